Context: an optimization exercise on an open-source flow, tuned for small area and a short achievable clock period. The choices shown serve that exercise and are no tape-out recipe.
RTL that was checked went through simulation tests only; none was proved equivalent to the original.
Runs are listed by start time; runs that overlapped did not see each other's results, and the first one shown may already differ from the original design.
Some runs may be left out. An edit can pass the tests and still lose a function that they never use.
No functional check of the RTL was part of runs 2 and 3.
No activity file was given, so power comes from the tool's default toggle rates.

--- flow/design.v ---
module k423_if_ras_stk #(
  parameter int RAS_DEPTH = 16,
  parameter int RAS_PTR_W = $clog2(RAS_DEPTH),
  parameter int XLEN      = 32,
  parameter int CNT_W     = $clog2(RAS_DEPTH+1),
  parameter int RC_EN     = 0
) (
  input  logic                      clk_i,
  input  logic                      rst_i,
  input  logic                      fire_i,
  input  logic                      call_i,
  input  logic                      ret_i,
  input  logic [XLEN-1:0]           pc_i,
  input  logic                      ld_i,
  input  logic [RAS_DEPTH*XLEN-1:0] ld_ent_i,
  input  logic [RAS_DEPTH*8-1:0]    ld_rc_i,
  input  logic [RAS_PTR_W-1:0]      ld_ptr_i,
  input  logic [CNT_W-1:0]          ld_cnt_i,
  output logic [RAS_DEPTH*XLEN-1:0] nxt_ent_o,
  output logic [RAS_DEPTH*8-1:0]    nxt_rc_o,
  output logic [RAS_PTR_W-1:0]      nxt_ptr_o,
  output logic [CNT_W-1:0]          nxt_cnt_o,
  output logic [XLEN-1:0]           top_o,
  output logic [CNT_W-1:0]          cnt_o
);
  logic [RAS_DEPTH*XLEN-1:0] ent_q;
  logic [RAS_DEPTH*8-1:0]    rc_q;
  logic [RAS_PTR_W-1:0]      ptr_q;
  logic [CNT_W-1:0]          cnt_q;
  logic [RAS_DEPTH*XLEN-1:0] ent_n;
  logic [RAS_DEPTH*8-1:0]    rc_n;
  logic [RAS_PTR_W-1:0]      ptr_n;
  logic [CNT_W-1:0]          cnt_n;
  logic [XLEN-1:0]      ra;
  logic [RAS_PTR_W-1:0] up;
  logic [XLEN-1:0]      top_ent;
  logic [7:0]           top_rc;
  logic                 bump;
  logic                 unwind;
  assign ra      = pc_i + 4;
  assign up      = ptr_q + 1'b1;
  assign top_ent = ent_q[ptr_q*XLEN +: XLEN];
  assign top_rc  = rc_q[ptr_q*8 +: 8];
  assign bump    = (RC_EN != 0) && (cnt_q != '0) && (top_ent == ra) && (top_rc != 8'hFF);
  assign unwind  = (RC_EN != 0) && (cnt_q != '0) && (top_rc != 8'h00);
  always_comb begin
    ent_n = ent_q;
    rc_n  = rc_q;
    ptr_n = ptr_q;
    cnt_n = cnt_q;
    if (fire_i) begin
      if (call_i && !ret_i) begin
        if (bump) begin
          for (int i = 0; i < RAS_DEPTH; i++)
            if (ptr_q == i) rc_n[i*8 +: 8] = top_rc + 8'd1;
        end else begin
          ptr_n = up;
          for (int i = 0; i < RAS_DEPTH; i++)
            if (up == i) begin
              ent_n[i*XLEN +: XLEN] = ra;
              rc_n[i*8 +: 8]        = 8'h00;
            end
          if (cnt_q != RAS_DEPTH)
            cnt_n = cnt_q + 1'b1;
        end
      end else if (ret_i && !call_i) begin
        if (unwind) begin
          for (int i = 0; i < RAS_DEPTH; i++)
            if (ptr_q == i) rc_n[i*8 +: 8] = top_rc - 8'd1;
        end else if (cnt_q != '0) begin
          ptr_n = ptr_q - 1'b1;
          cnt_n = cnt_q - 1'b1;
        end
      end else if (call_i && ret_i) begin
        for (int i = 0; i < RAS_DEPTH; i++)
          if (ptr_q == i || (cnt_q == '0 && up == i)) begin
            ent_n[i*XLEN +: XLEN] = ra;
            rc_n[i*8 +: 8]        = 8'h00;
          end
        if (cnt_q == '0) begin
          ptr_n = up;
          cnt_n = 1'b1;
        end
      end
    end
  end
  always_ff @(posedge clk_i or posedge rst_i) begin
    if (rst_i) begin
      ent_q <= '0;
      rc_q  <= '0;
      ptr_q <= RAS_DEPTH-1;
      cnt_q <= '0;
    end else if (ld_i) begin
      ent_q <= ld_ent_i;
      rc_q  <= ld_rc_i;
      ptr_q <= ld_ptr_i;
      cnt_q <= ld_cnt_i;
    end else begin
      ent_q <= ent_n;
      rc_q  <= rc_n;
      ptr_q <= ptr_n;
      cnt_q <= cnt_n;
    end
  end
  assign nxt_ent_o = ent_n;
  assign nxt_rc_o  = rc_n;
  assign nxt_ptr_o = ptr_n;
  assign nxt_cnt_o = cnt_n;
  assign top_o     = top_ent;
  assign cnt_o     = cnt_q;
endmodule
module k423_if_ras #(
  parameter int RAS_DEPTH = 16,
  parameter int RAS_PTR_W = $clog2(RAS_DEPTH)
) (
  input  logic                            clk_i,
  input  logic                            rst_i,
  input  logic                            flush_i,
  input  logic                            if_vld_i,
  input  logic [32-1:0]           if_pc_i,
  input  logic                            dec_call_i,
  input  logic                            dec_ret_i,
  input  logic                            cmt_vld_i,
  input  logic [32-1:0]           cmt_pc_i,
  input  logic                            cmt_call_i,
  input  logic                            cmt_ret_i,
  output logic                            ras_vld_o,
  output logic [32-1:0]           ras_tgt_o,
  output logic [$clog2(RAS_DEPTH+1)-1:0]  ras_cnt_o
);
  localparam int XLEN  = 32;
  localparam int CNT_W = $clog2(RAS_DEPTH+1);
  localparam int RC_EN = 1;
  logic [RAS_DEPTH*XLEN-1:0] cmt_ent_d;
  logic [RAS_DEPTH*8-1:0]    cmt_rc_d;
  logic [RAS_PTR_W-1:0]      cmt_ptr_d;
  logic [CNT_W-1:0]          cmt_cnt_d;
  logic [RAS_DEPTH*XLEN-1:0] spec_ent_d_unused;
  logic [RAS_DEPTH*8-1:0]    spec_rc_d_unused;
  logic [RAS_PTR_W-1:0]      spec_ptr_d_unused;
  logic [CNT_W-1:0]          spec_cnt_d_unused;
  logic [XLEN-1:0]           cmt_top_unused;
  logic [CNT_W-1:0]          cmt_cnt_unused;
  logic [CNT_W-1:0]          spec_cnt;
  k423_if_ras_stk #(
    .RAS_DEPTH(RAS_DEPTH), .RAS_PTR_W(RAS_PTR_W), .XLEN(XLEN), .CNT_W(CNT_W), .RC_EN(RC_EN)
  ) u_cmt (
    .clk_i    (clk_i),
    .rst_i    (rst_i),
    .fire_i   (cmt_vld_i),
    .call_i   (cmt_call_i),
    .ret_i    (cmt_ret_i),
    .pc_i     (cmt_pc_i),
    .ld_i     (1'b0),
    .ld_ent_i ('0),
    .ld_rc_i  ('0),
    .ld_ptr_i ('0),
    .ld_cnt_i ('0),
    .nxt_ent_o(cmt_ent_d),
    .nxt_rc_o (cmt_rc_d),
    .nxt_ptr_o(cmt_ptr_d),
    .nxt_cnt_o(cmt_cnt_d),
    .top_o    (cmt_top_unused),
    .cnt_o    (cmt_cnt_unused)
  );
  k423_if_ras_stk #(
    .RAS_DEPTH(RAS_DEPTH), .RAS_PTR_W(RAS_PTR_W), .XLEN(XLEN), .CNT_W(CNT_W), .RC_EN(RC_EN)
  ) u_spec (
    .clk_i    (clk_i),
    .rst_i    (rst_i),
    .fire_i   (if_vld_i),
    .call_i   (dec_call_i),
    .ret_i    (dec_ret_i),
    .pc_i     (if_pc_i),
    .ld_i     (flush_i),
    .ld_ent_i (cmt_ent_d),
    .ld_rc_i  (cmt_rc_d),
    .ld_ptr_i (cmt_ptr_d),
    .ld_cnt_i (cmt_cnt_d),
    .nxt_ent_o(spec_ent_d_unused),
    .nxt_rc_o (spec_rc_d_unused),
    .nxt_ptr_o(spec_ptr_d_unused),
    .nxt_cnt_o(spec_cnt_d_unused),
    .top_o    (ras_tgt_o),
    .cnt_o    (spec_cnt)
  );
  assign ras_vld_o = (spec_cnt != '0);
  assign ras_cnt_o = spec_cnt;
endmodule
--- flow/run.sh ---
#!/bin/bash
# synth_recipe.tcl (not shown) runs the flow's synth.tcl, then flattens the netlist and writes it again
# the make line also repeats each setting of config.mk as NAME=value (left out here)
make -C /OpenROAD-flow-scripts/flow DESIGN_CONFIG=/design/flow/config.mk WORK_HOME=/design/flow/orfs CLKGATE_MAP_FILE= SYNTH_SCRIPT=/design/flow/synth_recipe.tcl finish
--- flow/config.mk ---
export PLATFORM = sky130hd
export DESIGN_NAME = k423_if_ras
export DESIGN_NICKNAME = k423_if_ras
export VERILOG_FILES = /design/flow/design.v
export SDC_FILE = /design/flow/constraint.sdc
export NUM_CORES = 4
export LEC_CHECK = 0
export CAP_MARGIN = 20
export CORE_MARGIN = 2
export CORE_UTILIZATION = 40
export SLEW_MARGIN = 20
--- flow/constraint.sdc ---
create_clock -name core_clock -period 7.0 [get_ports {clk_i}]
set_input_delay 1.4000 -clock core_clock [delete_from_list [all_inputs] [get_ports {clk_i}]]
set_output_delay 1.4000 -clock core_clock [all_outputs]
set_load 0.01 [all_outputs]
==> results of run 1 <==
## registers in the layout, indices dropped and copies added (netlist names)
register,cells
u_cmt.ent_q,512
u_spec.ent_q,512
u_cmt.rc_q,128
u_spec.rc_q,128
u_cmt.cnt_q,5
u_spec.cnt_q,5
u_cmt.ptr_q,4
u_spec.ptr_q,4
## power breakdown
group	switching, mW	internal (mW)
logic	11.0	7.87
clock network	3.39	4.68
registers	2.15	10.5
total	16.5	23.0
## worst max-delay path, cell delays in order (launching register included)
cell and delay, ps:
dfstp_4 1250, buf_12 480, mux4_2 610, a2bb2oi_1 150, a22oi_1 710, a311o_1 380
and3_1 230, and4_1 420, nand4_1 230, buf_12 220, buf_4 180, nor3_1 570
buf_4 230, nand2_1 60, o211a_1 150, a221o_1 340
## Yosys cell counts (all sizes together), types with 79 or more instances
cell type,instances
clkbuf,442
a21oi,603
a22oi,103
o211ai,79
a31oi,95
nor2,393
nand3,91
o21ai,655
nand2,839
buf,174
mux2,459
mux4,337
dfrtp,1290
## worst paths after layout
path	endpoint	slack (ps)	cells past startpoint
min in group asynchronous	u_cmt.rc_q[52]	1130	2
setup reg to reg	u_spec.rc_q[12]	590	15
hold reg to reg	u_spec.ent_q[318]	470	2
max in group asynchronous	u_cmt.ent_q[422]	4290	4
hold / removal	u_spec.ent_q[318]	470	2
setup / recovery	u_spec.rc_q[12]	590	15
## final cells by class
| cell class | count | area, um^2 |
|---|---|---|
| Sequential cell | 1298 | 32500 |
| Timing Repair Buffer | 505 | 5130 |
| Tap cell | 2370 | 2970 |
| Clock inverter | 45 | 654 |
| Fill cell | 16700 | 97100 |
| Clock buffer | 215 | 4320 |
| Multi-Input combinational cell | 4958 | 37400 |
| Antenna cell | 4 | 10.0 |
| Inverter | 61 | 233 |
## kinds of logic after synthesis
kind of cell | share of synthesized area (%)
and+or+nand+nor | 10.9
adders and majority gates | 0.536
buffers and inverters | 4.06
muxes | 18.5
AOI/OAI and AO/OA | 19.7
DFF | 44.9
xor gates and xnor gates | 1.39
## layer usage
| layer | track usage, % | vias to the layer above | part of all wire [%] |
|---|---|---|---|
| met2 | 49.8 | 3993 | 44 |
| met3 | 7.46 | 964 | 9.9 |
| met4 | 22.5 | 6 | 7.9 |
| li1 | - | 25900 | - |
| met1 | 43.9 | 31800 | 39 |
| met5 | 0 | - | 0.013 |
## stage by stage
step	hold WS, ps	instances	total power, mW
after CTS	474	9452	39.1
final	473	9456	39.5
after global placement	456	9192	30.7
after global routing	491	9453	41.0
after detailed placement	462	9192	31.0
after floorplan	443	6933	23.3
==> reports/qor.txt, run 1 <==
status = timing/DRC/antenna clean
Root Buffer Master = clkbuf_16
WP data arrival = 7090 ps
total congestion overflow = 0
most frequent cells in the layout = 1,290 x dfrtp_1, 824 x nand2_1, 629 x o21ai_0
count of final max-slew check failures = 0
critical path fanouts, max = 54
initial antenna violation count = 9
core area = 180,000 um^2
# Post-CTS Setup Buffers = 0
Critical Path End Type = flip-flop
Syn Area/Cell = 10.4 um^2
CTS Hold Buffers Added = 0
commonest non-fill, non-tap cell in the layout = dfrtp_1
pre-CTS setup slack = -94.8 ps
DR iter-0 viols = 8,699
design area = 83,200 um^2
WS Path Type = reg2reg
Clock Sinks = 1,298
hold path start = u_spec.ent_q[318]
Antenna Violating Nets Remaining = 0
number of port buffers = 110
maxcap violations = 0
Peak VDD IR = 0.351 mV
Ports = 111
Synth warnings = 1
fin nets = 7,077
clock buffer depth = 3
Synth area leaders = dfrtp_1 45%, mux4_2 10%, mux2_2 6.2%, o21ai_0 4.4%, nand2_1 4.4%
CTS tree = done
Post-synth ARST share = 100%
worst slew pin tran = 1220 ps
initial core utilization = 40.1%
largest net degree at the start of global routing = 169
Clock Skew = 66.6 ps
reg-to-reg startpoint = u_cmt.ptr_q[1]
fmax = 156 MHz
HPWL Detailed = 213,000 um
Post-Route WL = 314,000 um
Critical Path Source Type = flip-flop
number of synthesized flops with an enable pin = 0
final worst slack = 593 ps
Initial DRT Pass Iterations = 7
RSZ-0062 raised after global routing = false
depth of the CTS H-tree = 4
DRC = 0
Lkg Pwr = 34.7 nW
Rows = 156
die boundary height = 429 um
layout cell share with drive strength beyond 1 = 21.8%
Vias/cell = 6.63
Tcrit/Tclk final = 91.5%
Setup TNS = 0 ps
WP data required = 7690 ps
placed cell area = 78,200 um^2
min Tclk post-route = 6410 ps
Synth Flop Type = dfrtp_1
Clock Latency Late Sink = 840 ps
first-pass GRT wire length = 449,000 um
power per cell area = 475 nW/um^2
Die W = 429 um
Worst Hold Class = reg2reg
Inserted Clock Buffers = 149
Total Routing Usage GR = 33.5%
cts repair resizes = 0
top-area cell type share of the netlist area = 44.6%
die area = 184,000 um^2
Relative slew margins = 18.0%
final setup fails = 0
Final Hold Viols = 0
Yosys cell types = 102
Final Util = 46.1%
Post-Syn Area = 72,400 um^2
Synth area leader = dfrtp_1
Syn Nets = 7,037
beginning of the critical path = u_cmt.ptr_q[1]
vias in the first global route = 60,900
Via Count = 62,700
synthesized flop and latch total = 1,298
area grow syn2layout = 15.0%
Reg clk slew, reported paths = 60 ps
Routed WL per cell = 33.2 um
share of the yosys chip area belonging to registers = 44.9%
cells after synthesis = 6,933
GPL Wtd Cong = 1.04
==> inputs of run 2 (changes only) <==
==> flow/design.v (replaced) <==
module k423_if_ras_ctl #(
  parameter int NS   = 16,
  parameter int PW   = 4,
  parameter int XLEN = 32,
  parameter int CW   = 5
) (
  input  logic            fire_i,
  input  logic            call_i,
  input  logic            ret_i,
  input  logic [XLEN-1:0] pc_i,
  input  logic [PW-1:0]   ptr_i,
  input  logic [CW-1:0]   cnt_i,
  input  logic [XLEN-1:0] top_i,      
  input  logic [XLEN-1:0] tg_i,       
  input  logic [7:0]      rc_i,
  input  logic [XLEN-1:0] rd_a_i,     
  input  logic [7:0]      rd_rc_i,
  output logic [NS-1:0]   we_o,       
  output logic [XLEN-1:0] top_o,
  output logic [XLEN-1:0] tg_o,
  output logic [7:0]      rc_o,
  output logic [PW-1:0]   ptr_o,
  output logic [CW-1:0]   cnt_o
);
  logic            ne, full, eq, sat, rcz;
  logic            push, pop, both, same, wr;
  logic            bump, unwind, newup, repl, rem, ld;
  logic [XLEN-1:0] ra, rd4;
  logic [PW-1:0]   up, dn;
  logic [7:0]      rc_inc, rc_dec;
  logic [CW-1:0]   cnt_inc, cnt_dec;
  assign ra[1:0]  = pc_i[1:0];
  assign rd4[1:0] = rd_a_i[1:0];
  assign ra[2]    = ~pc_i[2];
  assign rd4[2]   = ~rd_a_i[2];
  for (genvar k = 3; k < XLEN; k++) begin : g_a
    assign ra[k]  = pc_i[k]   ^ (&pc_i[k-1:2]);
    assign rd4[k] = rd_a_i[k] ^ (&rd_a_i[k-1:2]);
  end
  assign rc_inc[0] = ~rc_i[0];
  assign rc_dec[0] = ~rc_i[0];
  for (genvar k = 1; k < 8; k++) begin : g_r
    assign rc_inc[k] = rc_i[k] ^ (&rc_i[k-1:0]);
    assign rc_dec[k] = rc_i[k] ^ ~(|rc_i[k-1:0]);
  end
  assign cnt_inc[0] = ~cnt_i[0];
  assign cnt_dec[0] = ~cnt_i[0];
  for (genvar k = 1; k < CW; k++) begin : g_c
    assign cnt_inc[k] = cnt_i[k] ^ (&cnt_i[k-1:0]);
    assign cnt_dec[k] = cnt_i[k] ^ ~(|cnt_i[k-1:0]);
  end
  assign up[0] = ~ptr_i[0];
  assign dn[0] = ~ptr_i[0];
  for (genvar k = 1; k < PW; k++) begin : g_p
    assign up[k] = ptr_i[k] ^ (&ptr_i[k-1:0]);
    assign dn[k] = ptr_i[k] ^ ~(|ptr_i[k-1:0]);
  end
  assign ne    = (cnt_i != '0);
  assign full  = cnt_i[CW-1];
  assign eq    = (top_i == pc_i);            
  assign sat   = &rc_i;
  assign rcz   = ~|rc_i;
  assign push   = fire_i & call_i & ~ret_i;
  assign pop    = fire_i & ret_i & ~call_i;
  assign both   = fire_i & call_i & ret_i;
  assign same   = ne & eq & ~sat;
  assign wr     = fire_i & call_i & ~(ret_i & ne);    
  assign bump   = push & same;
  assign newup  = (push & ~same) | (both & ~ne);
  assign repl   = both & ne;
  assign unwind = pop & ne & ~rcz;
  assign rem    = pop & ne & rcz;
  assign ld     = newup | repl;
  always_comb
    for (int i = 0; i < NS; i++)
      we_o[i] = wr & (up == i);
  assign top_o = ld ? pc_i : (rem ? rd_a_i : top_i);
  assign tg_o  = ld ? ra : (rem ? rd4 : tg_i);
  assign rc_o  = ld ? 8'h00 : (rem ? rd_rc_i : (bump ? rc_inc : (unwind ? rc_dec : rc_i)));
  assign ptr_o = newup ? up : (rem ? dn : ptr_i);
  assign cnt_o = (newup & ~full) ? cnt_inc : (rem ? cnt_dec : cnt_i);
endmodule
module k423_if_ras #(
  parameter int RAS_DEPTH = 16,
  parameter int RAS_PTR_W = $clog2(RAS_DEPTH)
) (
  input  logic                            clk_i,
  input  logic                            rst_i,
  input  logic                            flush_i,
  input  logic                            if_vld_i,
  input  logic [32-1:0]           if_pc_i,
  input  logic                            dec_call_i,
  input  logic                            dec_ret_i,
  input  logic                            cmt_vld_i,
  input  logic [32-1:0]           cmt_pc_i,
  input  logic                            cmt_call_i,
  input  logic                            cmt_ret_i,
  output logic                            ras_vld_o,
  output logic [32-1:0]           ras_tgt_o,
  output logic [$clog2(RAS_DEPTH+1)-1:0]  ras_cnt_o
);
  localparam int NS   = RAS_DEPTH;
  localparam int PW   = RAS_PTR_W;
  localparam int XLEN = 32;
  localparam int CW   = $clog2(RAS_DEPTH+1);
  logic [XLEN-1:0] c_top, c_top_n, c_rd_a, c_tg, c_tg_n;
  logic [7:0]      c_rc, c_rc_n, c_rd_rc;
  logic [XLEN-1:0] c_sa [NS];
  logic [7:0]      c_sr [NS];
  logic [PW-1:0]   c_ptr, c_ptr_n;
  logic [NS-1:0]   c_we;
  logic [CW-1:0]   c_cnt, c_cnt_n;
  logic [XLEN-1:0] s_top, s_top_n, s_rd_a, s_tg, s_tg_n;
  logic [7:0]      s_rc, s_rc_n, s_rd_rc;
  logic [XLEN-1:0] s_sa [NS];
  logic [7:0]      s_sr [NS];
  logic [PW-1:0]   s_ptr, s_ptr_n;
  logic [NS-1:0]   s_we;
  logic [CW-1:0]   s_cnt, s_cnt_n;
  always_comb begin
    c_rd_a = '0; c_rd_rc = '0; s_rd_a = '0; s_rd_rc = '0;
    for (int i = 0; i < NS; i++) begin
      c_rd_a  = c_rd_a  | ({XLEN{c_ptr == i}} & c_sa[i]);
      c_rd_rc = c_rd_rc | ({8{c_ptr == i}}    & c_sr[i]);
      s_rd_a  = s_rd_a  | ({XLEN{s_ptr == i}} & s_sa[i]);
      s_rd_rc = s_rd_rc | ({8{s_ptr == i}}    & s_sr[i]);
    end
  end
  k423_if_ras_ctl #(.NS(NS), .PW(PW), .XLEN(XLEN), .CW(CW)) u_cctl (
    .fire_i(cmt_vld_i), .call_i(cmt_call_i), .ret_i(cmt_ret_i), .pc_i(cmt_pc_i),
    .ptr_i(c_ptr), .cnt_i(c_cnt), .top_i(c_top), .tg_i(c_tg), .rc_i(c_rc),
    .rd_a_i(c_rd_a), .rd_rc_i(c_rd_rc),
    .we_o(c_we), .top_o(c_top_n), .tg_o(c_tg_n), .rc_o(c_rc_n), .ptr_o(c_ptr_n), .cnt_o(c_cnt_n)
  );
  k423_if_ras_ctl #(.NS(NS), .PW(PW), .XLEN(XLEN), .CW(CW)) u_sctl (
    .fire_i(if_vld_i), .call_i(dec_call_i), .ret_i(dec_ret_i), .pc_i(if_pc_i),
    .ptr_i(s_ptr), .cnt_i(s_cnt), .top_i(s_top), .tg_i(s_tg), .rc_i(s_rc),
    .rd_a_i(s_rd_a), .rd_rc_i(s_rd_rc),
    .we_o(s_we), .top_o(s_top_n), .tg_o(s_tg_n), .rc_o(s_rc_n), .ptr_o(s_ptr_n), .cnt_o(s_cnt_n)
  );
  logic [NS-1:0]   m_we, s_g, s_f, s_h;
  logic [XLEN-1:0] m_a;
  logic [7:0]      m_r;
  assign m_we = flush_i ? c_we : s_we;
  assign m_a  = flush_i ? c_top : s_top;
  assign m_r  = flush_i ? c_rc  : s_rc;
  assign s_g  = m_we;
  assign s_f  = ~m_we & {NS{flush_i}};
  assign s_h  = ~m_we & {NS{~flush_i}};
  always_ff @(posedge clk_i) begin
    for (int i = 0; i < NS; i++) begin
      if (c_we[i]) begin
        c_sa[i] <= c_top;
        c_sr[i] <= c_rc;
      end
      s_sa[i] <= ({XLEN{s_g[i]}} & m_a) | ({XLEN{s_f[i]}} & c_sa[i]) | ({XLEN{s_h[i]}} & s_sa[i]);
      s_sr[i] <= ({8{s_g[i]}}    & m_r) | ({8{s_f[i]}}    & c_sr[i]) | ({8{s_h[i]}}    & s_sr[i]);
    end
    c_top <= c_top_n;
    c_tg  <= c_tg_n;
    c_rc  <= c_rc_n;
    s_top <= flush_i ? c_top_n : s_top_n;
    s_tg  <= flush_i ? c_tg_n  : s_tg_n;
    s_rc  <= flush_i ? c_rc_n  : s_rc_n;
  end
  always_ff @(posedge clk_i or posedge rst_i) begin
    if (rst_i) begin
      c_ptr <= '0;
      c_cnt <= '0;
      s_ptr <= '0;
      s_cnt <= '0;
    end else begin
      c_ptr <= c_ptr_n;
      c_cnt <= c_cnt_n;
      s_ptr <= flush_i ? c_ptr_n : s_ptr_n;
      s_cnt <= flush_i ? c_cnt_n : s_cnt_n;
    end
  end
  assign ras_tgt_o = s_tg;
  assign ras_vld_o = (s_cnt != '0);
  assign ras_cnt_o = s_cnt;
endmodule
--- a/flow/config.mk
+++ b/flow/config.mk
@@ -9,3 +9,4 @@
 export CORE_MARGIN = 2
-export CORE_UTILIZATION = 40
+export CORE_UTILIZATION = 55
+export SETUP_SLACK_MARGIN = 4.0
 export SLEW_MARGIN = 20
==> reports/qor.txt, run 2 <==
number of synthesized flops with an enable pin = 712
Post-Syn Area = 62,100 um^2
Inserted Clock Buffers = 156
depth of the CTS H-tree = 4
share of the yosys chip area belonging to registers = 58.1%
Syn Area/Cell = 11.2 um^2
status = stopped before the end
Syn Nets = 5,654
error msg = [ERROR RSZ-0074] Failed to build tree from global routes for pin 'rebuffer664/X' and net 'net664' at grid (106950, 169050): found route to 5 pins, expected 6
clock buffer depth = 3
Ports = 111
synthesized flop and latch total = 1,442
die boundary height = 340 um
Root Buffer Master = clkbuf_16
Synth area leader = edfxtp_1
placed cell count = 6,862
initial core utilization = 55.4%
Die W = 340 um
top-area cell type share of the netlist area = 34.4%
most frequent cell after synthesis = a22oi_1
HPWL Detailed = 192,000 um
cells after synthesis = 5,538
Synth Flop Type = edfxtp_1
Post-synth ARST share = 1.25%
Clock Sinks = 1,442
Commonest cells post-synth = 916 x a22oi_1, 779 x o21ai_0, 712 x dfxtp_1, 712 x edfxtp_1, 360 x clkbuf_1
largest net degree at the start of global routing = 56
Fail Step = global routing (5_1_grt)
Yosys cell types = 96
Synth area leaders = edfxtp_1 34%, dfxtp_1 23%, a22oi_1 11%, o21ai_0 6.3%, mux2i_1 2.4%
Rows = 123
CTS Hold Buffers Added = 0
Synth warnings = 6
number of port buffers = 110
GPL Wtd Cong = 1.03
==> run 2: cell families after synthesis <==
family / Yosys count / share of synthesized area, %
compound gates: 2289 / 24.6
xor+xnor: 148 / 2.09
fa+ha+maj: 43 / 0.866
buf+inv: 547 / 3.90
flops: 1442 / 58.1
mux: 166 / 2.75
simple gates: 903 / 7.68
==> run 2: what timing repair did <==
item                                    in CTS
cloned                                      63
gates resized for setup                   1135
endpoints found under the setup margin    1495
setup buffers                              384
pin swaps                                  239
==> run 2: per-stage QoR <==
step	utilization (%)	hold slack, ps	worst slack, ps	area (um^2)	power, mW
CTS	70.7	456	3120	79400	36.0
detailed placement	58.7	441	1450	65800	23.9
global placement	58.7	436	1520	65800	23.8
floorplan	-	423	3320	64100	18.2
==> run 2: worst max path at each step <==
stage,start,to,slack (ps),cells after the start
after CTS,c_ptr[0],s_tg[26],3120,18
after detailed placement,if_pc_i[31],s_top[3],1450,9
after global placement,if_pc_i[31],s_top[3],1520,9
after floorplan,c_ptr[1],s_tg[19],3320,23
==> run 2: power by group through the flow <==
stage / Sequential (mW) / Clock (mW) / Combinational, mW
floorplan: 11.4 / 0 / 6.79
global placement: 12.0 / 0 / 11.8
detailed placement: 12.1 / 0 / 11.8
CTS: 11.9 / 8.56 / 15.5
==> inputs of run 3 (changes only) <==
--- a/flow/design.v
+++ b/flow/design.v
@@ -1,4 +1,3 @@
 module k423_if_ras_ctl #(
-  parameter int NS   = 16,
-  parameter int PW   = 4,
+  parameter int NS   = 15,
   parameter int XLEN = 32,
@@ -10,3 +9,3 @@
   input  logic [XLEN-1:0] pc_i,
-  input  logic [PW-1:0]   ptr_i,
+  input  logic [NS-1:0]   ptr_i,      
   input  logic [CW-1:0]   cnt_i,
@@ -21,3 +20,3 @@
   output logic [7:0]      rc_o,
-  output logic [PW-1:0]   ptr_o,
+  output logic [NS-1:0]   ptr_o,
   output logic [CW-1:0]   cnt_o
@@ -25,6 +24,6 @@
   logic            ne, full, eq, sat, rcz;
-  logic            push, pop, both, same, wr;
+  logic            push, pop, both, same;
   logic            bump, unwind, newup, repl, rem, ld;
   logic [XLEN-1:0] ra, rd4;
-  logic [PW-1:0]   up, dn;
+  logic [NS-1:0]   up, dn;
   logic [7:0]      rc_inc, rc_dec;
@@ -51,8 +50,4 @@
   end
-  assign up[0] = ~ptr_i[0];
-  assign dn[0] = ~ptr_i[0];
-  for (genvar k = 1; k < PW; k++) begin : g_p
-    assign up[k] = ptr_i[k] ^ (&ptr_i[k-1:0]);
-    assign dn[k] = ptr_i[k] ^ ~(|ptr_i[k-1:0]);
-  end
+  assign up = {ptr_i[NS-2:0], ptr_i[NS-1]};
+  assign dn = {ptr_i[0], ptr_i[NS-1:1]};
   assign ne    = (cnt_i != '0);
@@ -66,3 +61,2 @@
   assign same   = ne & eq & ~sat;
-  assign wr     = fire_i & call_i & ~(ret_i & ne);    
   assign bump   = push & same;
@@ -73,5 +67,3 @@
   assign ld     = newup | repl;
-  always_comb
-    for (int i = 0; i < NS; i++)
-      we_o[i] = wr & (up == i);
+  assign we_o  = {NS{newup}} & up;
   assign top_o = ld ? pc_i : (rem ? rd_a_i : top_i);
@@ -101,4 +93,3 @@
 );
-  localparam int NS   = RAS_DEPTH;
-  localparam int PW   = RAS_PTR_W;
+  localparam int NS   = RAS_DEPTH - 1;
   localparam int XLEN = 32;
@@ -109,3 +100,3 @@
   logic [7:0]      c_sr [NS];
-  logic [PW-1:0]   c_ptr, c_ptr_n;
+  logic [NS-1:0]   c_ptr, c_ptr_n;
   logic [NS-1:0]   c_we;
@@ -116,3 +107,3 @@
   logic [7:0]      s_sr [NS];
-  logic [PW-1:0]   s_ptr, s_ptr_n;
+  logic [NS-1:0]   s_ptr, s_ptr_n;
   logic [NS-1:0]   s_we;
@@ -122,9 +113,9 @@
     for (int i = 0; i < NS; i++) begin
-      c_rd_a  = c_rd_a  | ({XLEN{c_ptr == i}} & c_sa[i]);
-      c_rd_rc = c_rd_rc | ({8{c_ptr == i}}    & c_sr[i]);
-      s_rd_a  = s_rd_a  | ({XLEN{s_ptr == i}} & s_sa[i]);
-      s_rd_rc = s_rd_rc | ({8{s_ptr == i}}    & s_sr[i]);
+      c_rd_a  = c_rd_a  | ({XLEN{c_ptr[i]}} & c_sa[i]);
+      c_rd_rc = c_rd_rc | ({8{c_ptr[i]}}    & c_sr[i]);
+      s_rd_a  = s_rd_a  | ({XLEN{s_ptr[i]}} & s_sa[i]);
+      s_rd_rc = s_rd_rc | ({8{s_ptr[i]}}    & s_sr[i]);
     end
   end
-  k423_if_ras_ctl #(.NS(NS), .PW(PW), .XLEN(XLEN), .CW(CW)) u_cctl (
+  k423_if_ras_ctl #(.NS(NS), .XLEN(XLEN), .CW(CW)) u_cctl (
     .fire_i(cmt_vld_i), .call_i(cmt_call_i), .ret_i(cmt_ret_i), .pc_i(cmt_pc_i),
@@ -134,3 +125,3 @@
   );
-  k423_if_ras_ctl #(.NS(NS), .PW(PW), .XLEN(XLEN), .CW(CW)) u_sctl (
+  k423_if_ras_ctl #(.NS(NS), .XLEN(XLEN), .CW(CW)) u_sctl (
     .fire_i(if_vld_i), .call_i(dec_call_i), .ret_i(dec_ret_i), .pc_i(if_pc_i),
@@ -167,5 +158,5 @@
     if (rst_i) begin
-      c_ptr <= '0;
+      c_ptr <= NS'(1);
       c_cnt <= '0;
-      s_ptr <= '0;
+      s_ptr <= NS'(1);
       s_cnt <= '0;
==> reports/qor.txt, run 3 <==
Root Buffer Master = clkbuf_16
cells after synthesis = 5,062
Syn Nets = 5,166
pre-CTS setup slack = 758 ps
number of port buffers = 110
Synth Flop Type = edfxtp_1
Synth area leaders = edfxtp_1 35%, dfxtp_1 23%, a22oi_1 13%, o21ai_1 5.4%, dfrtp_1 1.7%
Post-Syn Area = 57,600 um^2
largest net degree at the start of global routing = 46
most frequent cell after synthesis = a22oi_1
Commonest cells post-synth = 1,018 x a22oi_1, 672 x dfxtp_1, 672 x edfxtp_1
clock buffer depth = 3
total congestion overflow = 377
vias in the first global route = 67,100
error msg = [ERROR GRT-0116] Global routing finished with congestion. Check the congestion regions in the DRC Viewer.
share of the yosys chip area belonging to registers = 60.1%
Syn Area/Cell = 11.4 um^2
number of synthesized flops with an enable pin = 672
Inserted Clock Buffers = 146
Post-synth ARST share = 2.89%
HPWL Detailed = 161,000 um
top-area cell type share of the netlist area = 35.0%
synthesized flop and latch total = 1,384
Clock Sinks = 1,384
Fail Step = global routing (5_1_grt)
Die W = 328 um
first-pass GRT wire length = 631,000 um
die boundary height = 328 um
CTS Hold Buffers Added = 0
depth of the CTS H-tree = 4
Synth area leader = edfxtp_1
Rows = 118
GPL Wtd Cong = 0.959
placed cell count = 6,302
Synth warnings = 5
Yosys cell types = 80
Ports = 111
initial core utilization = 55.6%
Total Routing Usage GR = 85.0%
status = stopped before the end
run 3: cell count changes after synthesis, sizes merged, moves of 34 or more:
cell / delta
a21oi: -40
a22oi: +102
clkbuf: -107
dfxtp: -40
edfxtp: -40
a22o: -46
a222oi: +37
nand3: -48
a221oi: -56
o21ai: -78
nand2: -34
buf: +73
mux2i: -61
run 3: timing repair:
action                                   CTS
setup buffers                            484
endpoints found under the setup margin  1486
cloned                                   228
resized for setup                       1801
pin swaps                                371
run 3: how the worst max path moves through the flow:
stage	startpoint	to	slack [ps]	depth (start not counted)
after detailed placement	if_pc_i[10]	s_sa[8][22]	760	11
after CTS	s_cnt[1]	ras_vld_o	3470	3
after global placement	if_pc_i[10]	s_sa[8][16]	870	11
after floorplan	if_pc_i[19]	s_sa[2][31]	3510	10
run 3: routing by layer:
layer / global-route usage, % / overflow
met5: 61.0 / 6
met2: 92.6 / 177
met3: 78.5 / 24
met1: 87.6 / 35
met4: 78.1 / 135
run 3: kinds of logic after synthesis:
| family | count (synthesis) | synth area share (%) |
|---|---|---|
| and+or+nand+nor | 790 | 6.81 |
| buffers and inverters | 504 | 3.77 |
| adders and majority gates | 31 | 0.674 |
| muxes | 92 | 1.61 |
| AOI/OAI and AO/OA | 2121 | 24.9 |
| xor gates and xnor gates | 140 | 2.13 |
| DFF | 1384 | 60.1 |
run 3: power by group through the flow:
stage / logic (mW) / registers [mW] / clock network [mW]
after CTS: 13.0 / 11.5 / 7.71
after detailed placement: 8.80 / 12.0 / 0
after global placement: 8.72 / 11.9 / 0
after floorplan: 5.42 / 10.9 / 0
run 3: metrics by stage:
step	area [um^2]	utilization (%)
CTS	82800	79.9
floorplan	58700	-
global placement	61200	59.0
detailed placement	61200	59.1
==> inputs of run 4 (changes only) <==
--- a/flow/design.v
+++ b/flow/design.v
@@ -1,3 +1,3 @@
 module k423_if_ras_ctl #(
-  parameter int NS   = 15,
+  parameter int NS   = 16,
   parameter int XLEN = 32,
@@ -11,4 +11,4 @@
   input  logic [CW-1:0]   cnt_i,
-  input  logic [XLEN-1:0] top_i,      
-  input  logic [XLEN-1:0] tg_i,       
+  input  logic            ne_i,       
+  input  logic [XLEN-1:0] top_i,
   input  logic [7:0]      rc_i,
@@ -18,11 +18,19 @@
   output logic [XLEN-1:0] top_o,
-  output logic [XLEN-1:0] tg_o,
   output logic [7:0]      rc_o,
   output logic [NS-1:0]   ptr_o,
-  output logic [CW-1:0]   cnt_o
+  output logic [CW-1:0]   cnt_o,
+  output logic            vld_o,      
+  output logic            ld_o,       
+  output logic            rem_o,      
+  output logic [XLEN-1:0] ra_o
 );
-  logic            ne, full, eq, sat, rcz;
-  logic            push, pop, both, same;
-  logic            bump, unwind, newup, repl, rem, ld;
-  logic [XLEN-1:0] ra, rd4;
+  logic            ne, full, eq, sat, rcz, one;
+  logic            push, pop, both, wr;
+  logic            pb, bump, unwind, grow, rem, ld;
+  logic [XLEN-1:0] top_b;
+  logic [7:0]      rc_b;
+  logic [NS-1:0]   ptr_b;
+  logic [CW-1:0]   cnt_b;
+  logic            vld_b;
+  logic [XLEN-1:0] ra, four, cin, cout, bit_ok;
   logic [NS-1:0]   up, dn;
@@ -30,9 +38,6 @@
   logic [CW-1:0]   cnt_inc, cnt_dec;
-  assign ra[1:0]  = pc_i[1:0];
-  assign rd4[1:0] = rd_a_i[1:0];
-  assign ra[2]    = ~pc_i[2];
-  assign rd4[2]   = ~rd_a_i[2];
+  assign ra[1:0] = pc_i[1:0];
+  assign ra[2]   = ~pc_i[2];
   for (genvar k = 3; k < XLEN; k++) begin : g_a
-    assign ra[k]  = pc_i[k]   ^ (&pc_i[k-1:2]);
-    assign rd4[k] = rd_a_i[k] ^ (&rd_a_i[k-1:2]);
+    assign ra[k] = pc_i[k] ^ (&pc_i[k-1:2]);
   end
@@ -52,5 +57,10 @@
   assign dn = {ptr_i[0], ptr_i[NS-1:1]};
-  assign ne    = (cnt_i != '0);
+  assign four = XLEN'(4);
+  assign cin  = pc_i ^ four ^ top_i;
+  assign cout = (pc_i & four) | ((pc_i | four) & ~top_i);
+  assign bit_ok = ~(cin ^ {cout[XLEN-2:0], 1'b0});
+  assign eq   = &bit_ok;
+  assign ne    = ne_i;
   assign full  = cnt_i[CW-1];
-  assign eq    = (top_i == pc_i);            
+  assign one   = (cnt_i == CW'(1));
   assign sat   = &rc_i;
@@ -60,15 +70,23 @@
   assign both   = fire_i & call_i & ret_i;
-  assign same   = ne & eq & ~sat;
-  assign bump   = push & same;
-  assign newup  = (push & ~same) | (both & ~ne);
-  assign repl   = both & ne;
+  assign wr     = fire_i & call_i & ~(ret_i & ne);    
+  assign pb     = push & ne & ~sat;                    
+  assign bump   = pb & eq;
+  assign grow   = wr;                                  
+  assign ld     = fire_i & call_i;                     
   assign unwind = pop & ne & ~rcz;
   assign rem    = pop & ne & rcz;
-  assign ld     = newup | repl;
-  assign we_o  = {NS{newup}} & up;
-  assign top_o = ld ? pc_i : (rem ? rd_a_i : top_i);
-  assign tg_o  = ld ? ra : (rem ? rd4 : tg_i);
-  assign rc_o  = ld ? 8'h00 : (rem ? rd_rc_i : (bump ? rc_inc : (unwind ? rc_dec : rc_i)));
-  assign ptr_o = newup ? up : (rem ? dn : ptr_i);
-  assign cnt_o = (newup & ~full) ? cnt_inc : (rem ? cnt_dec : cnt_i);
+  assign top_b = ld ? ra : (rem ? rd_a_i : top_i);
+  assign rc_b  = ld ? 8'h00 : (rem ? rd_rc_i : (unwind ? rc_dec : rc_i));
+  assign ptr_b = grow ? up : (rem ? dn : ptr_i);
+  assign cnt_b = (grow & ~full) ? cnt_inc : (rem ? cnt_dec : cnt_i);
+  assign vld_b = grow | (ne & ~(rem & one));
+  assign we_o  = {NS{wr}} & up;
+  assign top_o = top_b;                                
+  assign ld_o  = ld;
+  assign rem_o = rem;
+  assign ra_o  = ra;
+  assign rc_o  = bump ? rc_inc : rc_b;
+  assign ptr_o = bump ? ptr_i  : ptr_b;
+  assign cnt_o = bump ? cnt_i  : cnt_b;
+  assign vld_o = bump | vld_b;
 endmodule
@@ -93,6 +111,6 @@
 );
-  localparam int NS   = RAS_DEPTH - 1;
+  localparam int NS   = RAS_DEPTH;
   localparam int XLEN = 32;
   localparam int CW   = $clog2(RAS_DEPTH+1);
-  logic [XLEN-1:0] c_top, c_top_n, c_rd_a, c_tg, c_tg_n;
+  logic [XLEN-1:0] c_top, c_top_n, c_rd_a;
   logic [7:0]      c_rc, c_rc_n, c_rd_rc;
@@ -100,6 +118,6 @@
   logic [7:0]      c_sr [NS];
-  logic [NS-1:0]   c_ptr, c_ptr_n;
-  logic [NS-1:0]   c_we;
+  logic [NS-1:0]   c_ptr, c_ptr_n, c_we;
   logic [CW-1:0]   c_cnt, c_cnt_n;
-  logic [XLEN-1:0] s_top, s_top_n, s_rd_a, s_tg, s_tg_n;
+  logic            c_vld, c_vld_n;
+  logic [XLEN-1:0] s_top, s_top_n, s_rd_a;    
   logic [7:0]      s_rc, s_rc_n, s_rd_rc;
@@ -107,5 +125,5 @@
   logic [7:0]      s_sr [NS];
-  logic [NS-1:0]   s_ptr, s_ptr_n;
-  logic [NS-1:0]   s_we;
+  logic [NS-1:0]   s_ptr, s_ptr_n, s_we;
   logic [CW-1:0]   s_cnt, s_cnt_n;
+  logic            s_vld, s_vld_n;
   always_comb begin
@@ -121,5 +139,6 @@
     .fire_i(cmt_vld_i), .call_i(cmt_call_i), .ret_i(cmt_ret_i), .pc_i(cmt_pc_i),
-    .ptr_i(c_ptr), .cnt_i(c_cnt), .top_i(c_top), .tg_i(c_tg), .rc_i(c_rc),
+    .ptr_i(c_ptr), .cnt_i(c_cnt), .ne_i(c_vld), .top_i(c_top), .rc_i(c_rc),
     .rd_a_i(c_rd_a), .rd_rc_i(c_rd_rc),
-    .we_o(c_we), .top_o(c_top_n), .tg_o(c_tg_n), .rc_o(c_rc_n), .ptr_o(c_ptr_n), .cnt_o(c_cnt_n)
+    .we_o(c_we), .top_o(c_top_n), .rc_o(c_rc_n), .ptr_o(c_ptr_n), .cnt_o(c_cnt_n),
+    .vld_o(c_vld_n), .ld_o(c_ld), .rem_o(c_rem), .ra_o(c_ra)
   );
@@ -127,6 +146,16 @@
     .fire_i(if_vld_i), .call_i(dec_call_i), .ret_i(dec_ret_i), .pc_i(if_pc_i),
-    .ptr_i(s_ptr), .cnt_i(s_cnt), .top_i(s_top), .tg_i(s_tg), .rc_i(s_rc),
+    .ptr_i(s_ptr), .cnt_i(s_cnt), .ne_i(s_vld), .top_i(s_top), .rc_i(s_rc),
     .rd_a_i(s_rd_a), .rd_rc_i(s_rd_rc),
-    .we_o(s_we), .top_o(s_top_n), .tg_o(s_tg_n), .rc_o(s_rc_n), .ptr_o(s_ptr_n), .cnt_o(s_cnt_n)
+    .we_o(s_we), .top_o(s_top_n), .rc_o(s_rc_n), .ptr_o(s_ptr_n), .cnt_o(s_cnt_n),
+    .vld_o(s_vld_n), .ld_o(s_ld), .rem_o(s_rem), .ra_o(s_ra)
   );
+  logic            c_ld, c_rem, s_ld, s_rem;
+  logic [XLEN-1:0] c_ra, s_ra;
+  logic [5:0]      t_k;
+  assign t_k[0] = flush_i & c_ld;
+  assign t_k[1] = flush_i & ~c_ld & c_rem;
+  assign t_k[2] = flush_i & ~c_ld & ~c_rem;
+  assign t_k[3] = ~flush_i & s_ld;
+  assign t_k[4] = ~flush_i & ~s_ld & s_rem;
+  assign t_k[5] = ~flush_i & ~s_ld & ~s_rem;
   logic [NS-1:0]   m_we, s_g, s_f, s_h;
@@ -150,6 +179,5 @@
     c_top <= c_top_n;
-    c_tg  <= c_tg_n;
     c_rc  <= c_rc_n;
-    s_top <= flush_i ? c_top_n : s_top_n;
-    s_tg  <= flush_i ? c_tg_n  : s_tg_n;
+    s_top <= ({XLEN{t_k[0]}} & c_ra) | ({XLEN{t_k[1]}} & c_rd_a) | ({XLEN{t_k[2]}} & c_top)
+           | ({XLEN{t_k[3]}} & s_ra) | ({XLEN{t_k[4]}} & s_rd_a) | ({XLEN{t_k[5]}} & s_top);
     s_rc  <= flush_i ? c_rc_n  : s_rc_n;
@@ -160,4 +188,6 @@
       c_cnt <= '0;
+      c_vld <= 1'b0;
       s_ptr <= NS'(1);
       s_cnt <= '0;
+      s_vld <= 1'b0;
     end else begin
@@ -165,8 +195,10 @@
       c_cnt <= c_cnt_n;
+      c_vld <= c_vld_n;
       s_ptr <= flush_i ? c_ptr_n : s_ptr_n;
       s_cnt <= flush_i ? c_cnt_n : s_cnt_n;
+      s_vld <= flush_i ? c_vld_n : s_vld_n;
     end
   end
-  assign ras_tgt_o = s_tg;
-  assign ras_vld_o = (s_cnt != '0);
+  assign ras_tgt_o = s_top;
+  assign ras_vld_o = s_vld;             
   assign ras_cnt_o = s_cnt;
==> flow/flow/run.sh (new file) <==
#!/bin/bash
# The standard layout (standard.sh: ORFS synthesis to finish, same
# settings) with one change: buffer_ports gives every input and output port a
# sky130_fd_sc_hd__buf_4 instead of its default pick, a clkdlybuf4s50_1 delay
# cell that the footprint-matched resizer cannot replace by a plain buffer.
# make's full output goes to standard.log here; ORFS keeps each step's log
# under orfs/logs/.
set -euo pipefail
export BUFFER_PORTS_ARGS="-buffer_cell sky130_fd_sc_hd__buf_4"
bash standard.sh > standard.log 2>&1
==> flow/standard.sh (new file) <==
#!/bin/bash
# synth_recipe.tcl (not shown) runs the flow's synth.tcl, then flattens the netlist and writes it again
# the make line also repeats each setting of config.mk as NAME=value (left out here)
make -C /OpenROAD-flow-scripts/flow DESIGN_CONFIG=/design/flow/config.mk WORK_HOME=/design/flow/orfs CLKGATE_MAP_FILE= SYNTH_SCRIPT=/design/flow/synth_recipe.tcl "${@:-finish}"
--- a/flow/config.mk
+++ b/flow/config.mk
@@ -9,4 +9,7 @@
 export CORE_MARGIN = 2
-export CORE_UTILIZATION = 55
-export SETUP_SLACK_MARGIN = 4.0
+export CORE_UTILIZATION = 45
+export CTS_CLUSTER_DIAMETER = 80
+export CTS_CLUSTER_SIZE = 25
+export SETUP_SLACK_MARGIN = 4.2
 export SLEW_MARGIN = 20
+export TNS_END_PERCENT = 0
removed: flow/run.sh
==> reports/qor.txt, run 4 <==
Yosys cell types = 82
placed cell count = 6,545
synthesized flop and latch total = 1,404
Inserted Clock Buffers = 70
largest net degree at the start of global routing = 50
Largest regs = c_sa: 512 flops, s_sa: 512 flops
final setup fails = 0
share of the yosys chip area belonging to registers = 60.2%
Clock Latency Late Sink = 730 ps
die area = 132,000 um^2
min Tclk post-route = 3270 ps
WP data required = 7650 ps
WP data arrival = 3920 ps
Peak VDD IR = 0.237 mV
Synth Flop Type = edfxtp_1
number of synthesized flops with an enable pin = 680
CTS tree = done
Ports = 111
total congestion overflow = 0
Lkg Pwr = 23.8 nW
count of final max-slew check failures = 0
Syn Area/Cell = 11.6 um^2
power per cell area = 341 nW/um^2
Via Count = 56,000
Post-Route WL = 324,000 um
first-pass GRT wire length = 425,000 um
cells after synthesis = 5,011
Total Routing Usage GR = 47.2%
Final Util = 51.6%
Initial DRT Pass Iterations = 13
clock buffer depth = 3
layout cell share with drive strength beyond 1 = 14.9%
depth of the CTS H-tree = 3
Tot Pwr = 22.7 mW
RSZ-0062 raised after global routing = true
Tcrit/Tclk final = 46.7%
Critical Path End Type = flip-flop
Clock Sinks = 1,404
Synth area leader = edfxtp_1
Synth area leaders = edfxtp_1 35%, dfxtp_1 23%, a22oi_1 12%, o21ai_0 5.5%, a22o_1 2.6%
Final Hold Viols = 0
WS Path Type = in2reg
number of port buffers = 110
critical path fanouts, max = 44
most frequent cells in the layout = 967 x a22oi_1, 680 x edfxtp_1, 673 x dfxtp_1
Relative slew margins = 11.8%
Die W = 364 um
Reg clk slew, reported paths = 100 ps
die boundary height = 364 um
Routed WL per cell = 46.9 um
maxcap violations = 0
most frequent cell after synthesis = a22oi_1
vias in the first global route = 49,600
DRC = 0
top-area cell type share of the netlist area = 35.0%
initial antenna violation count = 38
area grow syn2layout = 14.2%
Worst Hold Class = reg2reg
fillers = 11,200
Commonest cells post-synth = 967 x a22oi_1, 680 x dfxtp_1, 680 x edfxtp_1
commonest non-fill, non-tap cell in the layout = a22oi_1
Antenna Violating Nets Remaining = 0
DR iter-0 viols = 13,900
fmax = 306 MHz
Synth warnings = 5
worst slew pin tran = 1320 ps
Post-synth ARST share = 3.13%
status = timing/DRC/antenna clean
Syn Nets = 5,173
Critical Path Source Type = input port
Vias/cell = 8.12
Layout Cells excl Fill = 6,897
GPL Wtd Cong = 1.01
Rows = 132
Post-Syn Area = 58,300 um^2
Root Buffer Master = clkbuf_16
fin nets = 5,192
Clock Skew = 37.7 ps
HPWL Detailed = 159,000 um
core area = 129,000 um^2
Setup TNS = 0 ps
initial core utilization = 45.2%
## run 4: worst max-delay path, cell delays in order
cell and delay, ps:
buf_8 390, inv_6 290, buf_6 300, nor2_4 310, clkbuf_8 700, a22oi_1 150, o21ai_0 140
## run 4: stage by stage
step	cell area, um^2	worst slack (ps)	hold slack [ps]
after floorplan	58800	3670	460
after global placement	61200	2180	471
after detailed placement	61400	2130	479
after CTS	66000	4030	487
after global routing	66500	3900	498
final	66600	3730	486
## run 4: path summary, 6_finish.rpt
kind / cells past startpoint / end / start / slack (ps)
worst min register to register: 2 / s_sa[14][24] / c_sa[14][24] / 490
max in group asynchronous: 2 / s_ptr[5] / rst_i / 5490
min in group asynchronous: 2 / s_cnt[1] / rst_i / 840
worst min-delay path: 2 / s_sa[14][24] / c_sa[14][24] / 490
worst max register to register: 7 / s_top[28] / c_ptr[3] / 3810
worst max-delay path: 7 / s_sa[0][28] / flush_i / 3730
## run 4: per-layer routing
| metal | up-vias | track usage (%) | part of all wire [%] |
|---|---|---|---|
| met4 | 24 | 34.0 | 9.6 |
| met2 | 6931 | 61.3 | 38 |
| li1 | 19900 | - | - |
| met5 | - | 2.61 | 0.20 |
| met3 | 2041 | 26.3 | 20 |
| met1 | 27100 | 57.9 | 33 |
## run 4: what timing repair did
item                                   4_1_cts  5_1_grt
resized for setup                          214       43
pin swaps                                   60       26
endpoints found under the hold margin        0        0
gates cloned                                26        4
setup buffers                              108       17
hold buffers                                 0        0
setup endpoints to repair                 1275     1227
## run 4: logic make-up (layout without fill, tap and decap cells)
family | Yosys count | count (layout) | share of synthesized area [%]
buffers and inverters | 576 | 618 | 3.83
XOR/XNOR | 123 | 123 | 1.85
adder cells (fa/ha/maj) | 89 | 89 | 1.91
AO/OA/AOI/OAI | 2207 | 2207 | 26.3
multiplexers | 59 | 59 | 1.02
flip-flops | 1404 | 1404 | 60.2
AND/OR/NAND/NOR | 553 | 581 | 4.87
other | 0 | 74 | 0
## run 4: area by class of cell
cell class	count	area, um^2	area share, %
sequential	1404	35300	53.0
multi-input combinational	3059	22700	34.2
timing repair buffer	375	3600	5.40
tap	1742	2180	3.27
clock buffer	110	2030	3.04
inverter	120	457	0.686
antenna	74	185	0.278
clock inverter	13	141	0.212
## run 4: power by group
| part | total [mW] | switching (mW) | internal (mW) |
|---|---|---|---|
| Combinational | 6.13 | 4.35 | 1.78 |
| Clock | 4.96 | 2.91 | 2.06 |
| Sequential | 11.6 | 1.75 | 9.86 |
| Total | 22.7 | 9.01 | 13.7 |
==> inputs of run 5 (changes only) <==
--- a/flow/config.mk
+++ b/flow/config.mk
@@ -9,3 +9,3 @@
 export CORE_MARGIN = 2
-export CORE_UTILIZATION = 45
+export CORE_UTILIZATION = 35
 export CTS_CLUSTER_DIAMETER = 80
==> reports/qor.txt, run 5 <==
status = timing/DRC/antenna clean
area grow syn2layout = 15.3%
Syn Area/Cell = 11.6 um^2
Tot Pwr = 22.6 mW
Reg clk slew, reported paths = 110 ps
Clock Skew = 43.4 ps
Ports = 111
Critical Path Source Type = input port
Worst Hold Class = reg2reg
Clock Sinks = 1,404
Final Util = 40.7%
RSZ-0062 raised after global routing = true
die area = 170,000 um^2
Post-Syn Area = 58,300 um^2
end of the worst register-to-register path = s_rc[5]
Commonest cells post-synth = 967 x a22oi_1, 680 x dfxtp_1, 680 x edfxtp_1
maxcap violations = 0
final setup fails = 0
reg-to-reg startpoint = s_top[20]
layout cell share with drive strength beyond 1 = 15.1%
worst slew pin tran = 1370 ps
clock buffer depth = 3
hold path start = c_sa[11][19]
Critical Path End Type = flip-flop
Via Count = 55,400
Synth area leaders = edfxtp_1 35%, dfxtp_1 23%, a22oi_1 12%, o21ai_0 5.5%, a22o_1 2.6%
initial antenna violation count = 35
initial core utilization = 35.3%
Antenna Violating Nets Remaining = 0
power per cell area = 336 nW/um^2
Inserted Clock Buffers = 68
cells after synthesis = 5,011
depth of the CTS H-tree = 3
Relative slew margins = 8.71%
core area = 165,000 um^2
fin nets = 5,212
min Tclk post-route = 3250 ps
Root Buffer Master = clkbuf_16
Yosys cell types = 82
critical path fanouts, max = 7
top-area cell type share of the netlist area = 35.0%
worst reg2reg path depth = 10
Post-Route WL = 327,000 um
reg2reg setup slack = 3860 ps
Final Hold Viols = 0
most frequent cells in the layout = 967 x a22oi_1, 680 x edfxtp_1, 672 x dfxtp_1
Die W = 412 um
die boundary height = 412 um
Tcrit/Tclk final = 46.4%
Post-synth ARST share = 3.13%
count of final max-slew check failures = 0
WP data required = 7610 ps
largest net degree at the start of global routing = 45
Rows = 149
DRC = 0
Routed WL per cell = 44.5 um
Syn Nets = 5,173
commonest non-fill, non-tap cell in the layout = a22oi_1
vias in the first global route = 49,100
Synth area leader = edfxtp_1
Total Routing Usage GR = 37.0%
GPL Wtd Cong = 1.01
share of the yosys chip area belonging to registers = 60.2%
WP data arrival = 3850 ps
total congestion overflow = 0
DR iter-0 viols = 13,300
WHS Endpoint = s_sa[11][19]
first-pass GRT wire length = 429,000 um
most frequent cell after synthesis = a22oi_1
Vias/cell = 7.53
CTS tree = done
WS Path Type = in2reg
Largest regs = c_sa: 512 flops, s_sa: 512 flops
Synth Flop Type = edfxtp_1
Clock Latency Late Sink = 750 ps
Synth warnings = 5
number of synthesized flops with an enable pin = 680
Hold Path Cell Cnt = 2
Setup TNS = 0 ps
synthesized flop and latch total = 1,404
Initial DRT Pass Iterations = 14
Lkg Pwr = 23.8 nW
fmax = 308 MHz
Peak VDD IR = 0.203 mV
HPWL Detailed = 164,000 um
number of port buffers = 110
## run 5: critical path: stages
cell	delay, ps
buf_4	100
and2_1	420
nand4_1	700
nor4_2	470
buf_4	270
nand3_1	110
xor2_1	200
o221ai_1	170
## run 5: logic make-up after synthesis
kind of cell,Yosys count,share of synthesized area [%]
buffers and inverters,576,3.83
xor gates and xnor gates,123,1.85
DFF,1404,60.2
and+or+nand+nor,553,4.87
adders and majority gates,89,1.91
AOI/OAI and AO/OA,2207,26.3
muxes,59,1.02
## run 5: layer usage
layer / up-vias / global-route usage, % / part of all wire, %
li1: 19900 / - / -
met1: 26600 / 45.4 / 33
met2: 6853 / 47.7 / 38
met3: 1949 / 21.0 / 20
met4: 26 / 26.8 / 9.3
met5: - / 1.19 / 0.092
## run 5: area by class of cell
| cell class | instances | area [um^2] |
|---|---|---|
| Fill cell | 15600 | 98000 |
| Sequential cell | 1404 | 35300 |
| Multi-Input combinational cell | 3057 | 22800 |
| Timing Repair Buffer | 399 | 3720 |
| Tap cell | 2189 | 2740 |
| Clock buffer | 112 | 1940 |
| Inverter | 120 | 459 |
| Antenna cell | 61 | 153 |
| Clock inverter | 11 | 125 |
## run 5: through the flow
step	instances	area, um^2	hold WS [ps]	worst slack, ps
floorplan	5011	58800	460	3670
global placement	6997	61900	471	1650
detailed placement	6998	62000	480	1640
CTS	7237	65900	493	3920
global route	7309	67100	519	3830
finish	7353	67200	493	3750
## run 5: what timing repair did
action / in CTS / in global routing
cloned: 26 / 1
pin swaps: 49 / 45
hold buffers: 0 / 0
gates resized for setup: 163 / 84
setup endpoints to repair: 1299 / 1265
setup buffers: 90 / 54
## run 5: worst max path at each step
stage                            from     endpoint  slack, ps  depth (start not counted)
after global routing      if_pc_i[11]    s_top[29]       3830                          8
after floorplan             cmt_vld_i  s_sa[5][31]       3670                          9
after detailed placement  if_pc_i[28]     s_ptr[5]       1640                          8
after CTS                  if_pc_i[4]     s_cnt[0]       3920                          9
final                     if_pc_i[11]    s_top[29]       3750                          8
after global placement    if_pc_i[28]     s_ptr[7]       1650                          8
## run 5: report_power, final
part           total, mW  leakage, nW  switching (mW)  internal (mW)
clock               4.86        0.991            2.89           1.97
sequential          11.6         12.3            1.77           9.86
combinational       6.10         10.6            4.31           1.78
total               22.6         23.8            8.97           13.6
==> inputs of run 6 (changes only) <==
--- a/flow/config.mk
+++ b/flow/config.mk
@@ -14,2 +14,2 @@
 export SLEW_MARGIN = 20
-export TNS_END_PERCENT = 0
+export TNS_END_PERCENT = 10
==> reports/qor.txt, run 6 <==
design area = 68,700 um^2
Post-Syn Area = 58,300 um^2
Final Util = 41.6%
worst slew pin tran = 1340 ps
Ports = 111
combinational share of power = 28.4%
Hold Path Cell Cnt = 2
Cell Int Power = 13.8 mW
Seq pwr share = 50.3%
Syn Area/Cell = 11.6 um^2
initial antenna violation count = 47
register area = 35,300 um^2
Worst Hold Class = reg2reg
total congestion overflow = 0
CTS tree = done
largest net degree at the start of global routing = 50
Synth area leader = edfxtp_1
Final Hold Viols = 0
CTS Hold Buffers Added = 0
pre-CTS setup slack = 2280 ps
die area = 170,000 um^2
reg-to-reg startpoint = c_ptr[15]
critical path fanouts, max = 40
layout cell share with drive strength beyond 1 = 17.0%
DR iter-0 viols = 13,800
clock share of power = 21.4%
Largest regs = c_sa: 512 flops, s_sa: 512 flops
reg2reg setup slack = 3850 ps
Initial DRT Pass Iterations = 12
number of port buffers = 110
min Tclk post-route = 3150 ps
Yosys cell types = 82
WHS Endpoint = s_sa[12][11]
WP data arrival = 3500 ps
hold path start = c_sa[12][11]
clock buffer depth = 3
fmax = 317 MHz
Reg clk slew, reported paths = 120 ps
cells after synthesis = 5,011
commonest non-fill, non-tap cell in the layout = a22oi_1
Synth warnings = 5
Setup TNS = 0 ps
Synth Flop Type = edfxtp_1
share of the yosys chip area belonging to registers = 60.2%
Rows = 149
Post-synth ARST share = 3.13%
end of the worst register-to-register path = c_sa[0][0]
vias in the first global route = 50,400
worst reg2reg path depth = 4
Root Buffer Master = clkbuf_16
Total Routing Usage GR = 36.6%
Switching Fraction = 39.7%
Clock Skew = 40.9 ps
initial core utilization = 35.3%
Routed WL per cell = 44.7 um
most frequent cell after synthesis = a22oi_1
fillers = 15,400
Net Switching = 9.08 mW
Peak VDD IR = 0.213 mV
WS Path Type = reg2reg
count of final max-slew check failures = 0
Commonest cells post-synth = 967 x a22oi_1, 680 x dfxtp_1, 680 x edfxtp_1
Via Count = 56,200
Tot Pwr = 22.8 mW
final worst slack = 3850 ps
WP data required = 7340 ps
Critical Path Source Type = flip-flop
Syn Nets = 5,173
Die W = 412 um
Vias/cell = 7.66
Antenna Violating Nets Remaining = 0
Clock Latency Late Sink = 750 ps
area of the multi-input gates = 23,800 um^2
area grow syn2layout = 17.8%
synthesized flop and latch total = 1,404
first-pass GRT wire length = 427,000 um
fin nets = 5,211
HPWL Detailed = 162,000 um
power per cell area = 332 nW/um^2
DRC = 0
final setup fails = 0
RSZ-0062 raised after global routing = true
top-area cell type share of the netlist area = 35.0%
Inserted Clock Buffers = 69
Critical Path End Type = flip-flop
Tcrit/Tclk final = 45.0%
die boundary height = 412 um
placed cell area = 62,000 um^2
Relative slew margins = 11.0%
number of synthesized flops with an enable pin = 680
Synth area leaders = edfxtp_1 35%, dfxtp_1 23%, a22oi_1 12%, o21ai_0 5.5%, a22o_1 2.6%
Post-Route WL = 328,000 um
Clock Sinks = 1,404
core area = 165,000 um^2
GPL Wtd Cong = 1.00
Lkg Pwr = 24.1 nW
most frequent cells in the layout = 967 x a22oi_1, 680 x edfxtp_1, 671 x dfxtp_1
depth of the CTS H-tree = 3
maxcap violations = 0
status = timing/DRC/antenna clean
[run 6: stage by stage]
| step | instances | hold WS, ps |
|---|---|---|
| finish | 7334 | 473 |
| floorplan | 5011 | 460 |
| CTS | 7255 | 485 |
| global placement | 6993 | 470 |
| global route | 7306 | 512 |
| detailed placement | 6994 | 479 |
[run 6: final cells by class]
| type | count | area share (%) |
|---|---|---|
| flip-flops and latches | 1404 | 51.3 |
| multi-input cells | 3054 | 34.6 |
| diodes | 44 | 0.160 |
| well taps | 2189 | 3.99 |
| repair buffers | 400 | 6.21 |
| inverters | 120 | 0.670 |
| clock buffers | 110 | 2.84 |
| clock inverters | 13 | 0.226 |
[run 6: how the worst max path moves through the flow]
stage | slack, ps | to | from | depth (start not counted)
after detailed placement | 2280 | s_ptr[5] | if_pc_i[15] | 8
after global placement | 2300 | s_ptr[2] | if_pc_i[15] | 8
final | 3850 | c_sa[0][0] | c_ptr[15] | 4
after CTS | 4020 | ras_tgt_o[17] | s_top[17] | 1
after floorplan | 3680 | s_rc[2] | cmt_pc_i[11] | 9
after global routing | 3890 | s_cnt[2] | if_pc_i[28] | 10
[run 6: cells by family after synthesis]
logic type | share of synthesized area (%)
fa+ha+maj | 1.91
buf+inv | 3.83
xor+xnor | 1.85
simple gates | 4.87
flops | 60.2
compound gates | 26.3
mux | 1.02
[run 6: routing by layer]
| layer | track usage [%] | share of wire [%] | vias up |
|---|---|---|---|
| met1 | 44.0 | 33 | 27100 |
| met3 | 20.6 | 19 | 2206 |
| met5 | 1.19 | 0.37 | - |
| li1 | - | - | 19900 |
| met4 | 26.9 | 9.9 | 48 |
| met2 | 48.1 | 38 | 6955 |
[run 6: power by group through the flow]
stage                     registers, mW  logic, mW  clock network, mW
after global routing               11.4       6.27               5.06
after floorplan                    10.5       3.02                  0
after global placement             11.5       5.14                  0
after detailed placement           11.5       5.21                  0
after CTS                          11.3       5.68               4.79
final                              11.5       6.48               4.88
[run 6: what timing repair did]
item                                    4_1_cts  5_1_grt
setup buffers                               112       32
pin swaps                                    90       80
endpoints found under the setup margin     1306      981
gates cloned                                 26        3
gates resized for setup                     294      172
[run 6: critical path, cell delays in order, from the launching register on]
cell     delay [ps]
dfrtp_4         900
buf_6           480
inv_1           180
nor2_4          170
buf_4           940
==> inputs of run 7 (changes only) <==
--- a/flow/config.mk
+++ b/flow/config.mk
@@ -9,3 +9,3 @@
 export CORE_MARGIN = 2
-export CORE_UTILIZATION = 35
+export CORE_UTILIZATION = 40
 export CTS_CLUSTER_DIAMETER = 80
@@ -14,2 +14,2 @@
 export SLEW_MARGIN = 20
-export TNS_END_PERCENT = 10
+export TNS_END_PERCENT = 25
==> reports/qor.txt, run 7 <==
status = timing/DRC/antenna clean
Synth Flop Type = edfxtp_1
worst slew pin tran = 1220 ps
area grow syn2layout = 17.4%
number of port buffers = 110
Rows = 140
Layout Cells excl Fill = 7,116
core area = 145,000 um^2
Commonest cells post-synth = 967 x a22oi_1, 680 x dfxtp_1, 680 x edfxtp_1
min Tclk post-route = 3040 ps
first-pass GRT wire length = 428,000 um
Peak VDD IR = 0.206 mV
Worst Hold Class = reg2reg
initial antenna violation count = 30
Setup TNS = 0 ps
WL met2 = 123,000 um
RSZ-0062 raised after global routing = true
Root Buffer Master = clkbuf_16
synthesized flop and latch total = 1,404
WS Path Type = in2reg
Routed WL per cell = 45.9 um
vias in the first global route = 50,600
Die W = 386 um
Final Util = 47.1%
final hold slack = 491 ps
Critical Path End Type = flip-flop
Post-Route WL = 326,000 um
total congestion overflow = 0
Synth area leaders = edfxtp_1 35%, dfxtp_1 23%, a22oi_1 12%, o21ai_0 5.5%, a22o_1 2.6%
Clock Latency Late Sink = 730 ps
Initial DRT Pass Iterations = 13
final setup fails = 0
Syn Area/Cell = 11.6 um^2
Relative slew margins = 18.6%
depth of the CTS H-tree = 3
placed cell count = 6,734
DRC = 0
commonest non-fill, non-tap cell in the layout = a22oi_1
Syn Nets = 5,173
CTS Hold Buffers Added = 0
CTS tree = done
Yosys cell types = 82
number of synthesized flops with an enable pin = 680
Tcrit/Tclk final = 43.5%
Ports = 111
Synth area leader = edfxtp_1
initial core utilization = 40.2%
Final Hold Viols = 0
Largest regs = c_sa: 512 flops, s_sa: 512 flops
Clock Skew = 38.4 ps
die boundary height = 386 um
reg-to-reg startpoint = c_ptr[3]
GPL Wtd Cong = 1.03
Vias/cell = 7.82
count of final max-slew check failures = 0
reg2reg setup slack = 3970 ps
cells after synthesis = 5,011
most frequent cells in the layout = 967 x a22oi_1, 680 x edfxtp_1, 663 x dfxtp_1
met3 WL = 60,900 um
beginning of the critical path = if_pc_i[20]
layout cell share with drive strength beyond 1 = 17.2%
critical-path cell list = buf_4 -> ha_1 -> xor2_1 -> nand4_1 -> nor4_4 -> and3_4 -> buf_12 -> buf_6 -> o21a_4 -> buf_12 -> a221oi_2
Synth warnings = 5
Max stage delay on crit path = 380 ps
DR iter-0 viols = 12,800
die area = 149,000 um^2
maxcap violations = 0
clock buffer depth = 3
Antenna Violating Nets Remaining = 0
share of the yosys chip area belonging to registers = 60.2%
Clock Sinks = 1,404
Total Routing Usage GR = 42.2%
fin nets = 5,267
WP data required = 7580 ps
HPWL Detailed = 166,000 um
top sig layer = met5
slowest CP cell = nor4_4
power per cell area = 335 nW/um^2
top-area cell type share of the netlist area = 35.0%
Critical Path Source Type = input port
Lkg Pwr = 24.4 nW
Inserted Clock Buffers = 70
Reg clk slew, reported paths = 100 ps
most frequent cell after synthesis = a22oi_1
fmax = 328 MHz
Post-synth ARST share = 3.13%
crit-path most repeated cell = buf_12
Via Count = 55,600
Post-Syn Area = 58,300 um^2
routed length on met1 = 109,000 um
WP data arrival = 3630 ps
Tot Pwr = 22.9 mW
critical path fanouts, max = 8
largest net degree at the start of global routing = 57
hold path start = c_sa[7][21]
[run 7: report_power, final]
| group | internal, mW | switching (mW) |
|---|---|---|
| Sequential | 9.86 | 1.62 |
| Clock | 2.06 | 2.89 |
| Combinational | 1.95 | 4.55 |
[run 7: per-layer routing]
metal	vias up	GRT usage, %
met5	-	3.15
met4	36	32.0
met3	1979	22.0
met2	6549	55.6
met1	27000	51.1
li1	20000	-
[run 7: worst max-delay path: cells and delay by family]
kind | cells | cell delay [ps]
AND/OR/NAND/NOR | 3 | 930
AO/OA/AOI/OAI | 2 | 200
adder cells (fa/ha/maj) | 1 | 300
XOR/XNOR | 1 | 230
buffers and inverters | 4 | 540
[run 7: final cells by class]
cell class	count	area, um^2
multi-input combinational	3050	23400
fill	12900	76800
clock inverter	16	169
inverter	120	457
timing repair buffer	459	4670
antenna	43	108
clock buffer	107	1990
sequential	1404	35300
tap	1917	2400
[run 7: through the flow]
step,area [um^2],worst slack (ps)
after floorplan,58900,3680
after global placement,61600,2040
after detailed placement,61700,2000
after CTS,67400,4020
after global routing,68400,3990
final,68400,3960
[run 7: cells by family after synthesis]
family,after synthesis,synth area share [%]
flip-flops,1404,60.2
AO/OA/AOI/OAI,2207,26.3
multiplexers,59,1.02
adder cells (fa/ha/maj),89,1.91
buffers and inverters,576,3.83
AND/OR/NAND/NOR,553,4.87
XOR/XNOR,123,1.85
[run 7: final timing paths]
check / to / cells after the start
setup / recovery: s_ptr[3] / 11
hold / removal: s_sa[7][21] / 2
setup reg to reg: c_sa[4][14] / 3
hold reg to reg: s_sa[7][21] / 2
max in group asynchronous: c_ptr[14] / 3
min in group asynchronous: c_cnt[4] / 3
[run 7: timing repair]
| action | CTS | global route |
|---|---|---|
| endpoints found under the hold margin | 0 | 0 |
| resized for setup | 342 | 109 |
| setup endpoints to repair | 1334 | 767 |
| setup buffers | 149 | 41 |
| pin swaps | 106 | 49 |
| gates cloned | 22 | 4 |

## static timing again, ports no longer ideal
No port has a modelled driver above. Below, the same layouts with a new extraction and two added sets of constraints. Step 1 (the two cells are an assumption about what drives the block):
set clk [get_ports {clk_i}]
set_driving_cell -lib_cell sky130_fd_sc_hd__clkbuf_16 $clk
set_driving_cell -lib_cell sky130_fd_sc_hd__buf_2 [delete_from_list [all_inputs] $clk]
Step 2 adds t to the input delays and takes it off the output delays; t is the mean of the earliest and latest rising clock arrival at the registers after step 1. Input paths then give back, and output paths get back, about the clock's delay inside the block. a / b / c = ideal ports / drivers / drivers and shift; a / b = the first two.
run	t, ns	setup WS [ns]	hold WS [ns]
run 1	0.901	0.593 / 0.593 / -0.195	0.473 / 0.473 / 0.473
run 4	0.798	3.728 / 3.760 / 2.961	0.486 / 0.486 / 0.486
run 5	0.829	3.754 / 3.621 / 2.793	0.493 / 0.493 / 0.493
run 6	0.834	3.848 / 3.834 / 3.065	0.473 / 0.473 / 0.473
run 7	0.796	3.955 / 3.944 / 3.184	0.491 / 0.491 / 0.491
With both steps, setup timing fails in run 1, where it was met with ideal ports. The setup slack of run 5, which loses most, moves by -0.133 ns with the drivers and by -0.961 ns with both steps.
